What follows belongs to an exercise in optimizing a design on an open flow for small area; a production flow would make more cautious choices. Only simulation tests tie the RTL to the original design; equivalence was not proved. The runs stand in the order in which they began. Some may have run side by side, so a run need not build on the results above it, and the first need not be the original design. The series may have gaps, and a smaller design here may also do less where the tests do not look. Power figures rest on the tool's default switching activity, not on a simulated workload.

$ cat flow/design.v
package mips_pkg;
	typedef logic [31:0] word_t;
	typedef logic [4:0]  reg_addr_t;
	typedef logic [5:0]  dmem_addr_t;
	typedef logic [1:0]  alu_op_t;
	localparam logic [5:0] OP_RTYPE = 6'd0;
	localparam logic [5:0] OP_BEQ   = 6'd4;
	localparam logic [5:0] OP_ADDI  = 6'd8;
	localparam logic [5:0] OP_LW    = 6'd35;
	localparam logic [5:0] OP_SW    = 6'd43;
	localparam logic [5:0] FN_ADD = 6'd32;
	localparam logic [5:0] FN_SUB = 6'd34;
	localparam logic [5:0] FN_AND = 6'd36;
	localparam logic [5:0] FN_OR  = 6'd37;
	localparam logic [5:0] FN_SLT = 6'd42;
	localparam alu_op_t ALUOP_ADD   = 2'b00;
	localparam alu_op_t ALUOP_SUB   = 2'b01;
	localparam alu_op_t ALUOP_FUNCT = 2'b10;
	localparam int DMEM_WORDS = 64;
	typedef struct packed {
		logic    regdst;
		logic    alusrc;
		logic    branch;
		logic    memread;
		logic    memwrite;
		logic    memtoreg;
		logic    regwrite;
		alu_op_t aluop;
	} ctrl_t;
	typedef struct packed {
		word_t pc_next;
		word_t instr;
	} if_id_t;
	typedef struct packed {
		ctrl_t      ctrl;
		word_t      pc_next;
		word_t      rs_val;
		word_t      rt_val;
		word_t      imm;
		reg_addr_t  rt_addr;
		reg_addr_t  rd_addr;
		logic [5:0] funct;
	} id_ex_t;
	typedef struct packed {
		ctrl_t     ctrl;
		word_t     branch_target;
		logic      zero;
		word_t     alu_result;
		word_t     store_data;
		reg_addr_t wr_reg;
	} ex_mem_t;
	typedef struct packed {
		logic      regwrite;
		logic      memtoreg;
		word_t     read_data;
		word_t     alu_result;
		reg_addr_t wr_reg;
	} mem_wb_t;
	typedef struct packed {
		logic  taken;
		word_t target;
	} branch_t;
endpackage
`timescale 1ns/1ps
module fetch_stage
(
	input  logic    i_clk,
	input  logic    i_arst_n,
	input  mips_pkg::branch_t i_branch,
	output mips_pkg::word_t   o_pc,
	input  mips_pkg::word_t   i_instr,
	output mips_pkg::if_id_t  o_if_id
);
	mips_pkg::word_t pc;
	mips_pkg::word_t pc_plus4;
	assign pc_plus4 = pc + 32'd4;
	assign o_pc     = pc;
	always_ff @(posedge i_clk or negedge i_arst_n)
	begin
		if (!i_arst_n)
			pc <= '0;
		else if (i_branch.taken)
			pc <= i_branch.target;
		else
			pc <= pc_plus4;
	end
	always_ff @(posedge i_clk or negedge i_arst_n)
	begin
		if (!i_arst_n)
			o_if_id <= '0;
		else
		begin
			o_if_id.pc_next <= pc_plus4;
			o_if_id.instr   <= i_instr;
		end
	end
endmodule
`timescale 1ns/1ps
module main_control
(
	input  logic [5:0] i_opcode,
	output mips_pkg::ctrl_t      o_ctrl
);
	always_comb
	begin
		o_ctrl = '0;
		case (i_opcode)
			mips_pkg::OP_RTYPE:
			begin
				o_ctrl.regdst   = 1'b1;
				o_ctrl.regwrite = 1'b1;
				o_ctrl.aluop    = mips_pkg::ALUOP_FUNCT;
			end
			mips_pkg::OP_ADDI:
			begin
				o_ctrl.alusrc   = 1'b1;
				o_ctrl.regwrite = 1'b1;
				o_ctrl.aluop    = mips_pkg::ALUOP_ADD;
			end
			mips_pkg::OP_LW:
			begin
				o_ctrl.alusrc   = 1'b1;
				o_ctrl.memread  = 1'b1;
				o_ctrl.memtoreg = 1'b1;
				o_ctrl.regwrite = 1'b1;
				o_ctrl.aluop    = mips_pkg::ALUOP_ADD;
			end
			mips_pkg::OP_SW:
			begin
				o_ctrl.alusrc   = 1'b1;
				o_ctrl.memwrite = 1'b1;
				o_ctrl.aluop    = mips_pkg::ALUOP_ADD;
			end
			mips_pkg::OP_BEQ:
			begin
				o_ctrl.branch = 1'b1;
				o_ctrl.aluop  = mips_pkg::ALUOP_SUB;
			end
			default:
				o_ctrl = '0;
		endcase
	end
endmodule
`timescale 1ns/1ps
module register_bank
(
	input  logic      i_clk,
	input  logic      i_arst_n,
	input  mips_pkg::reg_addr_t i_rs_addr,
	input  mips_pkg::reg_addr_t i_rt_addr,
	input  logic      i_wr_en,
	input  mips_pkg::reg_addr_t i_wr_addr,
	input  mips_pkg::word_t     i_wr_data,
	output mips_pkg::word_t     o_rs_data,
	output mips_pkg::word_t     o_rt_data
);
	mips_pkg::word_t regs [32];
	always_ff @(posedge i_clk or negedge i_arst_n)
	begin
		if (!i_arst_n)
		begin
			for (int i = 0; i < 32; i++)
				regs[i] <= '0;
		end
		else if (i_wr_en && (i_wr_addr != '0))
			regs[i_wr_addr] <= i_wr_data;
	end
	always_comb
	begin
		if (i_rs_addr == '0)
			o_rs_data = '0;
		else if (i_wr_en && (i_wr_addr == i_rs_addr))
			o_rs_data = i_wr_data;
		else
			o_rs_data = regs[i_rs_addr];
		if (i_rt_addr == '0)
			o_rt_data = '0;
		else if (i_wr_en && (i_wr_addr == i_rt_addr))
			o_rt_data = i_wr_data;
		else
			o_rt_data = regs[i_rt_addr];
	end
endmodule
`timescale 1ns/1ps
module decode_stage
(
	input  logic      i_clk,
	input  logic      i_arst_n,
	input  mips_pkg::if_id_t    i_if_id,
	input  logic      i_wb_en,
	input  mips_pkg::reg_addr_t i_wb_addr,
	input  mips_pkg::word_t     i_wb_data,
	output mips_pkg::id_ex_t    o_id_ex
);
	logic [5:0]  opcode;
	mips_pkg::reg_addr_t   rs_addr;
	mips_pkg::reg_addr_t   rt_addr;
	mips_pkg::reg_addr_t   rd_addr;
	logic [15:0] imm16;
	logic [5:0]  funct;
	assign opcode  = i_if_id.instr[31:26];
	assign rs_addr = i_if_id.instr[25:21];
	assign rt_addr = i_if_id.instr[20:16];
	assign rd_addr = i_if_id.instr[15:11];
	assign imm16   = i_if_id.instr[15:0];
	assign funct   = i_if_id.instr[5:0];
	mips_pkg::ctrl_t ctrl;
	mips_pkg::word_t rs_val;
	mips_pkg::word_t rt_val;
	mips_pkg::word_t imm_ext;
	assign imm_ext = {{16{imm16[15]}}, imm16};
	main_control u_main_control (
		.i_opcode (opcode),
		.o_ctrl   (ctrl)
	);
	register_bank u_register_bank (
		.i_clk     (i_clk),
		.i_arst_n  (i_arst_n),
		.i_rs_addr (rs_addr),
		.i_rt_addr (rt_addr),
		.i_wr_en   (i_wb_en),
		.i_wr_addr (i_wb_addr),
		.i_wr_data (i_wb_data),
		.o_rs_data (rs_val),
		.o_rt_data (rt_val)
	);
	always_ff @(posedge i_clk or negedge i_arst_n)
	begin
		if (!i_arst_n)
			o_id_ex <= '0;
		else
		begin
			o_id_ex.ctrl    <= ctrl;
			o_id_ex.pc_next <= i_if_id.pc_next;
			o_id_ex.rs_val  <= rs_val;
			o_id_ex.rt_val  <= rt_val;
			o_id_ex.imm     <= imm_ext;
			o_id_ex.rt_addr <= rt_addr;
			o_id_ex.rd_addr <= rd_addr;
			o_id_ex.funct   <= funct;
		end
	end
endmodule
`timescale 1ns/1ps
module execute_stage
(
	input  logic    i_clk,
	input  logic    i_arst_n,
	input  mips_pkg::id_ex_t  i_id_ex,
	output mips_pkg::ex_mem_t o_ex_mem
);
	logic [5:0] alu_fn;
	mips_pkg::word_t      op_a;
	mips_pkg::word_t      op_b;
	mips_pkg::word_t      alu_result;
	mips_pkg::word_t      branch_target;
	mips_pkg::reg_addr_t  wr_reg;
	always_comb
	begin
		case (i_id_ex.ctrl.aluop)
			mips_pkg::ALUOP_ADD:   alu_fn = mips_pkg::FN_ADD;
			mips_pkg::ALUOP_SUB:   alu_fn = mips_pkg::FN_SUB;
			mips_pkg::ALUOP_FUNCT: alu_fn = i_id_ex.funct;
			default:     alu_fn = mips_pkg::FN_ADD;
		endcase
	end
	assign op_a = i_id_ex.rs_val;
	assign op_b = i_id_ex.ctrl.alusrc ? i_id_ex.imm : i_id_ex.rt_val;
	always_comb
	begin
		case (alu_fn)
			mips_pkg::FN_ADD:  alu_result = op_a + op_b;
			mips_pkg::FN_SUB:  alu_result = op_a - op_b;
			mips_pkg::FN_AND:  alu_result = op_a & op_b;
			mips_pkg::FN_OR:   alu_result = op_a | op_b;
			mips_pkg::FN_SLT:  alu_result = {31'd0, $signed(op_a) < $signed(op_b)};
			default: alu_result = '0;
		endcase
	end
	assign branch_target = i_id_ex.pc_next + {i_id_ex.imm[29:0], 2'b00};
	assign wr_reg        = i_id_ex.ctrl.regdst ? i_id_ex.rd_addr : i_id_ex.rt_addr;
	always_ff @(posedge i_clk or negedge i_arst_n)
	begin
		if (!i_arst_n)
			o_ex_mem <= '0;
		else
		begin
			o_ex_mem.ctrl          <= i_id_ex.ctrl;
			o_ex_mem.branch_target <= branch_target;
			o_ex_mem.zero          <= (alu_result == '0);
			o_ex_mem.alu_result    <= alu_result;
			o_ex_mem.store_data    <= i_id_ex.rt_val;
			o_ex_mem.wr_reg        <= wr_reg;
		end
	end
endmodule
`timescale 1ns/1ps
module memory_stage
(
	input  logic       i_clk,
	input  logic       i_arst_n,
	input  mips_pkg::ex_mem_t    i_ex_mem,
	output mips_pkg::branch_t    o_branch,
	output logic       o_st_valid,
	output mips_pkg::dmem_addr_t o_st_addr,
	output mips_pkg::word_t      o_st_data,
	output mips_pkg::mem_wb_t    o_mem_wb
);
	mips_pkg::word_t      dmem [mips_pkg::DMEM_WORDS];
	mips_pkg::dmem_addr_t idx;
	mips_pkg::word_t      read_data;
	assign idx       = i_ex_mem.alu_result[7:2];
	assign read_data = i_ex_mem.ctrl.memread ? dmem[idx] : '0;
	assign o_st_valid = i_ex_mem.ctrl.memwrite;
	assign o_st_addr  = idx;
	assign o_st_data  = i_ex_mem.store_data;
	assign o_branch.taken  = i_ex_mem.ctrl.branch & i_ex_mem.zero;
	assign o_branch.target = i_ex_mem.branch_target;
	always_ff @(posedge i_clk or negedge i_arst_n)
	begin
		if (!i_arst_n)
		begin
			for (int i = 0; i < mips_pkg::DMEM_WORDS; i++)
				dmem[i] <= '0;
		end
		else if (i_ex_mem.ctrl.memwrite)
			dmem[idx] <= i_ex_mem.store_data;
	end
	always_ff @(posedge i_clk or negedge i_arst_n)
	begin
		if (!i_arst_n)
			o_mem_wb <= '0;
		else
		begin
			o_mem_wb.regwrite   <= i_ex_mem.ctrl.regwrite;
			o_mem_wb.memtoreg   <= i_ex_mem.ctrl.memtoreg;
			o_mem_wb.read_data  <= read_data;
			o_mem_wb.alu_result <= i_ex_mem.alu_result;
			o_mem_wb.wr_reg     <= i_ex_mem.wr_reg;
		end
	end
endmodule
`timescale 1ns/1ps
module mips_core
(
	input  logic       i_clk,
	input  logic       i_arst_n,
	output mips_pkg::word_t      o_imem_addr,
	input  mips_pkg::word_t      i_imem_data,
	output logic       o_wb_valid,
	output mips_pkg::reg_addr_t  o_wb_addr,
	output mips_pkg::word_t      o_wb_data,
	output logic       o_st_valid,
	output mips_pkg::dmem_addr_t o_st_addr,
	output mips_pkg::word_t      o_st_data
);
	mips_pkg::if_id_t  if_id;
	mips_pkg::id_ex_t  id_ex;
	mips_pkg::ex_mem_t ex_mem;
	mips_pkg::mem_wb_t mem_wb;
	mips_pkg::branch_t branch;
	fetch_stage u_fetch (
		.i_clk    (i_clk),
		.i_arst_n (i_arst_n),
		.i_branch (branch),
		.o_pc     (o_imem_addr),
		.i_instr  (i_imem_data),
		.o_if_id  (if_id)
	);
	decode_stage u_decode (
		.i_clk     (i_clk),
		.i_arst_n  (i_arst_n),
		.i_if_id   (if_id),
		.i_wb_en   (o_wb_valid),
		.i_wb_addr (o_wb_addr),
		.i_wb_data (o_wb_data),
		.o_id_ex   (id_ex)
	);
	execute_stage u_execute (
		.i_clk    (i_clk),
		.i_arst_n (i_arst_n),
		.i_id_ex  (id_ex),
		.o_ex_mem (ex_mem)
	);
	memory_stage u_memory (
		.i_clk      (i_clk),
		.i_arst_n   (i_arst_n),
		.i_ex_mem   (ex_mem),
		.o_branch   (branch),
		.o_st_valid (o_st_valid),
		.o_st_addr  (o_st_addr),
		.o_st_data  (o_st_data),
		.o_mem_wb   (mem_wb)
	);
	assign o_wb_data  = mem_wb.memtoreg ? mem_wb.read_data : mem_wb.alu_result;
	assign o_wb_addr  = mem_wb.wr_reg;
	assign o_wb_valid = mem_wb.regwrite && (mem_wb.wr_reg != '0);
endmodule
$ cat flow/run.sh
#!/bin/bash
# synth_recipe.tcl (not shown) runs the flow's synth.tcl, then flattens the netlist and writes it again
# the make line also repeats each setting of config.mk as NAME=value (left out here)
make -C /OpenROAD-flow-scripts/flow DESIGN_CONFIG=/design/flow/config.mk WORK_HOME=/design/flow/orfs CLKGATE_MAP_FILE= SYNTH_SCRIPT=/design/flow/synth_recipe.tcl finish
$ cat flow/config.mk
export PLATFORM = sky130hd
export DESIGN_NAME = mips_core
export DESIGN_NICKNAME = mips_core
export VERILOG_FILES = /design/flow/design.v
export SDC_FILE = /design/flow/constraint.sdc
export NUM_CORES = 4
export LEC_CHECK = 0
export CAP_MARGIN = 20
export CORE_MARGIN = 2
export CORE_UTILIZATION = 40
export SLEW_MARGIN = 20
$ cat flow/constraint.sdc
create_clock -name core_clock -period 10.0 [get_ports {i_clk}]
set_input_delay 2.0000 -clock core_clock [delete_from_list [all_inputs] [get_ports {i_clk}]]
set_output_delay 2.0000 -clock core_clock [all_outputs]
set_load 0.01 [all_outputs]
==> results of run 1 <==
[stage by stage]
stage	util, %	total power [uW]	instance area [um2]	hold slack (ns)
finish	45.6	31200	173000	0.288
global placement	42.3	17200	160000	0.331
global route	45.6	31900	173000	0.323
CTS	45.6	31100	173000	0.291
detailed placement	42.3	17200	160000	0.335
floorplan	-	15800	152000	0.331
[kinds of logic after synthesis]
logic type | share of synthesized area [%]
AO/OA/AOI/OAI | 16.0
XOR/XNOR | 0.500
flip-flops | 56.4
adder cells (fa/ha/maj) | 1.24
multiplexers | 15.7
buffers and inverters | 3.56
AND/OR/NAND/NOR | 6.58
[final timing paths]
kind                                  startpoint                endpoint  slack [ns]
min reg2reg                  u_fetch.o_if_id[61]   u_decode.o_id_ex[141]        0.29
min                          u_fetch.o_if_id[61]   u_decode.o_id_ex[141]        0.29
max in group asynchronous               i_arst_n    u_memory.dmem[59][4]        6.63
max                        u_memory.o_mem_wb[69]           o_wb_data[30]        3.50
min in group asynchronous               i_arst_n    u_memory.dmem[7][27]        1.00
max reg2reg                u_decode.o_id_ex[151]  u_execute.o_ex_mem[69]        3.71
[sequential cells by signal (all words and copies together), names as in the netlist]
signal,cells
u_execute.o_ex_mem,106
u_decode.o_id_ex,124
u_fetch.o_if_id,64
u_decode.u_register_bank.regs,992
u_fetch.pc,32
u_memory.dmem,2048
u_memory.o_mem_wb,71
[layer usage]
| layer | GRT usage, % | wire (um) | vias to the layer above |
|---|---|---|---|
| met3 | 11.2 | 90100 | 2998 |
| li1 | - | - | 47200 |
| met5 | 0.524 | 442 | - |
| met2 | 51.1 | 294000 | 9495 |
| met1 | 43.6 | 250000 | 62200 |
| met4 | 23.4 | 56000 | 30 |
[power by group]
| part | switching, uW | internal [uW] |
|---|---|---|
| Combinational | 1820 | 620 |
| Clock | 6040 | 8120 |
| Sequential | 344 | 14300 |
| Total | 8200 | 23000 |
[worst register-to-register path, delay by kind of cell, from the launching register on]
kind | cells | cell delay [ns]
buf+inv | 2 | 1.06
fa+ha+maj | 1 | 0.44
flops | 1 | 0.32
compound gates | 5 | 1.44
simple gates | 7 | 2.98
[cell type report]
cell class | instances | area (um2) | share of cell area (%)
antenna | 50 | 125 | 0.0723
clock buffer | 540 | 10800 | 6.23
clock inverter | 129 | 1510 | 0.870
inverter | 140 | 526 | 0.304
multi-input combinational | 8054 | 63000 | 36.4
sequential | 3437 | 86100 | 49.8
tap | 5016 | 6280 | 3.63
timing repair buffer | 535 | 4670 | 2.70
[placed cells by master (no fill, tap or decap), types with 98 or more instances in the layout]
cell type | synthesis | layout
sky130_fd_sc_hd__inv_1 | 139 | 139
sky130_fd_sc_hd__dfrtp_1 | 3437 | 3400
sky130_fd_sc_hd__buf_4 | 47 | 370
sky130_fd_sc_hd__clkbuf_16 | 0 | 366
sky130_fd_sc_hd__o21ai_0 | 557 | 557
sky130_fd_sc_hd__clkdlybuf4s50_1 | 0 | 141
sky130_fd_sc_hd__mux2_2 | 2084 | 2084
sky130_fd_sc_hd__nand2_1 | 574 | 507
sky130_fd_sc_hd__nor3_1 | 105 | 98
sky130_fd_sc_hd__a22o_1 | 425 | 425
sky130_fd_sc_hd__nor2_1 | 815 | 680
sky130_fd_sc_hd__a22oi_1 | 983 | 983
sky130_fd_sc_hd__a221oi_1 | 488 | 488
sky130_fd_sc_hd__ha_1 | 146 | 146
sky130_fd_sc_hd__nor2_4 | 0 | 135
sky130_fd_sc_hd__a21oi_1 | 810 | 808
sky130_fd_sc_hd__nand3_1 | 148 | 147
sky130_fd_sc_hd__nand4_1 | 312 | 312
==> run_summary.xml, run 1 <==
<?xml version="1.0" encoding="UTF-8"?>
<metrics>
  <group name="setup_path">
    <metric name="critical_path.n_buffers_inverters" unit="">3</metric>
    <metric name="arr_time_crit_path" unit="ns">4.50</metric>
    <metric name="timing.reg2reg.worst_path_depth" unit="">15</metric>
    <metric name="timing.critical_path.slowest_stage_cell" unit="">sky130_fd_sc_hd__mux2i_4</metric>
    <metric name="cp.required" unit="ns">8.00</metric>
    <metric name="critPathCaptureType" unit="">output port</metric>
    <metric name="largest_stage_delay_on_the_critical_path" unit="ns">0.96</metric>
    <metric name="crit_family" unit="">buffers and inverters</metric>
    <metric name="timing.critical_path.from_type" unit="">flip-flop</metric>
    <metric name="worstPathCellList" unit="">buf_4 &gt; mux2i_4 &gt; inv_1 &gt; clkdlybuf4s50_1</metric>
    <metric name="cp_depth" unit="">4</metric>
    <metric name="worstSetupPathType" unit="">flip-flop to output port</metric>
    <metric name="worst-path-max-fanout" unit="">34</metric>
  </group>
  <group name="grt">
    <metric name="grt_antenna_before_repair" unit="">54</metric>
    <metric name="grt_first_pass_wirelength" unit="um">948000</metric>
    <metric name="first_global_vias" unit="">115000</metric>
    <metric name="grt_overflow" unit="">0</metric>
    <metric name="grt_max_degree" unit="">175</metric>
    <metric name="groute.usage.overall" unit="%">34.7</metric>
  </group>
  <group name="placed_design">
    <metric name="hpwl" unit="um">387000</metric>
    <metric name="numPortBuffers" unit="">142</metric>
    <metric name="placed_cells" unit="">17200</metric>
    <metric name="placement.setup.worst_slack" unit="ns">3.66</metric>
    <metric name="place_congestion" unit="">0.922</metric>
  </group>
  <group name="logic_synthesis">
    <metric name="synth_seq_cells" unit="">3437</metric>
    <metric name="ys_seq_area_share" unit="%">56.4</metric>
    <metric name="ys_dominant_reg_cell" unit="">sky130_fd_sc_hd__dfrtp_1</metric>
    <metric name="syn_inst" unit="">12900</metric>
    <metric name="yosys-top-cells-count" unit="">3437 x sky130_fd_sc_hd__dfrtp_1, 2084 x sky130_fd_sc_hd__mux2_2, 983 x sky130_fd_sc_hd__a22oi_1</metric>
    <metric name="post-synth-top-area-cell" unit="">sky130_fd_sc_hd__dfrtp_1</metric>
    <metric name="synth-async-reset-ratio" unit="%">100</metric>
    <metric name="ys_types" unit="">93</metric>
    <metric name="yosys.cell_count.top_type" unit="">sky130_fd_sc_hd__dfrtp_1</metric>
    <metric name="synthesis.area" unit="um2">152000</metric>
    <metric name="ys.warnings.count" unit="">8</metric>
    <metric name="per_instance_average_area_after_synthesis" unit="um2">11.8</metric>
    <metric name="synth.area.top_cells" unit="">sky130_fd_sc_hd__dfrtp_1 56%, sky130_fd_sc_hd__mux2_2 15%, sky130_fd_sc_hd__a22oi_1 4.8%, sky130_fd_sc_hd__a221oi_1 2.8%, sky130_fd_sc_hd__a21oi_1 2.7%</metric>
    <metric name="synth_edf_count" unit="">0</metric>
    <metric name="yosys.area.top_type_share" unit="%">56.4</metric>
  </group>
  <group name="cells_and_area">
    <metric name="drive_above_1_share" unit="%">26.6</metric>
    <metric name="fin_cells" unit="">17900</metric>
    <metric name="num-nets-final" unit="">12700</metric>
    <metric name="fillCellCount" unit="">34600</metric>
    <metric name="area_growth_syn_to_layout" unit="%">13.5</metric>
  </group>
  <group name="cts">
    <metric name="cts.clk_slew.worst_paths" unit="ns">0.06</metric>
    <metric name="insertion_delay" unit="ns">1.01</metric>
    <metric name="cts_setup_buffers" unit="">0</metric>
    <metric name="cts_hold_buf" unit="">0</metric>
    <metric name="tritoncts" unit="">built</metric>
    <metric name="cts.htree.levels" unit="">5</metric>
    <metric name="clockBufferDepth" unit="">4</metric>
    <metric name="cts_bufs_inserted" unit="">363</metric>
    <metric name="root_buffer" unit="">sky130_fd_sc_hd__clkbuf_16</metric>
    <metric name="tritoncts_num_sinks" unit="">3437</metric>
    <metric name="post_cts_resized" unit="">0</metric>
  </group>
  <group name="routing">
    <metric name="drtAntennaViolNets" unit="">0</metric>
    <metric name="detail_route.wirelength" unit="um">691000</metric>
    <metric name="drt_drc_violations_left" unit="">0</metric>
    <metric name="drt_first_iter_violations" unit="">20800</metric>
    <metric name="via_per_inst" unit="">6.81</metric>
    <metric name="via_count" unit="">122000</metric>
    <metric name="wl_per_cell" unit="um">38.6</metric>
    <metric name="drt_first_pass_iters" unit="">14</metric>
  </group>
  <group name="timing">
    <metric name="max_slew.worst_pin.slew" unit="ns">1.32</metric>
    <metric name="final_min_period_over_clock_period" unit="%">65.0</metric>
    <metric name="fin_crit" unit="ns">6.50</metric>
    <metric name="slew-limit-headroom" unit="%">12.0</metric>
    <metric name="finalHoldViolations" unit="">0</metric>
    <metric name="finalMaxSlewViolations" unit="">0</metric>
    <metric name="fin_ws" unit="ns">3.50</metric>
    <metric name="setup_viol" unit="">0</metric>
    <metric name="fin_setup_tns" unit="ns">0</metric>
    <metric name="achievable-frequency" unit="MHz">154</metric>
    <metric name="rsz0062_at_grt" unit="">false</metric>
    <metric name="worst_clock_skew" unit="ns">0.0623</metric>
  </group>
  <group name="floorplan">
    <metric name="ios" unit="">143</metric>
    <metric name="placementRows" unit="">226</metric>
    <metric name="start_util" unit="%">40.2</metric>
    <metric name="chipHeight" unit="um">621</metric>
    <metric name="die_area" unit="um2">386000</metric>
    <metric name="die_width" unit="um">621</metric>
    <metric name="design.core.area" unit="um2">379000</metric>
  </group>
  <group name="pwr">
    <metric name="max-vdd-ir-drop" unit="uV">135</metric>
    <metric name="power.static_leakage" unit="uW">0.0814</metric>
    <metric name="power-per-cell-area" unit="nW/um2">180</metric>
  </group>
  <group name="status">
    <metric name="outcome" unit="">finished clean</metric>
  </group>
  <group name="min_path">
    <metric name="hold_depth" unit="">0</metric>
    <metric name="min-delay-path-class" unit="">flip-flop to flip-flop</metric>
  </group>
  <group name="flow_run">
    <metric name="cap_viol_max_count" unit="">0</metric>
  </group>
</metrics>
==> inputs of run 2 (changes only) <==
==> flow/design.v (replaced) <==
package mips_pkg;
	localparam logic [5:0] OP_RTYPE = 6'd0;
	localparam logic [5:0] OP_BEQ   = 6'd4;
	localparam logic [5:0] OP_ADDI  = 6'd8;
	localparam logic [5:0] OP_LW    = 6'd35;
	localparam logic [5:0] OP_SW    = 6'd43;
	localparam logic [5:0] FN_ADD = 6'd32;
	localparam logic [5:0] FN_SUB = 6'd34;
	localparam logic [5:0] FN_AND = 6'd36;
	localparam logic [5:0] FN_OR  = 6'd37;
	localparam logic [5:0] FN_SLT = 6'd42;
	localparam logic [2:0] AF_ADD  = 3'd0;
	localparam logic [2:0] AF_SUB  = 3'd1;
	localparam logic [2:0] AF_AND  = 3'd2;
	localparam logic [2:0] AF_OR   = 3'd3;
	localparam logic [2:0] AF_SLT  = 3'd4;
	localparam logic [2:0] AF_ZERO = 3'd5;
endpackage
`timescale 1ns/1ps
module fetch_stage
(
	input  logic        i_clk,
	input  logic        i_arst_n,
	input  logic        i_running,
	input  logic        i_redirect,
	input  logic [31:2] i_target,
	output logic [31:0] o_pc,
	input  logic [31:0] i_instr,
	output logic [31:2] o_pc_next,   
	output logic        o_wr,
	output logic        o_lw,
	output logic        o_sw,
	output logic        o_beq,
	output logic        o_is_r,
	output logic [4:0]  o_rs,
	output logic [4:0]  o_rt,
	output logic [15:0] o_imm        
);
	logic [31:2] pc;
	logic        is_r, wr, lw, sw, beq;
	logic [2:0]  afn;
	assign pc   = i_redirect ? i_target : (i_running ? o_pc_next : 30'd0);
	assign o_pc = {pc, 2'b00};
	main_control u_main_control (
		.i_instr (i_instr),
		.o_is_r  (is_r),
		.o_wr    (wr),
		.o_lw    (lw),
		.o_sw    (sw),
		.o_beq   (beq),
		.o_afn   (afn)
	);
	always_ff @(posedge i_clk or negedge i_arst_n)
	begin
		if (!i_arst_n)
		begin
			o_wr      <= 1'b0;
			o_lw      <= 1'b0;
			o_sw      <= 1'b0;
			o_beq     <= 1'b0;
		end
		else
		begin
			o_wr      <= wr;
			o_lw      <= lw;
			o_sw      <= sw;
			o_beq     <= beq;
		end
	end
	always_ff @(posedge i_clk)
	begin
		o_pc_next    <= pc + 30'd1;
		o_is_r       <= is_r;
		o_rs         <= i_instr[25:21];
		o_rt         <= i_instr[20:16];
		o_imm[15:11] <= i_instr[15:11];
		o_imm[10:8]  <= is_r ? afn : i_instr[10:8];
		o_imm[7:0]   <= i_instr[7:0];
	end
endmodule
`timescale 1ns/1ps
module main_control
(
	input  logic [31:0] i_instr,
	output logic        o_is_r,      
	output logic        o_wr,        
	output logic        o_lw,
	output logic        o_sw,
	output logic        o_beq,
	output logic [2:0]  o_afn        
);
	logic [5:0] op;
	logic [5:0] funct;
	assign op    = i_instr[31:26];
	assign funct = i_instr[5:0];
	assign o_is_r = (op == mips_pkg::OP_RTYPE);
	assign o_wr   = o_is_r | (op == mips_pkg::OP_ADDI);
	assign o_lw   = (op == mips_pkg::OP_LW);
	assign o_sw   = (op == mips_pkg::OP_SW);
	assign o_beq  = (op == mips_pkg::OP_BEQ);
	always_comb
	begin
		case (funct)
			mips_pkg::FN_ADD: o_afn = mips_pkg::AF_ADD;
			mips_pkg::FN_SUB: o_afn = mips_pkg::AF_SUB;
			mips_pkg::FN_AND: o_afn = mips_pkg::AF_AND;
			mips_pkg::FN_OR:  o_afn = mips_pkg::AF_OR;
			mips_pkg::FN_SLT: o_afn = mips_pkg::AF_SLT;
			default:          o_afn = mips_pkg::AF_ZERO;
		endcase
	end
endmodule
`timescale 1ns/1ps
module store_word
(
	input  logic        i_clk,
	input  logic        i_we,
	input  logic        i_hold,
	input  logic [31:0] i_d,
	output logic [31:0] o_q
);
	always_ff @(posedge i_clk)
		o_q <= ({32{i_we}} & i_d) | ({32{i_hold}} & o_q);
endmodule
module read_term3
(
	input  logic        i_s0,
	input  logic        i_s1,
	input  logic        i_s2,
	input  logic [31:0] i_d0,
	input  logic [31:0] i_d1,
	input  logic [31:0] i_d2,
	output logic [31:0] o_n
);
	assign o_n = ~(({32{i_s0}} & i_d0) | ({32{i_s1}} & i_d1) | ({32{i_s2}} & i_d2));
endmodule
module read_term2
(
	input  logic        i_s0,
	input  logic        i_s1,
	input  logic [31:0] i_d0,
	input  logic [31:0] i_d1,
	output logic [31:0] o_n
);
	assign o_n = ~(({32{i_s0}} & i_d0) | ({32{i_s1}} & i_d1));
endmodule
module read_join
#(
	parameter int N = 11
)
(
	input  logic [N-1:0][31:0] i_n,
	output logic [31:0] o_y
);
	always_comb
	begin
		o_y = '1;
		for (int k = 0; k < N; k++)
			o_y = o_y & i_n[k];
		o_y = ~o_y;
	end
endmodule
module register_bank
(
	input  logic        i_clk,
	input  logic        i_clear,
	input  logic [4:0]  i_rs_addr,
	input  logic [4:0]  i_rt_addr,
	input  logic        i_wr_en,
	input  logic [4:0]  i_wr_addr,
	input  logic [31:0] i_wr_data,
	output logic [31:0] o_rs_data,
	output logic [31:0] o_rt_data
);
	logic [31:0] regs [32];
	logic [31:0] we;
	logic [31:0] hold;
	logic [31:0] sel_s;
	logic [31:0] sel_t;
	always_comb
	begin
		for (int i = 0; i < 32; i++)
		begin
			we[i]    = (i != 0) && i_wr_en && (i_wr_addr == 5'(i));
			hold[i]  = !i_clear && !we[i];
			sel_s[i] = (i != 0) && (i_rs_addr == 5'(i));
			sel_t[i] = (i != 0) && (i_rt_addr == 5'(i));
		end
	end
	assign regs[0] = '0;
	for (genvar i = 1; i < 32; i++)
	begin : g_reg
		store_word u_word (
			.i_clk  (i_clk),
			.i_we   (we[i]),
			.i_hold (hold[i]),
			.i_d    (i_wr_data),
			.o_q    (regs[i])
		);
	end
	logic [10:0][31:0] n_s;
	logic [10:0][31:0] n_t;
	for (genvar k = 0; k < 10; k++)
	begin : g_rd
		read_term3 u_s (
			.i_s0 (sel_s[3*k+1]), .i_s1 (sel_s[3*k+2]), .i_s2 (sel_s[3*k+3]),
			.i_d0 (regs[3*k+1]),  .i_d1 (regs[3*k+2]),  .i_d2 (regs[3*k+3]),
			.o_n  (n_s[k])
		);
		read_term3 u_t (
			.i_s0 (sel_t[3*k+1]), .i_s1 (sel_t[3*k+2]), .i_s2 (sel_t[3*k+3]),
			.i_d0 (regs[3*k+1]),  .i_d1 (regs[3*k+2]),  .i_d2 (regs[3*k+3]),
			.o_n  (n_t[k])
		);
	end
	assign n_s[10] = ~({32{sel_s[31]}} & regs[31]);
	assign n_t[10] = ~({32{sel_t[31]}} & regs[31]);
	read_join #(.N(11)) u_join_s (.i_n (n_s), .o_y (o_rs_data));
	read_join #(.N(11)) u_join_t (.i_n (n_t), .o_y (o_rt_data));
endmodule
`timescale 1ns/1ps
module decode_stage
(
	input  logic        i_clk,
	input  logic        i_arst_n,
	input  logic [31:2] i_pc_next,
	input  logic        i_wr,
	input  logic        i_lw,
	input  logic        i_sw,
	input  logic        i_beq,
	input  logic        i_is_r,
	input  logic [4:0]  i_rt,
	input  logic [15:0] i_imm,
	input  logic [31:0] i_rs_val,
	input  logic [31:0] i_rt_val,
	output logic        o_wr,
	output logic        o_lw,
	output logic        o_sw,
	output logic        o_br,
	output logic [31:0] o_d,
	output logic [5:0]  o_x
);
	logic [31:0] simm;
	logic [2:0]  fn;
	logic [31:0] alu_y;
	logic [31:2] target;
	logic [4:0]  dest;
	logic [31:0] d;
	logic [5:0]  x;
	assign simm   = {{16{i_imm[15]}}, i_imm};
	assign fn     = i_is_r ? i_imm[10:8] : (i_beq ? mips_pkg::AF_SUB : mips_pkg::AF_ADD);
	assign dest   = i_is_r ? i_imm[15:11] : i_rt;
	assign target = i_pc_next + simm[29:0];
	execute_stage u_alu (
		.i_fn (fn),
		.i_a  (i_rs_val),
		.i_b  ((i_is_r || i_beq) ? i_rt_val : simm),
		.o_y  (alu_y)
	);
	always_comb
	begin
		if (i_sw)
			d = i_rt_val;
		else if (i_beq)
			d = {target, 2'b00};
		else if (i_lw)
			d = {27'd0, dest};
		else
			d = alu_y;
		x = (i_lw || i_sw) ? alu_y[7:2] : {1'b0, dest};
	end
	always_ff @(posedge i_clk or negedge i_arst_n)
	begin
		if (!i_arst_n)
		begin
			o_wr <= 1'b0;
			o_lw <= 1'b0;
			o_sw <= 1'b0;
			o_br <= 1'b0;
		end
		else
		begin
			o_wr <= i_wr;
			o_lw <= i_lw;
			o_sw <= i_sw;
			o_br <= i_beq && (alu_y == 32'd0);
		end
	end
	always_ff @(posedge i_clk)
	begin
		o_d <= d;
		o_x <= x;
	end
endmodule
`timescale 1ns/1ps
module execute_stage
(
	input  logic [2:0]  i_fn,
	input  logic [31:0] i_a,
	input  logic [31:0] i_b,
	output logic [31:0] o_y
);
	logic        sub;
	logic [31:0] sum;
	logic        lt;
	assign sub = (i_fn == mips_pkg::AF_SUB) || (i_fn == mips_pkg::AF_SLT);
	assign sum = i_a + (sub ? ~i_b : i_b) + {31'd0, sub};
	assign lt  = (i_a[31] != i_b[31]) ? i_a[31] : sum[31];
	always_comb
	begin
		case (i_fn)
			mips_pkg::AF_ADD: o_y = sum;
			mips_pkg::AF_SUB: o_y = sum;
			mips_pkg::AF_AND: o_y = i_a & i_b;
			mips_pkg::AF_OR:  o_y = i_a | i_b;
			mips_pkg::AF_SLT: o_y = {31'd0, lt};
			default:          o_y = '0;
		endcase
	end
endmodule
`timescale 1ns/1ps
module memory_stage
(
	input  logic        i_clk,
	input  logic        i_clear,
	input  logic [5:0]  i_addr,
	input  logic        i_wr_en,
	input  logic [31:0] i_wr_data,
	output logic [31:0] o_rd_data
);
	logic [31:0] dmem [64];
	logic [63:0] we;
	logic [63:0] hold;
	logic [63:0] sel;
	always_comb
	begin
		for (int i = 0; i < 64; i++)
		begin
			sel[i]  = (i_addr == 6'(i));
			we[i]   = i_wr_en && sel[i];
			hold[i] = !i_clear && !we[i];
		end
	end
	for (genvar i = 0; i < 64; i++)
	begin : g_word
		store_word u_word (
			.i_clk  (i_clk),
			.i_we   (we[i]),
			.i_hold (hold[i]),
			.i_d    (i_wr_data),
			.o_q    (dmem[i])
		);
	end
	logic [21:0][31:0] n;
	for (genvar k = 0; k < 21; k++)
	begin : g_rd
		read_term3 u_rd (
			.i_s0 (sel[3*k]),  .i_s1 (sel[3*k+1]),  .i_s2 (sel[3*k+2]),
			.i_d0 (dmem[3*k]), .i_d1 (dmem[3*k+1]), .i_d2 (dmem[3*k+2]),
			.o_n  (n[k])
		);
	end
	assign n[21] = ~({32{sel[63]}} & dmem[63]);
	read_join #(.N(22)) u_join (.i_n (n), .o_y (o_rd_data));
endmodule
`timescale 1ns/1ps
module mips_core
(
	input  logic        i_clk,
	input  logic        i_arst_n,
	output logic [31:0] o_imem_addr,
	input  logic [31:0] i_imem_data,
	output logic        o_wb_valid,
	output logic [4:0]  o_wb_addr,
	output logic [31:0] o_wb_data,
	output logic        o_st_valid,
	output logic [5:0]  o_st_addr,
	output logic [31:0] o_st_data
);
	logic [31:2] if_pc_next;
	logic        if_wr, if_lw, if_sw, if_beq, if_is_r;
	logic [4:0]  if_rs, if_rt;
	logic [15:0] if_imm;
	logic        id_wr, id_lw, id_sw, id_br;
	logic [31:0] id_d;
	logic [5:0]  id_x;
	logic        ex_wr, ex_lw, ex_sw, ex_br;
	logic [31:0] ex_d;
	logic [5:0]  ex_x;
	logic        wb_redirect;
	logic        running;
	logic [31:0] rs_val, rt_val;
	logic [31:0] rd_data;
	logic [4:0]  mem_dest;
	logic [31:0] mem_data;
	logic        mem_we;
	always_ff @(posedge i_clk or negedge i_arst_n)
	begin
		if (!i_arst_n)
			running <= 1'b0;
		else
			running <= 1'b1;
	end
	fetch_stage u_fetch (
		.i_clk      (i_clk),
		.i_arst_n   (i_arst_n),
		.i_running  (running),
		.i_redirect (wb_redirect),
		.i_target   (o_wb_data[31:2]),
		.o_pc       (o_imem_addr),
		.i_instr    (i_imem_data),
		.o_pc_next  (if_pc_next),
		.o_wr       (if_wr),
		.o_lw       (if_lw),
		.o_sw       (if_sw),
		.o_beq      (if_beq),
		.o_is_r     (if_is_r),
		.o_rs       (if_rs),
		.o_rt       (if_rt),
		.o_imm      (if_imm)
	);
	register_bank u_register_bank (
		.i_clk     (i_clk),
		.i_clear   (!running),
		.i_rs_addr (if_rs),
		.i_rt_addr (if_rt),
		.i_wr_en   (mem_we),
		.i_wr_addr (mem_dest),
		.i_wr_data (mem_data),
		.o_rs_data (rs_val),
		.o_rt_data (rt_val)
	);
	decode_stage u_decode (
		.i_clk     (i_clk),
		.i_arst_n  (i_arst_n),
		.i_pc_next (if_pc_next),
		.i_wr      (if_wr),
		.i_lw      (if_lw),
		.i_sw      (if_sw),
		.i_beq     (if_beq),
		.i_is_r    (if_is_r),
		.i_rt      (if_rt),
		.i_imm     (if_imm),
		.i_rs_val  (rs_val),
		.i_rt_val  (rt_val),
		.o_wr      (id_wr),
		.o_lw      (id_lw),
		.o_sw      (id_sw),
		.o_br      (id_br),
		.o_d       (id_d),
		.o_x       (id_x)
	);
	always_ff @(posedge i_clk or negedge i_arst_n)
	begin
		if (!i_arst_n)
		begin
			ex_wr <= 1'b0;
			ex_lw <= 1'b0;
			ex_sw <= 1'b0;
			ex_br <= 1'b0;
		end
		else
		begin
			ex_wr <= id_wr;
			ex_lw <= id_lw;
			ex_sw <= id_sw;
			ex_br <= id_br;
		end
	end
	always_ff @(posedge i_clk)
	begin
		ex_d <= id_d;
		ex_x <= id_x;
	end
	memory_stage u_memory (
		.i_clk     (i_clk),
		.i_clear   (!running),
		.i_addr    (ex_x),
		.i_wr_en   (ex_sw),
		.i_wr_data (ex_d),
		.o_rd_data (rd_data)
	);
	assign o_st_valid = ex_sw;
	assign o_st_addr  = ex_x;
	assign o_st_data  = ex_d;
	assign mem_dest = ex_lw ? ex_d[4:0] : ex_x[4:0];
	assign mem_data = ex_lw ? rd_data : ex_d;
	assign mem_we   = (ex_wr || ex_lw) && (mem_dest != 5'd0);
	always_ff @(posedge i_clk or negedge i_arst_n)
	begin
		if (!i_arst_n)
		begin
			o_wb_valid  <= 1'b0;
			wb_redirect <= 1'b0;
		end
		else
		begin
			o_wb_valid  <= mem_we;
			wb_redirect <= ex_br;
		end
	end
	always_ff @(posedge i_clk)
	begin
		o_wb_addr <= mem_dest;
		o_wb_data <= mem_data;
	end
endmodule
==> flow/flow/run.sh (new file) <==
#!/bin/bash
# Standard ORFS layout (standard.sh) with the synthesis's final ABC
# mapping switched to an area-oriented script; see flow/my_synth.tcl.
set -euo pipefail
here=$(pwd)
export MY_ABC_SCRIPT=$here/flow/amap.script
bash standard.sh SYNTH_SCRIPT=$here/flow/my_synth.tcl finish > $here/flow_make.log 2>&1
==> flow/flow/amap.script (new file) <==
strash; dch; amap; topo
==> flow/flow/my_synth.tcl (new file) <==
# The standard synthesis (synth_recipe.tcl), with one change: the final
# ABC technology mapping uses flow/amap.script (area-oriented mapping)
# instead of ORFS's abc script. Registers are mapped before ABC runs, so
# they are the same as in the standard synthesis.
proc synth {args} { yosys synth -nofsm -noshare {*}$args }
proc abc {args} {
  set i [lsearch -exact $args -script]
  if { $i >= 0 } { lset args [expr {$i + 1}] $::env(MY_ABC_SCRIPT) }
  yosys abc {*}$args
}
source $::env(SCRIPTS_DIR)/synth.tcl
# left out here: clear keep_hierarchy, flatten, clean up, hide names made inside functions, write 1_2_yosys.v
==> flow/standard.sh (new file) <==
#!/bin/bash
# synth_recipe.tcl (not shown) runs the flow's synth.tcl, then flattens the netlist and writes it again
# the make line also repeats each setting of config.mk as NAME=value (left out here)
make -C /OpenROAD-flow-scripts/flow DESIGN_CONFIG=/design/flow/config.mk WORK_HOME=/design/flow/orfs CLKGATE_MAP_FILE= SYNTH_SCRIPT=/design/flow/synth_recipe.tcl "${@:-finish}"
--- a/flow/config.mk
+++ b/flow/config.mk
@@ -7,5 +7,7 @@
 export LEC_CHECK = 0
+export ABC_AREA = 1
 export CAP_MARGIN = 20
 export CORE_MARGIN = 2
-export CORE_UTILIZATION = 40
+export CORE_UTILIZATION = 55
 export SLEW_MARGIN = 20
+export SYNTH_HIERARCHICAL = 1
removed: flow/run.sh
==> run_summary.xml, run 2 <==
<?xml version="1.0" encoding="UTF-8"?>
<metrics>
  <group name="grt">
    <metric name="grt_first_pass_wirelength" unit="um">745000</metric>
    <metric name="grt_max_degree" unit="">67</metric>
    <metric name="first_global_vias" unit="">103000</metric>
    <metric name="groute.usage.overall" unit="%">46.2</metric>
    <metric name="grt_use_met1" unit="%">58.6</metric>
    <metric name="top_usage_layer" unit="">met2</metric>
    <metric name="grt_overflow" unit="">0</metric>
    <metric name="grt_antenna_before_repair" unit="">74</metric>
    <metric name="met2_usage" unit="%">66.1</metric>
    <metric name="grt_use_met3" unit="%">12.7</metric>
  </group>
  <group name="logic_synthesis">
    <metric name="yosys.cell_count.top_type" unit="">sky130_fd_sc_hd__dfxtp_1</metric>
    <metric name="post-synth-top-area-cell" unit="">sky130_fd_sc_hd__dfxtp_1</metric>
    <metric name="syn_inst" unit="">9751</metric>
    <metric name="synth_seq_cells" unit="">3225</metric>
    <metric name="yosys-top-cells-count" unit="">3210 x sky130_fd_sc_hd__dfxtp_1, 3072 x sky130_fd_sc_hd__a22o_1, 1314 x sky130_fd_sc_hd__a222oi_1</metric>
    <metric name="synth.area.top_cells" unit="">sky130_fd_sc_hd__dfxtp_1 55%, sky130_fd_sc_hd__a22o_1 23%, sky130_fd_sc_hd__a222oi_1 11%, sky130_fd_sc_hd__nand4_1 2.4%, sky130_fd_sc_hd__nor2_1 1.3%</metric>
    <metric name="synth_edf_count" unit="">0</metric>
    <metric name="yosys.area.top_type_share" unit="%">55.1</metric>
    <metric name="ys_dominant_reg_cell" unit="">sky130_fd_sc_hd__dfxtp_1</metric>
    <metric name="per_instance_average_area_after_synthesis" unit="um2">11.9</metric>
    <metric name="ys_seq_area_share" unit="%">55.5</metric>
    <metric name="ys_types" unit="">47</metric>
    <metric name="ys.warnings.count" unit="">19</metric>
    <metric name="synth-async-reset-ratio" unit="%">0.465</metric>
    <metric name="synthesis.area" unit="um2">117000</metric>
  </group>
  <group name="cells_and_area">
    <metric name="area_growth_syn_to_layout" unit="%">18.0</metric>
    <metric name="drive_above_1_share" unit="%">11.8</metric>
    <metric name="num-nets-final" unit="">10700</metric>
    <metric name="utilization" unit="%">65.5</metric>
    <metric name="final_common_cell" unit="">sky130_fd_sc_hd__dfxtp_1</metric>
    <metric name="top_register" unit="">u_memory.g_word.u_word.o_q</metric>
    <metric name="most-common-layout-cells" unit="">3178 x sky130_fd_sc_hd__dfxtp_1, 3046 x sky130_fd_sc_hd__a22o_1, 1314 x sky130_fd_sc_hd__a222oi_1, 451 x sky130_fd_sc_hd__nand4_1, 359 x sky130_fd_sc_hd__buf_4</metric>
    <metric name="largest_register_ff_count" unit="">2048</metric>
    <metric name="largest_regs" unit="">u_memory.g_word.u_word.o_q x2048, u_register_bank.g.u_word.o_q x992</metric>
    <metric name="finalInstanceArea" unit="um2">138000</metric>
    <metric name="fin_cells" unit="">13700</metric>
    <metric name="fillCellCount" unit="">16000</metric>
  </group>
  <group name="placed_design">
    <metric name="numPortBuffers" unit="">140</metric>
    <metric name="placement.cell_area" unit="um2">126000</metric>
    <metric name="place_congestion" unit="">0.977</metric>
    <metric name="placed_cells" unit="">13100</metric>
    <metric name="hpwl" unit="um">321000</metric>
  </group>
  <group name="setup_path">
    <metric name="worstSetupPathType" unit="">flip-flop to flip-flop</metric>
    <metric name="timing.critical_path.from_type" unit="">flip-flop</metric>
    <metric name="cp.required" unit="ns">10.84</metric>
    <metric name="largest_stage_delay_on_the_critical_path" unit="ns">0.75</metric>
    <metric name="regToRegSetupSlack" unit="ns">1.36</metric>
    <metric name="critPathCaptureType" unit="">flip-flop</metric>
    <metric name="arr_time_crit_path" unit="ns">9.47</metric>
    <metric name="timing.critical_path.slowest_stage_cell" unit="">sky130_fd_sc_hd__nor2_4</metric>
    <metric name="worst-path-max-fanout" unit="">23</metric>
  </group>
  <group name="pwr">
    <metric name="max-vdd-ir-drop" unit="uV">220</metric>
    <metric name="power.internal" unit="uW">20800</metric>
    <metric name="sequential_share_of_power" unit="%">47.6</metric>
    <metric name="power-per-cell-area" unit="nW/um2">200</metric>
    <metric name="switching_share" unit="%">24.4</metric>
    <metric name="power.static_leakage" unit="uW">0.0502</metric>
    <metric name="power.net_switching" unit="uW">6720</metric>
    <metric name="clock_power_share" unit="%">46.9</metric>
    <metric name="p_comb_share" unit="%">5.5</metric>
  </group>
  <group name="floorplan">
    <metric name="chipHeight" unit="um">464</metric>
    <metric name="die_width" unit="um">464</metric>
    <metric name="die_area" unit="um2">216000</metric>
    <metric name="placementRows" unit="">168</metric>
    <metric name="start_util" unit="%">55.5</metric>
    <metric name="design.core.area" unit="um2">210000</metric>
    <metric name="ios" unit="">143</metric>
  </group>
  <group name="cts">
    <metric name="post_cts_resized" unit="">0</metric>
    <metric name="cts_setup_buffers" unit="">0</metric>
    <metric name="clockBufferDepth" unit="">4</metric>
    <metric name="insertion_delay" unit="ns">0.98</metric>
    <metric name="cts_bufs_inserted" unit="">336</metric>
    <metric name="root_buffer" unit="">sky130_fd_sc_hd__clkbuf_16</metric>
    <metric name="cts.htree.levels" unit="">5</metric>
    <metric name="cts.clk_slew.worst_paths" unit="ns">0.07</metric>
    <metric name="tritoncts" unit="">built</metric>
    <metric name="tritoncts_num_sinks" unit="">3225</metric>
    <metric name="cts_hold_buf" unit="">0</metric>
  </group>
  <group name="min_path">
    <metric name="min-delay-path-class" unit="">flip-flop to flip-flop</metric>
  </group>
  <group name="timing">
    <metric name="fin_crit" unit="ns">8.64</metric>
    <metric name="setup_viol" unit="">0</metric>
    <metric name="timing.hold.ws" unit="ns">0.309</metric>
    <metric name="fin_setup_tns" unit="ns">0</metric>
    <metric name="max_slew.worst_pin.slew" unit="ns">1.26</metric>
    <metric name="slew-limit-headroom" unit="%">15.5</metric>
    <metric name="finalHoldViolations" unit="">0</metric>
    <metric name="rsz0062_at_grt" unit="">false</metric>
    <metric name="finalMaxSlewViolations" unit="">0</metric>
    <metric name="achievable-frequency" unit="MHz">116</metric>
    <metric name="final_min_period_over_clock_period" unit="%">86.4</metric>
    <metric name="worst_clock_skew" unit="ns">0.0745</metric>
  </group>
  <group name="routing">
    <metric name="drt_first_iter_violations" unit="">25700</metric>
    <metric name="drt_drc_violations_left" unit="">0</metric>
    <metric name="drt_first_pass_iters" unit="">15</metric>
    <metric name="detail_route.wirelength" unit="um">527000</metric>
    <metric name="via_count" unit="">111000</metric>
    <metric name="via_per_inst" unit="">8.14</metric>
    <metric name="wl_per_cell" unit="um">38.5</metric>
    <metric name="drtAntennaViolNets" unit="">0</metric>
  </group>
  <group name="flow_run">
    <metric name="cap_viol_max_count" unit="">0</metric>
  </group>
  <group name="status">
    <metric name="outcome" unit="">finished clean</metric>
  </group>
</metrics>
[run 2: worst max-delay path, delay by kind of cell, from the launching register on]
kind	cells	cell delay, ns
AO/OA/AOI/OAI	13	3.11
adder cells (fa/ha/maj)	1	0.45
flip-flops	1	0.30
AND/OR/NAND/NOR	11	3.41
buffers and inverters	7	1.29
[run 2: path summary, 6_finish.rpt]
kind / end / from / cells past startpoint
setup / recovery: u_decode.o_br / u_fetch.o_rt[4] / 32
hold / removal: ex_d[31] / u_decode.o_d[31] / 0
setup reg to reg: u_decode.o_br / u_fetch.o_rt[4] / 32
hold reg to reg: ex_d[31] / u_decode.o_d[31] / 0
max in group asynchronous: u_fetch.o_sw / i_arst_n / 1
min in group asynchronous: wb_redirect / i_arst_n / 1
[run 2: area by class of cell]
| class | count | area (um2) | share of cell area [%] |
|---|---|---|---|
| multi-input cells | 6290 | 52800 | 38.4 |
| repair buffers | 506 | 4230 | 3.07 |
| inverters | 235 | 891 | 0.648 |
| clock inverters | 114 | 1590 | 1.15 |
| diodes | 29 | 72.6 | 0.0528 |
| clock buffers | 475 | 9680 | 7.04 |
| flip-flops and latches | 3225 | 64800 | 47.1 |
| well taps | 2805 | 3510 | 2.55 |
[run 2: per-stage QoR]
step | setup WS (ns) | total power [uW]
2_1_floorplan | 0.834 | 13900
3_3_place_gp | 1.62 | 14800
3_5_place_dp | 1.64 | 14800
4_1_cts | 1.62 | 27400
5_1_grt | 0.997 | 28000
6_report | 1.36 | 27500
[run 2: logic make-up after synthesis]
family / Yosys count / synth area share [%]
fa+ha+maj: 70 / 0.765
compound gates: 4900 / 37.2
xor+xnor: 3 / 0.0226
other cells: 2 / 0.00645
simple gates: 1314 / 5.80
flops: 3225 / 55.5
buf+inv: 237 / 0.770
[run 2: per-layer routing]
metal	wire, um	up-vias
li1	-	44800
met1	187000	54800
met2	219000	9547
met3	70800	2157
met4	49900	44
met5	310	-
[run 2: power by group through the flow]
stage	Sequential [uW]	Clock (uW)	Combinational (uW)
floorplan	13400	0	449
global placement	13400	0	1410
detailed placement	13400	0	1420
CTS	13100	12900	1420
global route	13100	13400	1500
finish	13100	12900	1500
[run 2: Yosys stat by module, one instance, submodules excluded, excerpt]
module	cells inside	area (um2)	times used	flops+latches
execute_stage	432	2590	1	0
read_term3	32	320	41	0
decode_stage	484	3450	1	42
register_bank	286	1350	1	0
main_control	21	109	1	0
mips_core	140	2050	1	82
store_word	64	921	95	32
memory_stage	251	1140	1	0
fetch_stage	233	2210	1	61
==> inputs of run 3 (changes only) <==
==> flow/flow/run.sh (replaced) <==
#!/bin/bash
# Standard ORFS layout (standard.sh) with two changes:
#  - the synthesis's final ABC mapping uses an area-oriented script
#    (see flow/my_synth.tcl);
#  - clock tree synthesis uses larger sink clusters and no dummy loads.
set -euo pipefail
here=$(pwd)
export MY_ABC_SCRIPT=$here/flow/amap.script
bash standard.sh SYNTH_SCRIPT=$here/flow/my_synth.tcl \
  "CTS_ARGS=-sink_clustering_enable -repair_clock_nets -dont_use_dummy_load -sink_clustering_size 30 -sink_clustering_max_diameter 80" \
  finish > $here/flow_make.log 2>&1
==> run_summary.xml, run 3 <==
<?xml version="1.0" encoding="UTF-8"?>
<metrics>
  <group name="status">
    <metric name="outcome" unit="">finished clean</metric>
  </group>
  <group name="cells_and_area">
    <metric name="largest_regs" unit="">u_memory.g_word.u_word.o_q x2048, u_register_bank.g.u_word.o_q x992</metric>
    <metric name="largest_register_ff_count" unit="">2048</metric>
    <metric name="seqCellArea" unit="um2">64800</metric>
    <metric name="most-common-layout-cells" unit="">3178 x sky130_fd_sc_hd__dfxtp_1, 3046 x sky130_fd_sc_hd__a22o_1, 1314 x sky130_fd_sc_hd__a222oi_1, 451 x sky130_fd_sc_hd__nand4_1, 359 x sky130_fd_sc_hd__buf_4</metric>
    <metric name="area_growth_syn_to_layout" unit="%">11.3</metric>
    <metric name="multi_input_area" unit="um2">52800</metric>
    <metric name="final_common_cell" unit="">sky130_fd_sc_hd__dfxtp_1</metric>
    <metric name="num-nets-final" unit="">10500</metric>
    <metric name="fillCellCount" unit="">16800</metric>
    <metric name="top_register" unit="">u_memory.g_word.u_word.o_q</metric>
    <metric name="drive_above_1_share" unit="%">8.59</metric>
  </group>
  <group name="setup_path">
    <metric name="timing.critical_path.from_type" unit="">flip-flop</metric>
    <metric name="arr_time_crit_path" unit="ns">9.42</metric>
    <metric name="timing.critical_path.slowest_stage_cell" unit="">sky130_fd_sc_hd__nor2_4</metric>
    <metric name="worstSetupPathType" unit="">flip-flop to flip-flop</metric>
    <metric name="critPathCaptureType" unit="">flip-flop</metric>
    <metric name="regToRegSetupSlack" unit="ns">1.30</metric>
    <metric name="cp.required" unit="ns">10.72</metric>
    <metric name="worst-path-max-fanout" unit="">23</metric>
    <metric name="largest_stage_delay_on_the_critical_path" unit="ns">0.75</metric>
  </group>
  <group name="flow_run">
    <metric name="cap_viol_max_count" unit="">0</metric>
  </group>
  <group name="logic_synthesis">
    <metric name="ys.warnings.count" unit="">19</metric>
    <metric name="ys_seq_area_share" unit="%">55.5</metric>
    <metric name="post-synth-top-area-cell" unit="">sky130_fd_sc_hd__dfxtp_1</metric>
    <metric name="yosys.area.top_type_share" unit="%">55.1</metric>
    <metric name="per_instance_average_area_after_synthesis" unit="um2">11.9</metric>
    <metric name="yosys.cell_count.top_type" unit="">sky130_fd_sc_hd__dfxtp_1</metric>
    <metric name="synth_edf_count" unit="">0</metric>
    <metric name="ys_types" unit="">47</metric>
    <metric name="yosys-top-cells-count" unit="">3210 x sky130_fd_sc_hd__dfxtp_1, 3072 x sky130_fd_sc_hd__a22o_1, 1314 x sky130_fd_sc_hd__a222oi_1</metric>
    <metric name="ys_dominant_reg_cell" unit="">sky130_fd_sc_hd__dfxtp_1</metric>
    <metric name="synthesis.area" unit="um2">117000</metric>
    <metric name="synth.area.top_cells" unit="">sky130_fd_sc_hd__dfxtp_1 55%, sky130_fd_sc_hd__a22o_1 23%, sky130_fd_sc_hd__a222oi_1 11%, sky130_fd_sc_hd__nand4_1 2.4%, sky130_fd_sc_hd__nor2_1 1.3%</metric>
    <metric name="synth_seq_cells" unit="">3225</metric>
    <metric name="syn_inst" unit="">9751</metric>
    <metric name="synth-async-reset-ratio" unit="%">0.465</metric>
  </group>
  <group name="pwr">
    <metric name="max-vdd-ir-drop" unit="uV">219</metric>
    <metric name="power.net_switching" unit="uW">5450</metric>
    <metric name="switching_share" unit="%">25.8</metric>
    <metric name="p_comb_share" unit="%">7.1</metric>
    <metric name="power.static_leakage" unit="uW">0.0463</metric>
    <metric name="power.internal" unit="uW">15700</metric>
    <metric name="clock_power_share" unit="%">30.8</metric>
    <metric name="power-per-cell-area" unit="nW/um2">163</metric>
    <metric name="sequential_share_of_power" unit="%">62.1</metric>
  </group>
  <group name="cts">
    <metric name="cts_setup_buffers" unit="">0</metric>
    <metric name="insertion_delay" unit="ns">0.87</metric>
    <metric name="cts.htree.levels" unit="">4</metric>
    <metric name="tritoncts" unit="">built</metric>
    <metric name="cts_bufs_inserted" unit="">138</metric>
    <metric name="post_cts_resized" unit="">0</metric>
    <metric name="cts.clk_slew.worst_paths" unit="ns">0.10</metric>
    <metric name="tritoncts_num_sinks" unit="">3225</metric>
    <metric name="root_buffer" unit="">sky130_fd_sc_hd__clkbuf_16</metric>
    <metric name="clockBufferDepth" unit="">3</metric>
    <metric name="cts_hold_buf" unit="">0</metric>
  </group>
  <group name="grt">
    <metric name="grt_overflow" unit="">0</metric>
    <metric name="grt_max_degree" unit="">67</metric>
    <metric name="first_global_vias" unit="">101000</metric>
    <metric name="groute.usage.overall" unit="%">45.5</metric>
    <metric name="grt_first_pass_wirelength" unit="um">732000</metric>
    <metric name="grt_antenna_before_repair" unit="">61</metric>
  </group>
  <group name="routing">
    <metric name="drt_first_pass_iters" unit="">22</metric>
    <metric name="via_count" unit="">109000</metric>
    <metric name="wl_per_cell" unit="um">39.2</metric>
    <metric name="drt_first_iter_violations" unit="">25500</metric>
    <metric name="drt_drc_violations_left" unit="">0</metric>
    <metric name="via_per_inst" unit="">8.22</metric>
    <metric name="drtAntennaViolNets" unit="">0</metric>
    <metric name="detail_route.wirelength" unit="um">519000</metric>
  </group>
  <group name="timing">
    <metric name="max_slew.worst_pin.slew" unit="ns">1.28</metric>
    <metric name="timing.hold.ws" unit="ns">0.300</metric>
    <metric name="fin_crit" unit="ns">8.70</metric>
    <metric name="worst_clock_skew" unit="ns">0.0969</metric>
    <metric name="final_min_period_over_clock_period" unit="%">87.0</metric>
    <metric name="fin_setup_tns" unit="ns">0</metric>
    <metric name="rsz0062_at_grt" unit="">false</metric>
    <metric name="setup_viol" unit="">0</metric>
    <metric name="finalMaxSlewViolations" unit="">0</metric>
    <metric name="finalHoldViolations" unit="">0</metric>
    <metric name="achievable-frequency" unit="MHz">115</metric>
    <metric name="slew-limit-headroom" unit="%">14.5</metric>
  </group>
  <group name="floorplan">
    <metric name="die_width" unit="um">464</metric>
    <metric name="ios" unit="">143</metric>
    <metric name="chipHeight" unit="um">464</metric>
    <metric name="placementRows" unit="">168</metric>
    <metric name="start_util" unit="%">55.5</metric>
    <metric name="die_area" unit="um2">216000</metric>
    <metric name="design.core.area" unit="um2">210000</metric>
  </group>
  <group name="placed_design">
    <metric name="numPortBuffers" unit="">140</metric>
    <metric name="hpwl" unit="um">321000</metric>
    <metric name="place_congestion" unit="">0.977</metric>
  </group>
  <group name="min_path">
    <metric name="min-delay-path-class" unit="">flip-flop to flip-flop</metric>
  </group>
</metrics>
[run 3: cell type report]
| class | instances | area share [%] |
|---|---|---|
| Tap cell | 2805 | 2.71 |
| Timing Repair Buffer | 506 | 3.27 |
| Clock buffer | 138 | 2.66 |
| Antenna cell | 31 | 0.0598 |
| Sequential cell | 3225 | 49.9 |
| Inverter | 235 | 0.687 |
| Multi-Input combinational cell | 6290 | 40.7 |
[run 3: path summary, 6_finish.rpt]
kind,end,cells after the start,start
min in group asynchronous,ex_sw,1,i_arst_n
max in group asynchronous,ex_br,1,i_arst_n
setup / recovery,u_decode.o_br,32,u_fetch.o_rt[4]
hold / removal,ex_d[26],0,u_decode.o_d[26]
setup reg to reg,u_decode.o_br,32,u_fetch.o_rt[4]
hold reg to reg,ex_d[26],0,u_decode.o_d[26]
[run 3: per-module statistics from Yosys, one instance, submodules excluded, a selection]
module,cell area [um2],times used,flip-flops and latches,cells
decode_stage,3450,1,42,484
execute_stage,2590,1,0,432
fetch_stage,2210,1,61,233
mips_core,2050,1,82,140
register_bank,1350,1,0,286
store_word,921,95,32,64
main_control,109,1,0,21
[run 3: cells by family (layout without fill, tap and decap cells)]
family	after synthesis	count (layout)	share of synthesized area, %
fa+ha+maj	70	70	0.765
buf+inv	237	879	0.770
simple gates	1314	1314	5.80
other cells	2	34	0.00645
flops	3225	3225	55.5
xor+xnor	3	3	0.0226
compound gates	4900	4900	37.2
[run 3: through the flow]
step / instance area (um2) / power (uW) / std cells / util, % / setup slack [ns]
finish: 130000 / 21100 / 13200 / 61.8 / 1.30
global route: 130000 / 21500 / 13200 / 61.8 / 0.955
CTS: 130000 / 21000 / 13200 / 61.7 / 1.62
detailed placement: 126000 / 14800 / 13100 / 60.1 / 1.64
global placement: 126000 / 14800 / 13100 / 60.0 / 1.62
floorplan: 117000 / 13900 / 9752 / - / 0.834
[run 3: power groups by stage]
stage,clock (uW),sequential [uW],combinational (uW)
after CTS,6480,13100,1420
after global placement,0,13400,1410
final,6500,13100,1500
after detailed placement,0,13400,1420
after floorplan,0,13400,449
after global routing,6900,13100,1500
[run 3: per-layer routing]
metal  vias to the layer above  GRT usage (%)  share of wire [%]
met1                     53700           58.4                 36
met5                         -              0              0.048
met3                      1868           11.6                 13
li1                      44100              -                  -
met4                        38           35.1                9.4
met2                      9094           65.3                 41
[run 3: critical path, delay by kind of cell (launching register included)]
kind | cells | cell delay [ns]
and+or+nand+nor | 11 | 3.46
AOI/OAI and AO/OA | 13 | 3.10
DFF | 1 | 0.30
buffers and inverters | 7 | 1.30
adders and majority gates | 1 | 0.45
==> inputs of run 4 (changes only) <==
--- a/flow/design.v
+++ b/flow/design.v
@@ -331,5 +331,6 @@
 	logic [31:0] dmem [64];
-	logic [63:0] we;
 	logic [63:0] hold;
 	logic [63:0] sel;
+	logic [31:0] wr_data;
+	assign wr_data = i_wr_en ? i_wr_data : 32'd0;
 	always_comb
@@ -339,4 +340,3 @@
 			sel[i]  = (i_addr == 6'(i));
-			we[i]   = i_wr_en && sel[i];
-			hold[i] = !i_clear && !we[i];
+			hold[i] = !i_clear && !(i_wr_en && sel[i]);
 		end
@@ -347,5 +347,5 @@
 			.i_clk  (i_clk),
-			.i_we   (we[i]),
+			.i_we   (sel[i]),
 			.i_hold (hold[i]),
-			.i_d    (i_wr_data),
+			.i_d    (wr_data),
 			.o_q    (dmem[i])
--- a/flow/flow/run.sh
+++ b/flow/flow/run.sh
@@ -3,4 +3,8 @@
 #  - the synthesis's final ABC mapping uses an area-oriented script
-#    (see flow/my_synth.tcl);
-#  - clock tree synthesis uses larger sink clusters and no dummy loads.
+#    (see flow/my_synth.tcl); registers are mapped before ABC, so they
+#    are the same as in the standard synthesis;
+#  - clock tree synthesis clusters up to 30 sinks per leaf buffer and
+#    inserts no dummy loads.
+# Each tool's output is in the ORFS logs under orfs/logs; make's own
+# output is in flow_make.log.
 set -euo pipefail
--- a/flow/config.mk
+++ b/flow/config.mk
@@ -10,3 +10,3 @@
 export CORE_MARGIN = 2
-export CORE_UTILIZATION = 55
+export CORE_UTILIZATION = 45
 export SLEW_MARGIN = 20
==> run_summary.xml, run 4 <==
<?xml version="1.0" encoding="UTF-8"?>
<metrics>
  <group name="cts">
    <metric name="root_buffer" unit="">sky130_fd_sc_hd__clkbuf_16</metric>
    <metric name="insertion_delay" unit="ns">0.87</metric>
    <metric name="cts.htree.levels" unit="">4</metric>
    <metric name="cts_bufs_inserted" unit="">149</metric>
    <metric name="tritoncts_num_sinks" unit="">3225</metric>
    <metric name="cts_hold_buf" unit="">0</metric>
    <metric name="tritoncts" unit="">built</metric>
    <metric name="post_cts_resized" unit="">0</metric>
    <metric name="cts.clk_slew.worst_paths" unit="ns">0.08</metric>
    <metric name="clockBufferDepth" unit="">3</metric>
    <metric name="cts_setup_buffers" unit="">0</metric>
  </group>
  <group name="setup_path">
    <metric name="critical_path_startpoint" unit="">u_fetch.o_rt[0]</metric>
    <metric name="critPathCaptureType" unit="">flip-flop</metric>
    <metric name="regToRegSetupSlack" unit="ns">1.05</metric>
    <metric name="timing.critical_path.slowest_stage_cell" unit="">sky130_fd_sc_hd__nor2_4</metric>
    <metric name="cp.required" unit="ns">10.61</metric>
    <metric name="worst-path-max-fanout" unit="">32</metric>
    <metric name="most_frequent_cell_on_critical_path" unit="">sky130_fd_sc_hd__clkinv_1</metric>
    <metric name="timing.critical_path.from_type" unit="">flip-flop</metric>
    <metric name="arr_time_crit_path" unit="ns">9.56</metric>
    <metric name="r2r_start" unit="">u_fetch.o_rt[0]</metric>
    <metric name="worstSetupPathType" unit="">flip-flop to flip-flop</metric>
    <metric name="largest_stage_delay_on_the_critical_path" unit="ns">0.92</metric>
    <metric name="timing.reg2reg.worst_path_depth" unit="">28</metric>
  </group>
  <group name="placed_design">
    <metric name="placed_cells" unit="">13600</metric>
    <metric name="numPortBuffers" unit="">140</metric>
    <metric name="place_congestion" unit="">0.934</metric>
    <metric name="hpwl" unit="um">317000</metric>
  </group>
  <group name="routing">
    <metric name="wl_per_cell" unit="um">37.2</metric>
    <metric name="drt_first_iter_violations" unit="">21300</metric>
    <metric name="drt_first_pass_iters" unit="">15</metric>
    <metric name="via_count" unit="">105000</metric>
    <metric name="via_per_inst" unit="">7.63</metric>
    <metric name="drt_drc_violations_left" unit="">0</metric>
    <metric name="detail_route.wirelength" unit="um">512000</metric>
    <metric name="drtAntennaViolNets" unit="">0</metric>
  </group>
  <group name="grt">
    <metric name="grt_first_pass_wirelength" unit="um">725000</metric>
    <metric name="grt_max_degree" unit="">66</metric>
    <metric name="first_global_vias" unit="">98200</metric>
    <metric name="groute.usage.overall" unit="%">37.0</metric>
    <metric name="grt_overflow" unit="">0</metric>
    <metric name="grt_antenna_before_repair" unit="">37</metric>
  </group>
  <group name="cells_and_area">
    <metric name="area_growth_syn_to_layout" unit="%">12.5</metric>
    <metric name="most-common-layout-cells" unit="">3210 x sky130_fd_sc_hd__dfxtp_1, 3059 x sky130_fd_sc_hd__a22o_1, 1314 x sky130_fd_sc_hd__a222oi_1, 452 x sky130_fd_sc_hd__nand4_1, 346 x sky130_fd_sc_hd__buf_4</metric>
    <metric name="top_register" unit="">u_memory.g_word.u_word.o_q</metric>
    <metric name="seqCellArea" unit="um2">64600</metric>
    <metric name="num-nets-final" unit="">10500</metric>
    <metric name="drive_above_1_share" unit="%">7.90</metric>
    <metric name="largest_regs" unit="">u_memory.g_word.u_word.o_q x2048, u_register_bank.g.u_word.o_q x992</metric>
    <metric name="fillCellCount" unit="">22600</metric>
    <metric name="final_common_cell" unit="">sky130_fd_sc_hd__dfxtp_1</metric>
    <metric name="largest_register_ff_count" unit="">2048</metric>
    <metric name="multi_input_area" unit="um2">53000</metric>
    <metric name="fin_cells" unit="">13800</metric>
  </group>
  <group name="timing">
    <metric name="finalMaxSlewViolations" unit="">0</metric>
    <metric name="finalHoldViolations" unit="">0</metric>
    <metric name="final_min_period_over_clock_period" unit="%">89.5</metric>
    <metric name="setup_viol" unit="">0</metric>
    <metric name="max_slew.worst_pin.slew" unit="ns">1.27</metric>
    <metric name="achievable-frequency" unit="MHz">112</metric>
    <metric name="timing.hold.ws" unit="ns">0.269</metric>
    <metric name="slew-limit-headroom" unit="%">15.4</metric>
    <metric name="fin_setup_tns" unit="ns">0</metric>
    <metric name="rsz0062_at_grt" unit="">false</metric>
    <metric name="fin_crit" unit="ns">8.95</metric>
    <metric name="worst_clock_skew" unit="ns">0.151</metric>
  </group>
  <group name="pwr">
    <metric name="power.static_leakage" unit="uW">0.0464</metric>
    <metric name="sequential_share_of_power" unit="%">61.8</metric>
    <metric name="switching_share" unit="%">24.6</metric>
    <metric name="clock_power_share" unit="%">32.1</metric>
    <metric name="max-vdd-ir-drop" unit="uV">195</metric>
    <metric name="p_comb_share" unit="%">6.1</metric>
    <metric name="power.internal" unit="uW">15800</metric>
    <metric name="power.net_switching" unit="uW">5180</metric>
    <metric name="power-per-cell-area" unit="nW/um2">161</metric>
  </group>
  <group name="floorplan">
    <metric name="start_util" unit="%">45.3</metric>
    <metric name="placementRows" unit="">186</metric>
    <metric name="ios" unit="">143</metric>
    <metric name="design.core.area" unit="um2">257000</metric>
    <metric name="die_width" unit="um">513</metric>
    <metric name="die_area" unit="um2">263000</metric>
    <metric name="chipHeight" unit="um">513</metric>
  </group>
  <group name="logic_synthesis">
    <metric name="post-synth-top-area-cell" unit="">sky130_fd_sc_hd__dfxtp_1</metric>
    <metric name="syn_inst" unit="">9720</metric>
    <metric name="synth-async-reset-ratio" unit="%">0.465</metric>
    <metric name="yosys.cell_count.top_type" unit="">sky130_fd_sc_hd__dfxtp_1</metric>
    <metric name="synth_edf_count" unit="">0</metric>
    <metric name="yosys.area.top_type_share" unit="%">55.2</metric>
    <metric name="per_instance_average_area_after_synthesis" unit="um2">12.0</metric>
    <metric name="synth_seq_cells" unit="">3225</metric>
    <metric name="ys_types" unit="">47</metric>
    <metric name="ys_dominant_reg_cell" unit="">sky130_fd_sc_hd__dfxtp_1</metric>
    <metric name="synth.area.top_cells" unit="">sky130_fd_sc_hd__dfxtp_1 55%, sky130_fd_sc_hd__a22o_1 23%, sky130_fd_sc_hd__a222oi_1 11%, sky130_fd_sc_hd__nand4_1 2.4%, sky130_fd_sc_hd__nor2_1 1.1%</metric>
    <metric name="ys_seq_area_share" unit="%">55.5</metric>
    <metric name="ys.warnings.count" unit="">19</metric>
    <metric name="synthesis.area" unit="um2">116000</metric>
    <metric name="yosys-top-cells-count" unit="">3210 x sky130_fd_sc_hd__dfxtp_1, 3072 x sky130_fd_sc_hd__a22o_1, 1314 x sky130_fd_sc_hd__a222oi_1</metric>
  </group>
  <group name="min_path">
    <metric name="hold_start" unit="">u_decode.o_sw</metric>
    <metric name="min-delay-path-class" unit="">flip-flop to flip-flop</metric>
    <metric name="hold_depth" unit="">0</metric>
  </group>
  <group name="status">
    <metric name="outcome" unit="">finished clean</metric>
  </group>
  <group name="flow_run">
    <metric name="cap_viol_max_count" unit="">0</metric>
  </group>
</metrics>
==> run 4: cell types whose count changed after synthesis, moves of 2 or more <==
cell                       change
sky130_fd_sc_hd__nand2_1      +27
sky130_fd_sc_hd__o22ai_1       -4
sky130_fd_sc_hd__nand2b_1     -32
sky130_fd_sc_hd__a21oi_1      +71
sky130_fd_sc_hd__nor3_1       -66
sky130_fd_sc_hd__o21ai_0       -2
sky130_fd_sc_hd__nor2_1       -57
sky130_fd_sc_hd__nor2b_1      +32
==> run 4: final timing paths <==
check,to
worst max-delay path,u_decode.o_br
worst min-delay path,ex_sw
worst max register to register,u_decode.o_br
worst min register to register,ex_sw
max in group asynchronous,u_decode.o_br
min in group asynchronous,ex_sw
==> run 4: routing by layer <==
layer	track usage [%]	up-vias	share of wire, %
met5	0.365	-	0.044
met4	25.0	20	7.7
met3	7.68	1362	9.8
met2	55.9	6699	43
met1	47.6	53000	39
li1	-	44000	-
==> run 4: modules after synthesis (local to each module, per instance), excerpt <==
module | copies in the design | area, um2 | cells
execute_stage | 1 | 2590 | 432
fetch_stage | 1 | 2200 | 234
memory_stage | 1 | 1020 | 219
store_word | 95 | 921 | 64
decode_stage | 1 | 3450 | 484
main_control | 1 | 109 | 21
read_term3 | 41 | 320 | 32
register_bank | 1 | 1350 | 286
mips_core | 1 | 2050 | 140
==> run 4: per-stage QoR <==
step | power (uW) | util, % | worst slack [ns] | instance area, um2
final | 21000 | 51.0 | 1.05 | 131000
after floorplan | 13700 | - | 0.834 | 116000
after global placement | 14500 | 49.4 | 1.41 | 127000
after detailed placement | 14500 | 49.4 | 1.47 | 127000
after global routing | 21500 | 51.0 | 0.704 | 131000
after CTS | 21000 | 50.9 | 1.35 | 131000
==> run 4: area by class of cell <==
| type | instances | share of cell area, % |
|---|---|---|
| sequential | 3225 | 49.4 |
| antenna | 33 | 0.0630 |
| inverter | 235 | 0.679 |
| clock buffer | 149 | 2.85 |
| tap | 3384 | 3.23 |
| timing repair buffer | 500 | 3.33 |
| multi-input combinational | 6259 | 40.5 |
==> run 4: critical path: cells and delay by family (launching register included) <==
kind,cells,cell delay [ns]
adders and majority gates,1,0.43
buffers and inverters,5,0.83
DFF,1,0.43
AOI/OAI and AO/OA,12,3.26
and+or+nand+nor,10,3.78
==> run 4: power groups by stage <==
stage	registers [uW]	logic, uW	clock network [uW]
after CTS	13000	1240	6810
after detailed placement	13300	1230	0
after global routing	13000	1300	7240
final	13000	1290	6750
after floorplan	13200	477	0
after global placement	13300	1220	0
==> run 4: logic make-up (layout without fill, tap and decap cells) <==
logic type / count (synthesis) / in the layout / synth area share [%]
other cells: 2 / 36 / 0.00645
buf+inv: 237 / 884 / 0.771
flops: 3225 / 3225 / 55.5
compound gates: 4965 / 4965 / 37.5
simple gates: 1219 / 1219 / 5.44
xor+xnor: 3 / 3 / 0.0226
fa+ha+maj: 69 / 69 / 0.755

[re-timing with driven ports]
The results above use ideal ports. As a check the final layouts listed here were re-extracted and re-timed, cells and wires unchanged. Step 1 (the two cells are an assumption about what drives the block):
set clk [get_ports {i_clk}]
set_driving_cell -lib_cell sky130_fd_sc_hd__clkbuf_16 $clk
set_driving_cell -lib_cell sky130_fd_sc_hd__buf_2 [delete_from_list [all_inputs] $clk]
Step 2, shift: input delay + t, output delay - t, t = (earliest + latest rising clock arrival at the registers) / 2. This alone moves slack from input paths to output paths. Slacks: ideal / step 1 / step 2; pairs: ideal / step 1.
run | shift t [ns] | setup WS [ns] | hold WS [ns] | worst setup path after step 2 | clock arrival spread, ns
run 1 | 1.094 | 3.497 / 3.387 / 3.713 | 0.288 / 0.288 / 0.288 | register to register | 0.064 / 0.064
run 2 | 1.038 | 1.363 / 1.363 / 1.363 | 0.309 / 0.309 / 0.309 | register to register | 0.076 / 0.075
run 3 | 0.920 | 1.296 / 1.296 / 1.296 | 0.300 / 0.300 / 0.300 | register to register | 0.102 / 0.101
run 4 | 0.913 | 1.049 / 1.049 / 1.049 | 0.269 / 0.269 / 0.269 | register to register | 0.153 / 0.154
After both steps setup and hold are still met in every run listed.
